Source: an optimization exercise on an open RTL-to-GDS flow (aim: small area). Production flows keep margins and buffers that such runs may drop.
At most, simulation tests tie the RTL to the original design; equivalence was not proved.
Runs are listed by start time; runs that overlapped did not see each other's results, and the first one shown may already differ from the original design.
Some runs may be left out. An edit can pass the tests and still lose a function that they never use.
The RTL of runs 13 and 15 was laid out without a check of its function.
Power and IR drop assume default switching activity.

==> design/flow/design.v <==
`default_nettype none
package display_geom_pkg;
	typedef logic [10-1:0] coord_t;
	typedef logic [$clog2(12)-1:0] enemy_idx_t;
	typedef logic [1:0] lives_t;
endpackage
`default_nettype wire
`default_nettype none
package pixel_color_pkg;
	typedef logic [3:0] chan_t;
	typedef struct packed {
		chan_t red;
		chan_t green;
		chan_t blue;
	} rgb_t;
	typedef struct packed {
		logic [7:0] red;
		logic [7:0] green;
		logic [7:0] blue;
	} texel_ch_t;
	typedef union packed {
		logic [23:0] word;
		texel_ch_t   ch;
	} texel_t;
endpackage
`default_nettype wire
`timescale 1ns/1ps
`default_nettype none
module enemy_scan
(
	input  display_geom_pkg::coord_t                    draw_x,
	input  display_geom_pkg::coord_t                    draw_y,
	input  logic [12*10-1:0]            enemy_x,
	input  logic [12*10-1:0]            enemy_y,
	input  logic [12-1:0]                     enemy_en,
	input  logic [12-1:0]                     enemy_explode,
	output logic                                        enemy_hit,
	output logic                                        enemy_exploding
);
	logic [12-1:0]        in_box;
	display_geom_pkg::enemy_idx_t   hit_idx;
	for (genvar i = 0; i < 12; i++)
	begin : g_box
		assign in_box[i] = enemy_en[i] &&
			(draw_x >= enemy_x[i*10 +: 10]) &&
			(draw_x < enemy_x[i*10 +: 10] + 30) &&
			(draw_y >= enemy_y[i*10 +: 10]) &&
			(draw_y < enemy_y[i*10 +: 10] + 30);
	end
	always_comb
	begin
		hit_idx = '0;
		for (int i = 12 - 1; i >= 0; i--)
		begin
			if (in_box[i])
				hit_idx = display_geom_pkg::enemy_idx_t'(i);
		end
	end
	assign enemy_hit = |in_box;
	assign enemy_exploding = enemy_hit && enemy_explode[hit_idx];
endmodule
`default_nettype wire
`timescale 1ns/1ps
`default_nettype none
module player_scan
(
	input  display_geom_pkg::coord_t         draw_x,
	input  display_geom_pkg::coord_t         draw_y,
	input  display_geom_pkg::coord_t         ship_x,
	input  display_geom_pkg::coord_t         ship_y,
	input  display_geom_pkg::coord_t         ship_size,
	input  logic [4*10-1:0]  laser_x,
	input  logic [4*10-1:0]  laser_y,
	input  logic [4-1:0]           laser_en,
	output logic                             ship_hit,
	output logic                             laser_hit
);
	display_geom_pkg::coord_t dist_x;
	display_geom_pkg::coord_t dist_y;
	logic [4-1:0]   laser_box;
	assign dist_x = draw_x - ship_x;
	assign dist_y = draw_y - ship_y;
	assign ship_hit = (dist_x <= ship_size) && (dist_y <= ship_size);
	for (genvar i = 0; i < 4; i++)
	begin : g_laser
		assign laser_box[i] = laser_en[i] &&
			(draw_x >= laser_x[i*10 +: 10]) &&
			(draw_x < laser_x[i*10 +: 10] + 4) &&
			(draw_y >= laser_y[i*10 +: 10]) &&
			(draw_y < laser_y[i*10 +: 10] + 16);
	end
	assign laser_hit = |laser_box;
endmodule
`default_nettype wire
`timescale 1ns/1ps
`default_nettype none
module lives_hud
(
	input  display_geom_pkg::coord_t draw_x,
	input  display_geom_pkg::coord_t draw_y,
	input  display_geom_pkg::coord_t lives_x,
	input  display_geom_pkg::coord_t lives_y,
	input  display_geom_pkg::lives_t num_lives,
	output logic   lives_hit,
	output pixel_color_pkg::rgb_t   lives_rgb
);
	localparam logic [16*8-1:0] HEART = 128'h0000_0000_0000_183c_7eff_ffff_6600_0000;
	display_geom_pkg::coord_t                       row_off;
	logic [$clog2(16)-1:0] glyph_row;
	logic [8-1:0]            glyph_bits;
	logic                           lit;
	assign lives_hit = (draw_x >= lives_x) && (draw_x < lives_x + num_lives * 8) &&
		(draw_y >= lives_y) && (draw_y < lives_y + 16);
	assign row_off   = draw_y - lives_y;
	assign glyph_row = row_off[$clog2(16)-1:0];
	always_comb
	begin
		case (glyph_row)
			0:  glyph_bits = HEART[0*8 +: 8];
			1:  glyph_bits = HEART[1*8 +: 8];
			2:  glyph_bits = HEART[2*8 +: 8];
			3:  glyph_bits = HEART[3*8 +: 8];
			4:  glyph_bits = HEART[4*8 +: 8];
			5:  glyph_bits = HEART[5*8 +: 8];
			6:  glyph_bits = HEART[6*8 +: 8];
			7:  glyph_bits = HEART[7*8 +: 8];
			8:  glyph_bits = HEART[8*8 +: 8];
			9:  glyph_bits = HEART[9*8 +: 8];
			10: glyph_bits = HEART[10*8 +: 8];
			11: glyph_bits = HEART[11*8 +: 8];
			12: glyph_bits = HEART[12*8 +: 8];
			13: glyph_bits = HEART[13*8 +: 8];
			14: glyph_bits = HEART[14*8 +: 8];
			default: glyph_bits = HEART[15*8 +: 8];
		endcase
	end
	assign lit = glyph_bits[draw_x[2:0]];
	assign lives_rgb = lit ? pixel_color_pkg::rgb_t'(12'hf00) : pixel_color_pkg::rgb_t'('0);
endmodule
`default_nettype wire
`timescale 1ns/1ps
`default_nettype none
module pixel_priority
(
	input  logic   clk,
	input  logic   rst_n,
	input  logic   lose_game,
	input  logic   win_game,
	input  logic   ship_hit,
	input  logic   laser_hit,
	input  logic   enemy_hit,
	input  logic   enemy_exploding,
	input  logic   lives_hit,
	input  pixel_color_pkg::rgb_t   lives_rgb,
	input  pixel_color_pkg::rgb_t   bg_rgb,
	input  pixel_color_pkg::rgb_t   laser_rgb,
	input  pixel_color_pkg::texel_t ship_texel,
	input  pixel_color_pkg::texel_t enemy_texel,
	input  pixel_color_pkg::texel_t explosion_texel,
	output pixel_color_pkg::chan_t  red,
	output pixel_color_pkg::chan_t  green,
	output pixel_color_pkg::chan_t  blue
);
	pixel_color_pkg::rgb_t pix_next;
	pixel_color_pkg::rgb_t pix_q;
	function automatic pixel_color_pkg::rgb_t keyed(input pixel_color_pkg::texel_t t, input pixel_color_pkg::rgb_t bg);
		pixel_color_pkg::rgb_t c;
		if (t.word == 24'hffc0cb)
			c = bg;
		else
		begin
			c.red   = t.ch.red[7:4];
			c.green = t.ch.green[7:4];
			c.blue  = t.ch.blue[7:4];
		end
		keyed = c;
	endfunction
	always_comb
	begin
		if (lose_game || win_game)
			pix_next = bg_rgb;
		else if (ship_hit)
			pix_next = keyed(ship_texel, bg_rgb);
		else if (laser_hit)
			pix_next = laser_rgb;
		else if (enemy_hit && enemy_exploding)
			pix_next = keyed(explosion_texel, bg_rgb);
		else if (enemy_hit)
			pix_next = keyed(enemy_texel, bg_rgb);
		else if (lives_hit)
			pix_next = lives_rgb;
		else
			pix_next = bg_rgb;
	end
	always_ff @(posedge clk)
	begin
		if (!rst_n)
			pix_q <= '0;
		else
			pix_q <= pix_next;
	end
	assign red   = pix_q.red;
	assign green = pix_q.green;
	assign blue  = pix_q.blue;
endmodule
`default_nettype wire
`timescale 1ns/1ps
`default_nettype none
module color_mapper
(
	input  logic                             clk,
	input  logic                             rst_n,
	input  logic [10-1:0]              draw_x,
	input  logic [10-1:0]              draw_y,
	input  logic [10-1:0]              ship_x,
	input  logic [10-1:0]              ship_y,
	input  logic [10-1:0]              ship_size,
	input  logic [4*10-1:0]  laser_x,
	input  logic [4*10-1:0]  laser_y,
	input  logic [4-1:0]           laser_en,
	input  logic [12*10-1:0] enemy_x,
	input  logic [12*10-1:0] enemy_y,
	input  logic [12-1:0]          enemy_en,
	input  logic [12-1:0]          enemy_explode,
	input  logic [10-1:0]              lives_x,
	input  logic [10-1:0]              lives_y,
	input  logic [1:0]                       num_lives,
	input  logic [11:0]                      bg_rgb,
	input  logic [23:0]                      ship_texel,
	input  logic [23:0]                      enemy_texel,
	input  logic [23:0]                      explosion_texel,
	input  logic [11:0]                      laser_rgb,
	input  logic                             lose_game,
	input  logic                             win_game,
	output logic [3:0]                       red,
	output logic [3:0]                       green,
	output logic [3:0]                       blue
);
	logic enemy_hit;
	logic enemy_exploding;
	logic ship_hit;
	logic laser_hit;
	logic lives_hit;
	pixel_color_pkg::rgb_t lives_rgb;
	enemy_scan u_enemy_scan (
		.draw_x          (draw_x),
		.draw_y          (draw_y),
		.enemy_x         (enemy_x),
		.enemy_y         (enemy_y),
		.enemy_en        (enemy_en),
		.enemy_explode   (enemy_explode),
		.enemy_hit       (enemy_hit),
		.enemy_exploding (enemy_exploding)
	);
	player_scan u_player_scan (
		.draw_x    (draw_x),
		.draw_y    (draw_y),
		.ship_x    (ship_x),
		.ship_y    (ship_y),
		.ship_size (ship_size),
		.laser_x   (laser_x),
		.laser_y   (laser_y),
		.laser_en  (laser_en),
		.ship_hit  (ship_hit),
		.laser_hit (laser_hit)
	);
	lives_hud u_lives_hud (
		.draw_x    (draw_x),
		.draw_y    (draw_y),
		.lives_x   (lives_x),
		.lives_y   (lives_y),
		.num_lives (num_lives),
		.lives_hit (lives_hit),
		.lives_rgb (lives_rgb)
	);
	pixel_priority u_pixel_priority (
		.clk             (clk),
		.rst_n           (rst_n),
		.lose_game       (lose_game),
		.win_game        (win_game),
		.ship_hit        (ship_hit),
		.laser_hit       (laser_hit),
		.enemy_hit       (enemy_hit),
		.enemy_exploding (enemy_exploding),
		.lives_hit       (lives_hit),
		.lives_rgb       (lives_rgb),
		.bg_rgb          (bg_rgb),
		.laser_rgb       (laser_rgb),
		.ship_texel      (ship_texel),
		.enemy_texel     (enemy_texel),
		.explosion_texel (explosion_texel),
		.red             (red),
		.green           (green),
		.blue            (blue)
	);
endmodule
`default_nettype wire
==> design/flow/run.sh <==
#!/bin/bash
# synth_recipe.tcl (not shown) runs the flow's synth.tcl, then flattens the netlist and writes it again
# the make line also repeats each setting of config.mk as NAME=value (left out here)
make -C /OpenROAD-flow-scripts/flow DESIGN_CONFIG=/design/flow/config.mk WORK_HOME=/design/flow/orfs CLKGATE_MAP_FILE= SYNTH_SCRIPT=/design/flow/synth_recipe.tcl finish
==> design/flow/config.mk <==
export PLATFORM = sky130hd
export DESIGN_NAME = color_mapper
export DESIGN_NICKNAME = color_mapper
export VERILOG_FILES = /design/flow/design.v
export SDC_FILE = /design/flow/constraint.sdc
export NUM_CORES = 4
export LEC_CHECK = 0
export CAP_MARGIN = 20
export CORE_MARGIN = 2
export CORE_UTILIZATION = 40
export SLEW_MARGIN = 20
==> design/flow/constraint.sdc <==
create_clock -name core_clock -period 7.0 [get_ports {clk}]
set_input_delay 1.4000 -clock core_clock [delete_from_list [all_inputs] [get_ports {clk}]]
set_output_delay 1.4000 -clock core_clock [all_outputs]
set_load 0.01 [all_outputs]
==> results of run 1 <==
## where the power goes
group	internal, mW	leakage, nW	total (mW)	switching, mW
clock	0.0869	0.0443	0.125	0.0380
sequential	0.0776	0.100	0.0824	0.00480
combinational	0.933	13.1	1.95	1.02
total	1.10	13.3	2.16	1.06
## routing by layer
metal / global-route usage, % / up-vias / wire, um
met5: 0 / - / 120
met4: 9.95 / 18 / 2700
met3: 4.19 / 142 / 4810
met2: 52.2 / 646 / 40100
met1: 40.6 / 10800 / 39200
li1: - / 11300 / -
## worst min-delay path by stage
stage | startpoint | endpoint | slack (ns) | cells past startpoint
after global routing | laser_rgb[8] | u_pixel_priority.pix_q[8] | 1.75 | 3
after floorplan | laser_rgb[10] | u_pixel_priority.pix_q[10] | 1.55 | 2
after detailed placement | laser_rgb[8] | u_pixel_priority.pix_q[8] | 2.00 | 3
after global placement | laser_rgb[2] | u_pixel_priority.pix_q[2] | 1.99 | 3
final | laser_rgb[8] | u_pixel_priority.pix_q[8] | 1.74 | 3
after CTS | laser_rgb[8] | u_pixel_priority.pix_q[8] | 1.75 | 3
## logic make-up (layout without fill, tap and decap cells)
group	count (synthesis)	after routing	share of synthesized area [%]
AND/OR/NAND/NOR	629	629	15.7
AO/OA/AOI/OAI	741	741	23.3
multiplexers	7	7	0.419
adder cells (fa/ha/maj)	702	702	42.2
XOR/XNOR	233	233	9.77
other	0	22	0
buffers and inverters	405	978	7.46
flip-flops	12	12	1.15
## synthesized netlist by cell type (all sizes together), types with 9 or more instances
cell / instances / area, um^2
a2111oi: 14 / 129
a211o: 17 / 149
a211oi: 38 / 300
a21o: 66 / 499
a21oi: 177 / 886
a31oi: 32 / 206
and3: 26 / 163
dfxtp: 12 / 240
ha: 698 / 8730
inv: 396 / 1490
nand2: 109 / 409
nand2b: 41 / 257
nand3: 85 / 425
nand4: 68 / 425
nand4b: 9 / 78.8
nor2: 113 / 424
nor2b: 27 / 169
nor3: 76 / 380
nor4: 25 / 171
o2111ai: 12 / 105
o211ai: 22 / 165
o21a: 48 / 360
o21ai: 175 / 876
o21bai: 17 / 131
o221ai: 11 / 96.3
o22ai: 15 / 93.8
o31ai: 15 / 113
or4: 20 / 154
xnor2: 224 / 1960
xor2: 9 / 78.8
## through the flow
step	total power [mW]	utilization [%]	setup WS (ns)	std cells
2_1_floorplan	1.18	-	1.66	2729
3_3_place_gp	1.95	52.9	0.436	3978
3_5_place_dp	2.01	52.9	0.287	3978
4_1_cts	2.15	53.1	0.530	3982
5_1_grt	2.40	53.2	0.155	4002
6_report	2.16	53.2	0.511	4004
## cells in the final DEF (no fill, tap or decap), types with 12 or more instances in the layout
cell type / n
nor3_1: 76
o31ai_1: 15
buf_4: 46
o211ai_1: 22
nand3_1: 85
nor2b_1: 27
o21ai_0: 174
o22ai_1: 15
o21a_1: 48
o21bai_1: 16
or4_1: 19
nor2_1: 113
inv_1: 395
and3_1: 26
diode_2: 22
a21oi_1: 177
a31oi_1: 31
nand2_1: 109
nor4_1: 23
ha_1: 698
nand2b_1: 41
clkdlybuf4s50_1: 513
a21o_1: 63
dfxtp_1: 12
xnor2_1: 224
a2111oi_0: 13
buf_2: 18
a211oi_1: 35
nand4_1: 68
o2111ai_1: 12
a211o_1: 17
## worst max-delay path: stages
cell and delay, ns:
clkdlybuf4s50_1 0.52, inv_1 0.09, ha_1 0.23, and3_1 0.22, nor3_1 0.19, xnor2_1 0.15, ha_1 0.27, a21oi_1 0.15
o21ai_0 0.15, o41ai_1 0.80, nand4_1 0.43, o21ai_0 0.23, a31oi_2 0.10, o21a_1 0.31, mux2i_1 0.25, mux2i_1 0.14
a211o_1 0.46, a311oi_1 0.36, a22o_1 0.20
## layout make-up
type,count,share of cell area (%)
timing repair buffer,578,20.4
antenna,22,0.201
multi-input combinational,2312,69.7
clock buffer,4,0.324
tap,680,3.10
inverter,396,5.42
sequential,12,0.877
==> run_results.csv, run 1 <==
group,metric,value,unit
global_routing,grt_max_degree,29,
layout,top_register,"u_pixel_priority.pix_q",
cts,cts_made_buffers,3,
sta,worst_pin_slew,1.04,ns
synth,synth_nets,3951,
cts,cts_tree,"done",
synth,ys_ff_latch,12,
sta,finalSetupViolCount,0,
hold_path,hold_path.class,"input pin to register",
power_and_ir_drop,ir_worst_vdd,0.0000793,V
layout,syn2layout_area_growth,31.2,%
route,num_vias,22900,
power_and_ir_drop,power_density,78.9,mW/mm^2
critical_path,cp.arrival,6.67,ns
critical_path,startpoint,"enemy_x[51]",
route,wl_per_cell,21.7,um
route,drtIter0Drc,1466,
synth,synth_edf_count,0,
sta,period_share,92.7,%
sta,final_hold_viol_count,0,
global_routing,track_usage,31.0,%
synth,ys_seq_area_share,1.15,%
placed_design,portBuffers,531,
critical_path,crit_fanout,10,
critical_path,worstSetupPathType,"input pin to register",
route,route.detailed.drc,0,
sta,holdWs,1.74,ns
layout,multiInputGateArea,0.0191,mm^2
synth,postSynthCellCount,2729,
critical_path,worstSetupEndpoint,"u_pixel_priority.pix_q[5]",
global_routing,gr-total-overflow,0,
synth,ys_dominant_reg_cell,"dfxtp_1",
sta,fin_crit,6.49,ns
layout,n_fill_cell,4985,
layout,drive_above_1_share,3.18,%
layout,largest_register_ffs,12,
cts,clock-sinks,12,
floorplan,core-area,0.0515,mm^2
cts,cts_buffer_depth,2,
critical_path,critPathLaunchType,"input pin",
cts,cts-resized-gates,0,
synth,synthesis.area,0.0209,mm^2
placed_design,gp_congestion,0.947,
sta,slew_headroom,30.5,%
route,dr.pass1.iters,5,
global_routing,grt_pass1_wl,130000,um
route,routed_wl,86900,um
cts,htreeDepth,1,
sta,tns,0,ns
synth,synth_area_per_cell,7.65,um^2
layout,fin_area,0.0274,mm^2
sta,max_freq,154,MHz
cts,hold_buffers,0,
sta,grt_setup_unrepaired,"false",
floorplan,die_y,232,um
cts,postCtsSetupBuffers,0,
sta,maxSlewViolCount,0,
cts,clkTransAtPathRegs,0.05,ns
job,maxCapViolations,0,
floorplan,start_util,40.5,%
layout,nNetsFinal,4525,
cts,cts-root-buf,"clkbuf_16",
route,vias_per_cell,5.72,
placed_design,placedInstanceArea,0.0273,mm^2
layout,seq_area,240,um^2
critical_path,end_kind,"register",
global_routing,grt_pass1_vias,22700,
floorplan,die_x,232,um
synth,yosysWarnings,3,
power_and_ir_drop,power_leakage,13.3,nW
placed_design,hpwlAfterDp,74500,um
synth,synthArstFlopShare,0,%
critical_path,crit_required,7.19,ns
layout,reg_top3,"u_pixel_priority.pix_q (12)",
status,outcome,"timing/DRC/antenna clean",
floorplan,die_area,0.0540,mm^2
floorplan,rows,83,
global_routing,antenna_found_initial,28,
route,antenna_left,0,
floorplan,io_pins,532,
synth,synth_cell_types,84,
==> run 2: changes to the inputs <==
--- a/design/flow/design.v
+++ b/design/flow/design.v
@@ -37,27 +37,54 @@
 	output logic                                        enemy_hit,
 	output logic                                        enemy_exploding
 );
-	logic [12-1:0]        in_box;
-	display_geom_pkg::enemy_idx_t   hit_idx;
+	function automatic logic le(input logic [10-1:0] a, input logic [10-1:0] b);
+		logic c;
+		c = 1'b1;
+		for (int k = 0; k < 10; k++)
+			c = (b[k] & ~a[k]) | (c & (b[k] | ~a[k]));
+		le = c;
+	endfunction
+	function automatic logic [10:0] sub(input logic [10-1:0] a, input logic [10-1:0] b);
+		logic [10-1:0] d;
+		logic                bw;
+		bw = 1'b0;
+		for (int k = 0; k < 10; k++)
+		begin
+			d[k] = a[k] ^ b[k] ^ bw;
+			bw   = (b[k] & ~a[k]) | (bw & (b[k] | ~a[k]));
+		end
+		sub = {bw, d};
+	endfunction
+	logic [10:0]       lo_x;
+	logic [10:0]       lo_y;
+	logic [12-1:0] in_box;
+	assign lo_x = sub(draw_x, 30 - 1);
+	assign lo_y = sub(draw_y, 30 - 1);
 	for (genvar i = 0; i < 12; i++)
 	begin : g_box
 		assign in_box[i] = enemy_en[i] &&
-			(draw_x >= enemy_x[i*10 +: 10]) &&
-			(draw_x < enemy_x[i*10 +: 10] + 30) &&
-			(draw_y >= enemy_y[i*10 +: 10]) &&
-			(draw_y < enemy_y[i*10 +: 10] + 30);
-	end
-	always_comb
-	begin
-		hit_idx = '0;
-		for (int i = 12 - 1; i >= 0; i--)
-		begin
-			if (in_box[i])
-				hit_idx = display_geom_pkg::enemy_idx_t'(i);
-		end
-	end
+			le(enemy_x[i*10 +: 10], draw_x) &&
+			(lo_x[10] || le(lo_x[10-1:0], enemy_x[i*10 +: 10])) &&
+			le(enemy_y[i*10 +: 10], draw_y) &&
+			(lo_y[10] || le(lo_y[10-1:0], enemy_y[i*10 +: 10]));
+	end
+	function automatic logic [1:0] first_hit(input logic [12-1:0] hit, input logic [12-1:0] boom);
+		logic [15:0] h;
+		logic [15:0] b;
+		h = '0;
+		b = '0;
+		h[12-1:0] = hit;
+		b[12-1:0] = boom;
+		for (int w = 1; w < 16; w = w * 2)
+			for (int k = 0; k < 16; k = k + 2 * w)
+			begin
+				b[k] = h[k] ? b[k] : b[k + w];
+				h[k] = h[k] | h[k + w];
+			end
+		first_hit = {h[0], b[0]};
+	endfunction
+	assign enemy_exploding = first_hit(in_box, enemy_explode) == 2'b11;
 	assign enemy_hit = |in_box;
-	assign enemy_exploding = enemy_hit && enemy_explode[hit_idx];
 endmodule
 `default_nettype wire
 `timescale 1ns/1ps
@@ -75,19 +102,41 @@
 	output logic                             ship_hit,
 	output logic                             laser_hit
 );
+	function automatic logic le(input logic [10-1:0] a, input logic [10-1:0] b);
+		logic c;
+		c = 1'b1;
+		for (int k = 0; k < 10; k++)
+			c = (b[k] & ~a[k]) | (c & (b[k] | ~a[k]));
+		le = c;
+	endfunction
+	function automatic logic [10:0] sub(input logic [10-1:0] a, input logic [10-1:0] b);
+		logic [10-1:0] d;
+		logic                bw;
+		bw = 1'b0;
+		for (int k = 0; k < 10; k++)
+		begin
+			d[k] = a[k] ^ b[k] ^ bw;
+			bw   = (b[k] & ~a[k]) | (bw & (b[k] | ~a[k]));
+		end
+		sub = {bw, d};
+	endfunction
 	display_geom_pkg::coord_t dist_x;
 	display_geom_pkg::coord_t dist_y;
 	logic [4-1:0]   laser_box;
-	assign dist_x = draw_x - ship_x;
-	assign dist_y = draw_y - ship_y;
-	assign ship_hit = (dist_x <= ship_size) && (dist_y <= ship_size);
+	logic [10:0]        lo_x;
+	logic [10:0]        lo_y;
+	assign dist_x = sub(draw_x, ship_x);
+	assign dist_y = sub(draw_y, ship_y);
+	assign ship_hit = le(dist_x, ship_size) && le(dist_y, ship_size);
+	assign lo_x = sub(draw_x, 4 - 1);
+	assign lo_y = sub(draw_y, 16 - 1);
 	for (genvar i = 0; i < 4; i++)
 	begin : g_laser
 		assign laser_box[i] = laser_en[i] &&
-			(draw_x >= laser_x[i*10 +: 10]) &&
-			(draw_x < laser_x[i*10 +: 10] + 4) &&
-			(draw_y >= laser_y[i*10 +: 10]) &&
-			(draw_y < laser_y[i*10 +: 10] + 16);
+			le(laser_x[i*10 +: 10], draw_x) &&
+			(lo_x[10] || le(lo_x[10-1:0], laser_x[i*10 +: 10])) &&
+			le(laser_y[i*10 +: 10], draw_y) &&
+			(lo_y[10] || le(lo_y[10-1:0], laser_y[i*10 +: 10]));
 	end
 	assign laser_hit = |laser_box;
 endmodule
@@ -105,34 +154,30 @@
 	output pixel_color_pkg::rgb_t   lives_rgb
 );
 	localparam logic [16*8-1:0] HEART = 128'h0000_0000_0000_183c_7eff_ffff_6600_0000;
-	display_geom_pkg::coord_t                       row_off;
-	logic [$clog2(16)-1:0] glyph_row;
-	logic [8-1:0]            glyph_bits;
-	logic                           lit;
-	assign lives_hit = (draw_x >= lives_x) && (draw_x < lives_x + num_lives * 8) &&
-		(draw_y >= lives_y) && (draw_y < lives_y + 16);
-	assign row_off   = draw_y - lives_y;
-	assign glyph_row = row_off[$clog2(16)-1:0];
+	function automatic logic [10:0] sub(input logic [10-1:0] a, input logic [10-1:0] b);
+		logic [10-1:0] d;
+		logic                bw;
+		bw = 1'b0;
+		for (int k = 0; k < 10; k++)
+		begin
+			d[k] = a[k] ^ b[k] ^ bw;
+			bw   = (b[k] & ~a[k]) | (bw & (b[k] | ~a[k]));
+		end
+		sub = {bw, d};
+	endfunction
+	logic [10:0]   off_x;
+	logic [10:0]   off_y;
+	logic [3:0]          glyph_row;
+	logic [8-1:0] glyph_bits;
+	logic                lit;
+	assign off_x = sub(draw_x, lives_x);
+	assign off_y = sub(draw_y, lives_y);
+	assign lives_hit = !off_x[10] && (off_x[10-1:5] == '0) && (off_x[4:3] < num_lives) &&
+		!off_y[10] && (off_y[10-1:4] == '0);
+	assign glyph_row = off_y[3:0];
 	always_comb
 	begin
-		case (glyph_row)
-			0:  glyph_bits = HEART[0*8 +: 8];
-			1:  glyph_bits = HEART[1*8 +: 8];
-			2:  glyph_bits = HEART[2*8 +: 8];
-			3:  glyph_bits = HEART[3*8 +: 8];
-			4:  glyph_bits = HEART[4*8 +: 8];
-			5:  glyph_bits = HEART[5*8 +: 8];
-			6:  glyph_bits = HEART[6*8 +: 8];
-			7:  glyph_bits = HEART[7*8 +: 8];
-			8:  glyph_bits = HEART[8*8 +: 8];
-			9:  glyph_bits = HEART[9*8 +: 8];
-			10: glyph_bits = HEART[10*8 +: 8];
-			11: glyph_bits = HEART[11*8 +: 8];
-			12: glyph_bits = HEART[12*8 +: 8];
-			13: glyph_bits = HEART[13*8 +: 8];
-			14: glyph_bits = HEART[14*8 +: 8];
-			default: glyph_bits = HEART[15*8 +: 8];
-		endcase
+		glyph_bits = HEART[glyph_row*8 +: 8];
 	end
 	assign lit = glyph_bits[draw_x[2:0]];
 	assign lives_rgb = lit ? pixel_color_pkg::rgb_t'(12'hf00) : pixel_color_pkg::rgb_t'('0);
@@ -163,6 +208,14 @@
 );
 	pixel_color_pkg::rgb_t pix_next;
 	pixel_color_pkg::rgb_t pix_q;
+	pixel_color_pkg::rgb_t ship_rgb;
+	pixel_color_pkg::rgb_t expl_rgb;
+	pixel_color_pkg::rgb_t enemy_rgb;
+	pixel_color_pkg::rgb_t below_enemy;
+	pixel_color_pkg::rgb_t below_laser;
+	pixel_color_pkg::rgb_t below_ship;
+	logic                  live;
+	logic                  take_ship;
 	function automatic pixel_color_pkg::rgb_t keyed(input pixel_color_pkg::texel_t t, input pixel_color_pkg::rgb_t bg);
 		pixel_color_pkg::rgb_t c;
 		if (t.word == 24'hffc0cb)
@@ -175,29 +228,28 @@
 		end
 		keyed = c;
 	endfunction
+	assign ship_rgb  = keyed(ship_texel, bg_rgb);
+	assign expl_rgb  = keyed(explosion_texel, bg_rgb);
+	assign enemy_rgb = keyed(enemy_texel, bg_rgb);
+	assign live = rst_n && !(lose_game || win_game);
+	assign below_enemy = lives_hit ? lives_rgb : bg_rgb;
+	assign below_laser = enemy_hit ? (enemy_exploding ? expl_rgb : enemy_rgb) : below_enemy;
+	assign below_ship  = laser_hit ? laser_rgb : below_laser;
+	assign take_ship = live && ship_hit;
 	always_comb
 	begin
-		if (lose_game || win_game)
+		if (take_ship)
+			pix_next = ship_rgb;
+		else if (!rst_n)
+			pix_next = '0;
+		else if (!live)
 			pix_next = bg_rgb;
-		else if (ship_hit)
-			pix_next = keyed(ship_texel, bg_rgb);
-		else if (laser_hit)
-			pix_next = laser_rgb;
-		else if (enemy_hit && enemy_exploding)
-			pix_next = keyed(explosion_texel, bg_rgb);
-		else if (enemy_hit)
-			pix_next = keyed(enemy_texel, bg_rgb);
-		else if (lives_hit)
-			pix_next = lives_rgb;
 		else
-			pix_next = bg_rgb;
+			pix_next = below_ship;
 	end
 	always_ff @(posedge clk)
 	begin
-		if (!rst_n)
-			pix_q <= '0;
-		else
-			pix_q <= pix_next;
+		pix_q <= pix_next;
 	end
 	assign red   = pix_q.red;
 	assign green = pix_q.green;
==> design/flow/flow/run.sh (new file) <==
#!/bin/bash
# Layout flow: the standard ORFS flow with two changes.
#  1. Synthesis maps with an area-oriented ABC script (flow/area.abc) in place of
#     ORFS's delay-oriented one; everything else in synthesis is the standard flow's own script.
#  2. Port buffers use the smallest buffer cell (buf_1).
# Each tool's output goes to a log file of its own in this folder.
set -euo pipefail
here=$(pwd)
abc_script=$here/flow/area.abc

# synthesis script: the standard flow's, with the abc call pointed at our ABC script
{
	echo "proc abc {args} {"
	echo "  set i [lsearch \$args -script]"
	echo "  if {\$i >= 0} { set args [lreplace \$args [expr {\$i+1}] [expr {\$i+1}] $abc_script] }"
	echo "  yosys abc {*}\$args"
	echo "}"
	cat "$here/synth_recipe.tcl"
} > "$here/flow_synth.tcl"

# standard.sh with our synthesis script
sed "s#SYNTH_SCRIPT=[^ ]*#SYNTH_SCRIPT=$here/flow_synth.tcl#" "$here/standard.sh" > "$here/flow_standard.sh"
grep -q "SYNTH_SCRIPT=$here/flow_synth.tcl" "$here/flow_standard.sh"

bash "$here/flow_standard.sh" synth > "$here/synth.log" 2>&1

export BUFFER_PORTS_ARGS="-buffer_cell sky130_fd_sc_hd__buf_1"
bash "$here/flow_standard.sh" finish > "$here/layout.log" 2>&1
==> design/flow/flow/area.abc (new file) <==
strash
dch -f
map -a
topo
==> design/flow/standard.sh (new file) <==
#!/bin/bash
# synth_recipe.tcl (not shown) runs the flow's synth.tcl, then flattens the netlist and writes it again
# the make line also repeats each setting of config.mk as NAME=value (left out here)
make -C /OpenROAD-flow-scripts/flow DESIGN_CONFIG=/design/flow/config.mk WORK_HOME=/design/flow/orfs CLKGATE_MAP_FILE= SYNTH_SCRIPT=/design/flow/synth_recipe.tcl "${@:-finish}"
removed: design/flow/run.sh
==> run_results.csv, run 2 <==
group,metric,value,unit
status,outcome,"timing/DRC/antenna clean",
floorplan,die_area,0.0258,mm^2
synth,synthArstFlopShare,0,%
layout,fin_util,52.8,%
cts,cts-root-buf,"clkbuf_16",
floorplan,rows,57,
global_routing,grt_max_degree,33,
route,vias_per_cell,6.52,
cts,htreeDepth,1,
synth,netlist_top_cells_count,"clkinv_1 (246), o22ai_1 (236), o21ai_0 (201)",
synth,synth_most_common_cell,"clkinv_1",
synth,yosys.area.top_type_share,15.1,%
cts,postCtsSetupBuffers,0,
critical_path,startpoint,"draw_y[0]",
sta,fin_crit,6.59,ns
sta,final_hold_viol_count,0,
placed_design,place_inst,2502,
route,wl_per_cell,22.3,um
placed_design,gp_congestion,0.999,
power_and_ir_drop,power_leakage,4.08,nW
global_routing,grt_pass1_vias,14900,
synth,synth_cell_types,44,
synth,synth_nets,2184,
floorplan,die_x,161,um
route,antenna_left,0,
synth,ys_dominant_reg_cell,"dfxtp_1",
critical_path,worstSetupPathType,"input pin to register",
hold_path,hold_path.class,"input pin to register",
sta,maxSlewViolCount,0,
cts,cts_buffer_depth,2,
route,dr.pass1.iters,8,
critical_path,critPathLaunchType,"input pin",
floorplan,start_util,40.5,%
power_and_ir_drop,p_total,1.32,mW
synth,synth_top_area_cell,"o22ai_1",
critical_path,slowest_stage,"fa_1",
global_routing,antenna_found_initial,23,
cts,hold_buffers,0,
cts,clock-sinks,12,
route,drtIter0Drc,1911,
cts,cts_made_buffers,3,
synth,synthesis.area,0.00980,mm^2
synth,synth_area_leaders,"o22ai_1 (15%), o21ai_0 (10%), clkinv_1 (9.4%), a22oi_1 (8.3%), a21oi_1 (8.2%)",
route,route.detailed.drc,0,
layout,drive_above_1_share,3.48,%
placed_design,hpwlAfterDp,47400,um
global_routing,grt_pass1_wl,83700,um
synth,postSynthCellCount,1592,
route,routed_wl,56300,um
layout,final_common_cell,"buf_1",
critical_path,path_common_cell,"fa_1",
power_and_ir_drop,power_density,103,mW/mm^2
sta,period_share,94.2,%
critical_path,path_delay_family,"adder cells",
power_and_ir_drop,ir_worst_vdd,0.0000703,V
synth,synth_edf_count,0,
layout,finalNonFillerCells,2528,
global_routing,gr-total-overflow,0,
layout,n_fill_cell,2666,
sta,finalSetupViolCount,0,
layout,largest_register_ffs,12,
sta,grt_setup_unrepaired,"false",
critical_path,end_kind,"register",
global_routing,track_usage,41.1,%
critical_path,crit_fanout,4,
cts,cts_tree,"done",
synth,ys_seq_area_share,2.45,%
sta,max_freq,152,MHz
cts,cts-resized-gates,0,
synth,synth_area_per_cell,6.16,um^2
layout,layout_common_cells,"buf_1 (531), clkinv_1 (246), o22ai_1 (236)",
synth,yosysWarnings,4,
critical_path,cpPeakStageDelay,0.44,ns
floorplan,die_y,161,um
sta,tns,0,ns
synth,ys_ff_latch,12,
critical_path,crit_cells,26,
layout,top_register,"u_pixel_priority.pix_q",
floorplan,core-area,0.0242,mm^2
route,num_vias,16500,
sta,worst_pin_slew,1.03,ns
critical_path,crit_required,7.12,ns
placed_design,portBuffers,531,
job,maxCapViolations,0,
layout,nNetsFinal,2775,
cts,clkTransAtPathRegs,0.05,ns
layout,reg_top3,"u_pixel_priority.pix_q (12)",
layout,syn2layout_area_growth,30.2,%
sta,slew_headroom,30.8,%
floorplan,io_pins,532,
critical_path,cp.arrival,6.72,ns
critical_path,path_buf_inv,6,
critical_path,worstSetupEndpoint,"u_pixel_priority.pix_q[10]",
[run 2: cell type report]
cell class / instances / area [um^2] / share of cell area (%)
diodes: 23 / 57.6 / 0.451
multi-input cells: 1334 / 8660 / 67.8
inverters: 246 / 923 / 7.23
well taps: 324 / 405 / 3.18
flip-flops and latches: 12 / 240 / 1.88
clock buffers: 3 / 75.1 / 0.588
repair buffers: 586 / 2410 / 18.8
[run 2: cell families after synthesis]
| family | Yosys count | synth area share [%] |
|---|---|---|
| XOR/XNOR | 4 | 0.357 |
| AO/OA/AOI/OAI | 914 | 59.9 |
| buffers and inverters | 246 | 9.42 |
| multiplexers | 5 | 0.536 |
| AND/OR/NAND/NOR | 322 | 14.0 |
| adder cells (fa/ha/maj) | 89 | 13.4 |
| flip-flops | 12 | 2.45 |
[run 2: where the power goes]
part	switching, mW	internal (mW)	total [mW]
combinational	0.697	0.431	1.13
sequential	0.00308	0.0771	0.0802
clock	0.0350	0.0750	0.110
total	0.735	0.583	1.32
[run 2: worst min-delay path by stage]
stage                                 endpoint  depth (start not counted)            from  slack (ns)
global placement     u_pixel_priority.pix_q[9]                          3  ship_texel[21]        1.69
floorplan           u_pixel_priority.pix_q[10]                          2  ship_texel[22]        1.57
global route        u_pixel_priority.pix_q[10]                          3  ship_texel[22]        1.46
CTS                  u_pixel_priority.pix_q[9]                          3  ship_texel[21]        1.44
detailed placement   u_pixel_priority.pix_q[9]                          3  ship_texel[21]        1.69
finish               u_pixel_priority.pix_q[9]                          3  ship_texel[21]        1.44
[run 2: tightest hold or removal path, cell delays in order]
cell and delay [ns]:
buf_1 0.08, o21ai_0 0.07, o22ai_1 0.08
[run 2: per-stage QoR]
step	cell area [um^2]	setup slack, ns	hold slack [ns]
after floorplan	9800	0.445	1.57
after global placement	12600	0.374	1.69
after detailed placement	12600	0.223	1.69
after CTS	12700	0.488	1.44
after global routing	12800	0.0688	1.46
final	12800	0.405	1.44
[run 2: metal layers]
layer	vias to the layer above	GRT usage (%)	part of all wire, %
met5	-	0	0.041
li1	7605	-	-
met4	4	20.0	5.2
met1	7732	50.9	39
met3	171	6.38	9.4
met2	979	69.5	47
==> run 3: changes to the inputs <==
--- a/design/flow/design.v
+++ b/design/flow/design.v
@@ -44,22 +44,11 @@
 			c = (b[k] & ~a[k]) | (c & (b[k] | ~a[k]));
 		le = c;
 	endfunction
-	function automatic logic [10:0] sub(input logic [10-1:0] a, input logic [10-1:0] b);
-		logic [10-1:0] d;
-		logic                bw;
-		bw = 1'b0;
-		for (int k = 0; k < 10; k++)
-		begin
-			d[k] = a[k] ^ b[k] ^ bw;
-			bw   = (b[k] & ~a[k]) | (bw & (b[k] | ~a[k]));
-		end
-		sub = {bw, d};
-	endfunction
 	logic [10:0]       lo_x;
 	logic [10:0]       lo_y;
 	logic [12-1:0] in_box;
-	assign lo_x = sub(draw_x, 30 - 1);
-	assign lo_y = sub(draw_y, 30 - 1);
+	assign lo_x = {1'b0, draw_x} - (30 - 1);
+	assign lo_y = {1'b0, draw_y} - (30 - 1);
 	for (genvar i = 0; i < 12; i++)
 	begin : g_box
 		assign in_box[i] = enemy_en[i] &&
@@ -109,27 +98,41 @@
 			c = (b[k] & ~a[k]) | (c & (b[k] | ~a[k]));
 		le = c;
 	endfunction
-	function automatic logic [10:0] sub(input logic [10-1:0] a, input logic [10-1:0] b);
+	function automatic logic [10-1:0] wrap_sub(input logic [10-1:0] a, input logic [10-1:0] b);
 		logic [10-1:0] d;
 		logic                bw;
+		logic                gen;
+		logic                prop;
 		bw = 1'b0;
-		for (int k = 0; k < 10; k++)
+		for (int k = 0; k < 10 / 2; k++)
 		begin
 			d[k] = a[k] ^ b[k] ^ bw;
 			bw   = (b[k] & ~a[k]) | (bw & (b[k] | ~a[k]));
 		end
-		sub = {bw, d};
+		gen  = 1'b0;
+		prop = 1'b1;
+		for (int k = 0; k < 10 / 2; k++)
+		begin
+			gen  = (b[k] & ~a[k]) | ((b[k] | ~a[k]) & gen);
+		end
+		bw = gen;
+		for (int k = 10 / 2; k < 10; k++)
+		begin
+			d[k] = a[k] ^ b[k] ^ bw;
+			bw   = (b[k] & ~a[k]) | (bw & (b[k] | ~a[k]));
+		end
+		wrap_sub = d;
 	endfunction
 	display_geom_pkg::coord_t dist_x;
 	display_geom_pkg::coord_t dist_y;
 	logic [4-1:0]   laser_box;
 	logic [10:0]        lo_x;
 	logic [10:0]        lo_y;
-	assign dist_x = sub(draw_x, ship_x);
-	assign dist_y = sub(draw_y, ship_y);
+	assign dist_x = wrap_sub(draw_x, ship_x);
+	assign dist_y = wrap_sub(draw_y, ship_y);
 	assign ship_hit = le(dist_x, ship_size) && le(dist_y, ship_size);
-	assign lo_x = sub(draw_x, 4 - 1);
-	assign lo_y = sub(draw_y, 16 - 1);
+	assign lo_x = {1'b0, draw_x} - (4 - 1);
+	assign lo_y = {1'b0, draw_y} - (16 - 1);
 	for (genvar i = 0; i < 4; i++)
 	begin : g_laser
 		assign laser_box[i] = laser_en[i] &&
@@ -154,26 +157,39 @@
 	output pixel_color_pkg::rgb_t   lives_rgb
 );
 	localparam logic [16*8-1:0] HEART = 128'h0000_0000_0000_183c_7eff_ffff_6600_0000;
-	function automatic logic [10:0] sub(input logic [10-1:0] a, input logic [10-1:0] b);
+	function automatic logic [10:0] window(input logic [10-1:0] a, input logic [10-1:0] b, input int lo);
 		logic [10-1:0] d;
 		logic                bw;
+		logic                eq0;
+		logic                eq1;
+		logic                carry;
 		bw = 1'b0;
-		for (int k = 0; k < 10; k++)
+		d = '0;
+		for (int k = 0; k < lo; k++)
 		begin
 			d[k] = a[k] ^ b[k] ^ bw;
 			bw   = (b[k] & ~a[k]) | (bw & (b[k] | ~a[k]));
 		end
-		sub = {bw, d};
+		eq0   = 1'b1;
+		eq1   = 1'b1;
+		carry = 1'b1;
+		for (int k = lo; k < 10; k++)
+		begin
+			eq0   = eq0 & (a[k] == b[k]);
+			eq1   = eq1 & (a[k] == (b[k] ^ carry));
+			carry = carry & b[k];
+		end
+		eq1 = eq1 & !carry;
+		window = {bw ? eq1 : eq0, d};
 	endfunction
 	logic [10:0]   off_x;
 	logic [10:0]   off_y;
 	logic [3:0]          glyph_row;
 	logic [8-1:0] glyph_bits;
 	logic                lit;
-	assign off_x = sub(draw_x, lives_x);
-	assign off_y = sub(draw_y, lives_y);
-	assign lives_hit = !off_x[10] && (off_x[10-1:5] == '0) && (off_x[4:3] < num_lives) &&
-		!off_y[10] && (off_y[10-1:4] == '0);
+	assign off_x = window(draw_x, lives_x, 5);
+	assign off_y = window(draw_y, lives_y, 4);
+	assign lives_hit = off_x[10] && (off_x[4:3] < num_lives) && off_y[10];
 	assign glyph_row = off_y[3:0];
 	always_comb
 	begin
@@ -208,45 +224,29 @@
 );
 	pixel_color_pkg::rgb_t pix_next;
 	pixel_color_pkg::rgb_t pix_q;
-	pixel_color_pkg::rgb_t ship_rgb;
-	pixel_color_pkg::rgb_t expl_rgb;
-	pixel_color_pkg::rgb_t enemy_rgb;
-	pixel_color_pkg::rgb_t below_enemy;
-	pixel_color_pkg::rgb_t below_laser;
-	pixel_color_pkg::rgb_t below_ship;
-	logic                  live;
-	logic                  take_ship;
-	function automatic pixel_color_pkg::rgb_t keyed(input pixel_color_pkg::texel_t t, input pixel_color_pkg::rgb_t bg);
-		pixel_color_pkg::rgb_t c;
-		if (t.word == 24'hffc0cb)
-			c = bg;
-		else
-		begin
-			c.red   = t.ch.red[7:4];
-			c.green = t.ch.green[7:4];
-			c.blue  = t.ch.blue[7:4];
-		end
-		keyed = c;
-	endfunction
-	assign ship_rgb  = keyed(ship_texel, bg_rgb);
-	assign expl_rgb  = keyed(explosion_texel, bg_rgb);
-	assign enemy_rgb = keyed(enemy_texel, bg_rgb);
-	assign live = rst_n && !(lose_game || win_game);
-	assign below_enemy = lives_hit ? lives_rgb : bg_rgb;
-	assign below_laser = enemy_hit ? (enemy_exploding ? expl_rgb : enemy_rgb) : below_enemy;
-	assign below_ship  = laser_hit ? laser_rgb : below_laser;
-	assign take_ship = live && ship_hit;
-	always_comb
-	begin
-		if (take_ship)
-			pix_next = ship_rgb;
-		else if (!rst_n)
-			pix_next = '0;
-		else if (!live)
-			pix_next = bg_rgb;
-		else
-			pix_next = below_ship;
-	end
+	logic key_ship, key_expl, key_enemy;
+	logic live;
+	logic sel_ship, sel_laser, sel_expl, sel_enemy, sel_bg, sel_red;
+	logic show_enemy, show_lives;
+	assign key_ship  = ship_texel.word == 24'hffc0cb;
+	assign key_expl  = explosion_texel.word == 24'hffc0cb;
+	assign key_enemy = enemy_texel.word == 24'hffc0cb;
+	assign live       = rst_n && !(lose_game || win_game);
+	assign show_enemy = live && !ship_hit && !laser_hit && enemy_hit;
+	assign show_lives = live && !ship_hit && !laser_hit && !enemy_hit && lives_hit;
+	assign sel_ship  = live && ship_hit && !key_ship;
+	assign sel_laser = live && !ship_hit && laser_hit;
+	assign sel_expl  = show_enemy && enemy_exploding && !key_expl;
+	assign sel_enemy = show_enemy && !enemy_exploding && !key_enemy;
+	assign sel_red   = show_lives && lives_rgb.red[0];
+	assign sel_bg    = rst_n && !(sel_ship || sel_laser || sel_expl || sel_enemy || show_lives);
+	assign pix_next =
+		({12{sel_ship}}  & {ship_texel.ch.red[7:4], ship_texel.ch.green[7:4], ship_texel.ch.blue[7:4]}) |
+		({12{sel_expl}}  & {explosion_texel.ch.red[7:4], explosion_texel.ch.green[7:4], explosion_texel.ch.blue[7:4]}) |
+		({12{sel_enemy}} & {enemy_texel.ch.red[7:4], enemy_texel.ch.green[7:4], enemy_texel.ch.blue[7:4]}) |
+		({12{sel_laser}} & laser_rgb) |
+		({12{sel_bg}}    & bg_rgb) |
+		{{4{sel_red}}, 8'h00};
 	always_ff @(posedge clk)
 	begin
 		pix_q <= pix_next;
==> design/flow/flow/run.sh (replaced) <==
#!/bin/bash
# Layout flow: the standard ORFS flow with two changes.
#  1. Synthesis (hierarchical, set in config.mk) maps each module with an
#     area-oriented ABC script in place of ORFS's delay-oriented one:
#     flow/prio.abc for the output stage, flow/scan.abc for the hit tests.
#     Everything else in synthesis is the standard flow's own script.
#  2. Port buffers use the smallest buffer cell (buf_1).
# Each tool's output goes to a log file of its own in this folder.
set -euo pipefail
here=$(pwd)

# synthesis script: the standard flow's, with the abc call run once per group of modules
cat > "$here/flow_synth.tcl" <<EOT
proc abc {args} {
  set i [lsearch \$args -script]
  foreach {scr sel} {$here/flow/prio.abc pixel_priority $here/flow/scan.abc {enemy_scan player_scan lives_hud color_mapper}} {
    set a [lreplace \$args [expr {\$i+1}] [expr {\$i+1}] \$scr]
    yosys abc {*}\$a {*}\$sel
  }
}
EOT
cat "$here/synth_recipe.tcl" >> "$here/flow_synth.tcl"

# standard.sh with our synthesis script
sed "s#SYNTH_SCRIPT=[^ ]*#SYNTH_SCRIPT=$here/flow_synth.tcl#" "$here/standard.sh" > "$here/flow_standard.sh"
grep -q "SYNTH_SCRIPT=$here/flow_synth.tcl" "$here/flow_standard.sh"

bash "$here/flow_standard.sh" synth > "$here/synth.log" 2>&1

export BUFFER_PORTS_ARGS="-buffer_cell sky130_fd_sc_hd__buf_1"
bash "$here/flow_standard.sh" finish > "$here/layout.log" 2>&1
==> design/flow/flow/prio.abc (new file) <==
strash
dch -f
map -D 4500
topo
buffer -p
upsize -D 4500
dnsize -D 4500
==> design/flow/flow/scan.abc (new file) <==
strash
&get -n
&st
&syn2
&dch
&nf -a -R 1000
&st
&dch -f
&nf -a -R 1000
&st
&dch -f
&nf -a -R 1000
&put
topo
--- a/design/flow/config.mk
+++ b/design/flow/config.mk
@@ -9,3 +9,4 @@
 export CORE_MARGIN = 2
 export CORE_UTILIZATION = 40
 export SLEW_MARGIN = 20
+export SYNTH_HIERARCHICAL = 1
removed: design/flow/flow/area.abc
==> run_results.csv, run 3 <==
group,metric,value,unit
placed_design,portBuffers,531,
sta,slew_headroom,45.5,%
floorplan,die_x,155,um
cts,cts-resized-gates,0,
placed_design,gp_congestion,1.00,
sta,setup_ws,0.520,ns
layout,drive_above_1_share,3.68,%
floorplan,die_y,155,um
critical_path,worstSetupPathType,"input pin to register",
synth,synthesis.area,0.00912,mm^2
floorplan,die_area,0.0240,mm^2
layout,largest_register_ffs,12,
route,num_vias,15400,
cts,cts_tree,"done",
layout,reg_top3,"u_pixel_priority.pix_q (12)",
global_routing,grt_pass1_wl,78100,um
route,vias_per_cell,6.73,
floorplan,rows,55,
status,outcome,"timing/DRC/antenna clean",
sta,worst_pin_slew,0.813,ns
critical_path,crit_fanout,12,
cts,htreeDepth,1,
route,drtIter0Drc,1653,
layout,nNetsFinal,2542,
sta,tns,0,ns
sta,fin_crit,6.48,ns
global_routing,gr-total-overflow,0,
synth,synth_area_per_cell,6.53,um^2
sta,holdWs,1.36,ns
route,dr.pass1.iters,7,
synth,postSynthCellCount,1396,
critical_path,crit_required,7.18,ns
sta,final_hold_viol_count,0,
power_and_ir_drop,power_leakage,3.79,nW
critical_path,end_kind,"register",
global_routing,grt_max_degree,27,
layout,top_register,"u_pixel_priority.pix_q",
sta,grt_setup_unrepaired,"false",
route,wl_per_cell,22.5,um
global_routing,grt_pass1_vias,14700,
power_and_ir_drop,power_density,98.1,mW/mm^2
cts,clock-sinks,12,
cts,hold_buffers,0,
route,routed_wl,51500,um
layout,layout_common_cells,"buf_1 (531), o22ai_1 (210), a22oi_1 (132)",
global_routing,track_usage,40.3,%
critical_path,critPathLaunchType,"input pin",
cts,cts_made_buffers,3,
critical_path,cp.arrival,6.66,ns
cts,cts_buffer_depth,2,
route,route.detailed.drc,0,
route,antenna_left,0,
layout,syn2layout_area_growth,32.9,%
sta,finalSetupViolCount,0,
sta,max_freq,154,MHz
global_routing,antenna_found_initial,25,
layout,final_common_cell,"buf_1",
placed_design,dpl_worst_slack,0.271,ns
hold_path,hold_path.class,"input pin to register",
cts,cts-root-buf,"clkbuf_16",
floorplan,core-area,0.0225,mm^2
synth,synth_nets,1954,
power_and_ir_drop,p_total,1.19,mW
synth,yosysWarnings,10,
sta,maxSlewViolCount,0,
power_and_ir_drop,ir_worst_vdd,0.0000660,V
cts,postCtsSetupBuffers,0,
cts,clkTransAtPathRegs,0.05,ns
floorplan,io_pins,532,
floorplan,start_util,40.5,%
job,maxCapViolations,0,
placed_design,hpwlAfterDp,43300,um
sta,period_share,92.6,%
## run 3: area by class of cell
type / instances / area [um^2]
multi-input combinational: 1247 / 8460
tap: 285 / 357
inverter: 131 / 492
antenna: 23 / 57.6
clock buffer: 4 / 88.8
timing repair buffer: 589 / 2430
fill: 2484 / 10400
sequential: 12 / 240
## run 3: metrics by stage
| stage | instance area, um^2 | cells | utilization [%] |
|---|---|---|---|
| 4_1_cts | 12000 | 2268 | 53.5 |
| 2_1_floorplan | 9120 | 1396 | - |
| 5_1_grt | 12100 | 2285 | 53.8 |
| 6_report | 12100 | 2291 | 53.9 |
| 3_5_place_dp | 12000 | 2264 | 53.1 |
| 3_3_place_gp | 12000 | 2264 | 53.1 |
## run 3: report_power, final
part | internal [mW] | switching [mW]
Clock | 0.0863 | 0.0311
Sequential | 0.0777 | 0.00479
Combinational | 0.401 | 0.588
## run 3: worst max-delay path, stage by stage
cell	delay (ns)
buf_1	0.08
clkinv_1	0.19
ha_1	0.19
clkinv_1	0.08
fa_1	0.38
fa_1	0.39
fa_1	0.38
clkinv_1	0.07
fa_1	0.16
clkinv_1	0.07
fa_1	0.39
fa_1	0.42
fa_1	0.38
clkinv_1	0.06
fa_1	0.17
xor2_1	0.19
xnor2_1	0.16
a21oi_1	0.09
nor3_1	0.31
inv_1	0.10
nand2_1	0.10
nor4_1	0.06
nor4_1	0.24
nand3_1	0.09
inv_1	0.32
nand2_1	0.11
nand3_1	0.09
## run 3: final timing paths
check	start	endpoint	depth (start not counted)
setup / recovery	draw_y[0]	u_pixel_priority.pix_q[3]	27
hold / removal	bg_rgb[4]	u_pixel_priority.pix_q[4]	3
## run 3: per-layer routing
| layer | wire [um] | share of wire, % | global-route usage [%] |
|---|---|---|---|
| met4 | 2820 | 5.5 | 20.9 |
| met1 | 19200 | 37 | 46.8 |
| met3 | 4720 | 9.2 | 8.80 |
| met5 | 85 | 0.17 | 0 |
| met2 | 24700 | 48 | 69.7 |
==> run 4: changes to the inputs <==
--- a/design/flow/config.mk
+++ b/design/flow/config.mk
@@ -5,8 +5,9 @@
 export SDC_FILE = /design/flow/constraint.sdc
 export NUM_CORES = 4
 export LEC_CHECK = 0
-export CAP_MARGIN = 20
+export CAP_MARGIN = 10
 export CORE_MARGIN = 2
 export CORE_UTILIZATION = 40
-export SLEW_MARGIN = 20
+export CTS_BUF_LIST = sky130_fd_sc_hd__clkbuf_4
+export SLEW_MARGIN = 10
 export SYNTH_HIERARCHICAL = 1
==> run_results.csv, run 4 <==
group,metric,value,unit
critical_path,cpPeakStageDelay,0.42,ns
power_and_ir_drop,ir_worst_vdd,0.0000451,V
synth,postSynthCellCount,1396,
cts,htreeDepth,1,
sta,max_freq,155,MHz
floorplan,start_util,40.5,%
critical_path,crit_required,7.21,ns
job,maxCapViolations,0,
critical_path,slowest_stage,"fa_1",
synth,synth_nets,1954,
power_and_ir_drop,power_density,92.6,mW/mm^2
floorplan,die_x,155,um
floorplan,io_pins,532,
critical_path,crit_fanout,12,
power_and_ir_drop,power_leakage,3.76,nW
global_routing,antenna_found_initial,25,
route,routed_wl,51500,um
critical_path,worstSetupPathType,"input pin to register",
status,outcome,"timing/DRC/antenna clean",
layout,top_register,"u_pixel_priority.pix_q",
cts,clkTransAtPathRegs,0.08,ns
global_routing,met2_usage,69.7,%
cts,cts_buffer_depth,2,
route,wl_per_cell,22.5,um
layout,largest_register_ffs,12,
power_and_ir_drop,p_total,1.12,mW
placed_design,hpwlAfterDp,43300,um
layout,reg_top3,"u_pixel_priority.pix_q (12)",
route,vias_per_cell,6.74,
synth,yosysWarnings,10,
global_routing,grt.met3_usage,8.83,%
floorplan,die_area,0.0240,mm^2
cts,clock-sinks,12,
route,drtIter0Drc,1612,
critical_path,cp.arrival,6.68,ns
sta,fin_crit,6.47,ns
floorplan,rows,55,
global_routing,grt_busiest_layer,"met2",
layout,layout_common_cells,"buf_1 (531), o22ai_1 (210), a22oi_1 (132)",
critical_path,critPathLaunchType,"input pin",
critical_path,path_common_cell,"fa_1",
cts,cts_tree,"done",
layout,n_fill_cell,2499,
layout,final_common_cell,"buf_1",
sta,tns,0,ns
critical_path,path_delay_family,"adder cells",
global_routing,track_usage,40.3,%
hold_path,hold_path.class,"input pin to register",
sta,finalSetupViolCount,0,
global_routing,grt_pass1_wl,78100,um
placed_design,portBuffers,531,
sta,grt_setup_unrepaired,"false",
critical_path,end_kind,"register",
route,num_vias,15500,
sta,period_share,92.5,%
cts,hold_buffers,0,
global_routing,grtUsageMet1,46.7,%
global_routing,grt_max_degree,27,
sta,final_hold_viol_count,0,
layout,nNetsFinal,2542,
cts,cts-root-buf,"clkbuf_4",
route,route.detailed.drc,0,
sta,maxSlewViolCount,0,
cts,cts_made_buffers,3,
route,antenna_left,0,
synth,synth_area_per_cell,6.53,um^2
critical_path,path_buf_inv,8,
sta,worst_pin_slew,0.860,ns
route,dr.pass1.iters,8,
layout,drive_above_1_share,3.63,%
sta,slew_headroom,42.4,%
placed_design,gp_congestion,1.00,
global_routing,grt_pass1_vias,14700,
synth,synthesis.area,0.00912,mm^2
layout,syn2layout_area_growth,32.1,%
floorplan,die_y,155,um
floorplan,core-area,0.0225,mm^2
global_routing,gr-total-overflow,0,
==> run 4: cell count changes in the layout (fill, tap and decap cells not counted), sizes merged <==
cell,change
clkbuf,-1
diode,+1
clkinv,+1
==> run 4: metrics by stage <==
step                      std cells  worst slack, ns  hold WS, ns  utilization (%)  instance area, um^2
after floorplan                1396            0.409         1.51                -                 9120
after global placement         2264            0.384         1.60             53.1                12000
after detailed placement       2264            0.271         1.61             53.1                12000
after CTS                      2268            0.553         1.31             53.3                12000
after global routing           2285           0.0361         1.33             53.5                12000
final                          2292            0.528         1.33             53.5                12000
==> run 4: path summary, 6_finish.rpt <==
path,start,to,cells after the start
worst min-delay path,bg_rgb[4],u_pixel_priority.pix_q[4],3
worst max-delay path,draw_y[0],u_pixel_priority.pix_q[11],27
==> run 4: power breakdown <==
| group | internal (mW) | switching [mW] | leakage (nW) |
|---|---|---|---|
| logic | 0.400 | 0.588 | 3.64 |
| registers | 0.0774 | 0.00473 | 0.100 |
| clock network | 0.0207 | 0.0246 | 0.0155 |
==> run 4: what timing repair did <==
action	CTS	global route
gates resized for setup	0	3
setup buffers	0	0
setup endpoints to repair	0	12
==> run 4: layout make-up <==
class                   count  area (um^2)  area share [%]
multi-input cells        1247         8440            70.1
repair buffers            589         2430            20.2
inverters                 131          492            4.08
well taps                 285          357            2.96
flip-flops and latches     12          240            1.99
diodes                     24         60.1           0.498
clock buffers               3         22.5           0.187
clock inverters             1         3.75          0.0312
==> run 4: per-layer routing <==
layer  vias up  wire length, um
met4        14             2700
met5         -               81
li1       7045                -
met3       176             4710
met1      7329            19300
met2       889            24700
==> run 5: changes to the inputs <==
--- a/design/flow/flow/run.sh
+++ b/design/flow/flow/run.sh
@@ -4,7 +4,8 @@
 #     area-oriented ABC script in place of ORFS's delay-oriented one:
 #     flow/prio.abc for the output stage, flow/scan.abc for the hit tests.
 #     Everything else in synthesis is the standard flow's own script.
-#  2. Port buffers use the smallest buffer cell (buf_1).
+#  2. Port buffers use the smallest buffer cell (buf_1), and the layout's
+#     repairs may not use buffers larger than buf_2.
 # Each tool's output goes to a log file of its own in this folder.
 set -euo pipefail
 here=$(pwd)
@@ -28,4 +29,6 @@
 bash "$here/flow_standard.sh" synth > "$here/synth.log" 2>&1
 
 export BUFFER_PORTS_ARGS="-buffer_cell sky130_fd_sc_hd__buf_1"
+# layout repairs may not use the large buffers
+export DONT_USE_CELLS="sky130_fd_sc_hd__buf_4 sky130_fd_sc_hd__buf_6 sky130_fd_sc_hd__buf_8 sky130_fd_sc_hd__buf_12 sky130_fd_sc_hd__buf_16"
 bash "$here/flow_standard.sh" finish > "$here/layout.log" 2>&1
==> run_results.csv, run 5 <==
group,metric,value,unit
cts,cts_buffer_depth,2,
placed_design,place_inst,2264,
global_routing,grt_max_degree,27,
layout,drive_above_1_share,3.63,%
synth,postSynthCellCount,1396,
power_and_ir_drop,power_density,92.6,mW/mm^2
synth,synth_area_per_cell,6.53,um^2
sta,fin_crit,6.47,ns
sta,max_freq,155,MHz
global_routing,antenna_found_initial,25,
route,num_vias,15500,
hold_path,hold_path.class,"input pin to register",
global_routing,grt_pass1_vias,14700,
cts,cts_made_buffers,3,
sta,slew_headroom,42.4,%
floorplan,die_x,155,um
route,dr.pass1.iters,8,
cts,cts-root-buf,"clkbuf_4",
layout,multiInputGateArea,0.00844,mm^2
route,wl_per_cell,22.5,um
sta,holdWs,1.33,ns
critical_path,crit_fanout,12,
critical_path,cp.arrival,6.68,ns
cts,postCtsSetupBuffers,0,
power_and_ir_drop,ir_worst_vdd,0.0000451,V
cts,cts_tree,"done",
hold_path,hp-start,"bg_rgb[4]",
sta,period_share,92.5,%
critical_path,path_common_cell,"fa_1",
route,drtIter0Drc,1612,
synth,synth_nets,1954,
layout,final_common_cell,"buf_1",
sta,maxSlewViolCount,0,
job,maxCapViolations,0,
critical_path,crit_required,7.21,ns
global_routing,track_usage,40.3,%
layout,nNetsFinal,2542,
cts,clkTransAtPathRegs,0.08,ns
sta,finalSetupViolCount,0,
placed_design,placedInstanceArea,0.0120,mm^2
placed_design,hpwlAfterDp,43300,um
cts,hold_buffers,0,
layout,seq_area,240,um^2
critical_path,end_kind,"register",
layout,reg_top3,"u_pixel_priority.pix_q (12)",
cts,htreeDepth,1,
sta,grt_setup_unrepaired,"false",
critical_path,slowest_stage,"fa_1",
critical_path,critPathLaunchType,"input pin",
layout,fin_area,0.0120,mm^2
floorplan,die_y,155,um
layout,n_fill_cell,2499,
critical_path,worstSetupPathType,"input pin to register",
floorplan,start_util,40.5,%
synth,yosysWarnings,10,
synth,synthesis.area,0.00912,mm^2
floorplan,rows,55,
sta,worst_pin_slew,0.860,ns
global_routing,grt_pass1_wl,78100,um
power_and_ir_drop,power_leakage,3.76,nW
status,outcome,"timing/DRC/antenna clean",
placed_design,gp_congestion,1.00,
floorplan,io_pins,532,
cts,clock-sinks,12,
layout,finalNonFillerCells,2292,
sta,final_hold_viol_count,0,
layout,syn2layout_area_growth,32.1,%
route,vias_per_cell,6.74,
layout,largest_register_ffs,12,
global_routing,gr-total-overflow,0,
route,routed_wl,51500,um
floorplan,core-area,0.0225,mm^2
route,route.detailed.drc,0,
critical_path,startpoint,"draw_y[0]",
critical_path,cpPeakStageDelay,0.42,ns
route,antenna_left,0,
layout,layout_common_cells,"buf_1 (531), o22ai_1 (210), a22oi_1 (132)",
layout,top_register,"u_pixel_priority.pix_q",
placed_design,portBuffers,531,
floorplan,die_area,0.0240,mm^2
sta,tns,0,ns
==> run 5: worst paths after layout <==
path | endpoint | slack [ns] | cells past startpoint
hold / removal | u_pixel_priority.pix_q[4] | 1.33 | 3
setup / recovery | u_pixel_priority.pix_q[11] | 0.53 | 27
==> run 5: layout make-up <==
cell class / instances / area share (%)
diodes: 24 / 0.498
well taps: 285 / 2.96
inverters: 131 / 4.08
flip-flops and latches: 12 / 1.99
multi-input cells: 1247 / 70.1
clock buffers: 3 / 0.187
clock inverters: 1 / 0.0312
repair buffers: 589 / 20.2
==> run 5: what timing repair did <==
action | 4_1_cts | 5_1_grt
endpoints found under the hold margin | 0 | 0
setup endpoints to repair | 0 | 12
resized for setup | 0 | 3
==> run 5: where the power goes <==
group          internal [mW]  leakage (nW)  switching [mW]
Sequential            0.0774         0.100         0.00473
Combinational          0.400          3.64           0.588
Clock                 0.0207        0.0155          0.0246
Total                  0.498          3.76           0.618
==> run 5: stage by stage <==
| stage | setup WS, ns | util, % | power [mW] |
|---|---|---|---|
| 6_report | 0.528 | 53.5 | 1.12 |
| 5_1_grt | 0.0361 | 53.5 | 1.22 |
| 4_1_cts | 0.553 | 53.3 | 1.10 |
| 3_5_place_dp | 0.271 | 53.1 | 1.05 |
| 3_3_place_gp | 0.384 | 53.1 | 1.04 |
| 2_1_floorplan | 0.409 | - | 0.643 |
==> run 5: worst max-delay path, delay by kind of cell <==
family,cells,cell delay [ns]
and+or+nand+nor,7,1.01
buffers and inverters,8,0.97
xor gates and xnor gates,2,0.35
AOI/OAI and AO/OA,1,0.09
adders and majority gates,9,2.86
==> run 5: layer usage <==
metal / vias up / part of all wire, % / global-route usage, %
met5: - / 0.16 / 0
met1: 7329 / 37 / 46.7
met3: 176 / 9.1 / 8.83
li1: 7045 / - / -
met2: 889 / 48 / 69.7
met4: 14 / 5.2 / 21.1
==> run 6: changes to the inputs <==
--- a/design/flow/design.v
+++ b/design/flow/design.v
@@ -157,39 +157,26 @@
 	output pixel_color_pkg::rgb_t   lives_rgb
 );
 	localparam logic [16*8-1:0] HEART = 128'h0000_0000_0000_183c_7eff_ffff_6600_0000;
-	function automatic logic [10:0] window(input logic [10-1:0] a, input logic [10-1:0] b, input int lo);
+	function automatic logic [10:0] sub(input logic [10-1:0] a, input logic [10-1:0] b);
 		logic [10-1:0] d;
 		logic                bw;
-		logic                eq0;
-		logic                eq1;
-		logic                carry;
 		bw = 1'b0;
-		d = '0;
-		for (int k = 0; k < lo; k++)
+		for (int k = 0; k < 10; k++)
 		begin
 			d[k] = a[k] ^ b[k] ^ bw;
 			bw   = (b[k] & ~a[k]) | (bw & (b[k] | ~a[k]));
 		end
-		eq0   = 1'b1;
-		eq1   = 1'b1;
-		carry = 1'b1;
-		for (int k = lo; k < 10; k++)
-		begin
-			eq0   = eq0 & (a[k] == b[k]);
-			eq1   = eq1 & (a[k] == (b[k] ^ carry));
-			carry = carry & b[k];
-		end
-		eq1 = eq1 & !carry;
-		window = {bw ? eq1 : eq0, d};
+		sub = {bw, d};
 	endfunction
 	logic [10:0]   off_x;
 	logic [10:0]   off_y;
 	logic [3:0]          glyph_row;
 	logic [8-1:0] glyph_bits;
 	logic                lit;
-	assign off_x = window(draw_x, lives_x, 5);
-	assign off_y = window(draw_y, lives_y, 4);
-	assign lives_hit = off_x[10] && (off_x[4:3] < num_lives) && off_y[10];
+	assign off_x = sub(draw_x, lives_x);
+	assign off_y = sub(draw_y, lives_y);
+	assign lives_hit = !off_x[10] && (off_x[10-1:5] == '0) && (off_x[4:3] < num_lives) &&
+		!off_y[10] && (off_y[10-1:4] == '0);
 	assign glyph_row = off_y[3:0];
 	always_comb
 	begin
--- a/design/flow/flow/run.sh
+++ b/design/flow/flow/run.sh
@@ -4,8 +4,7 @@
 #     area-oriented ABC script in place of ORFS's delay-oriented one:
 #     flow/prio.abc for the output stage, flow/scan.abc for the hit tests.
 #     Everything else in synthesis is the standard flow's own script.
-#  2. Port buffers use the smallest buffer cell (buf_1), and the layout's
-#     repairs may not use buffers larger than buf_2.
+#  2. Port buffers use the smallest buffer cell (buf_1).
 # Each tool's output goes to a log file of its own in this folder.
 set -euo pipefail
 here=$(pwd)
@@ -29,6 +28,4 @@
 bash "$here/flow_standard.sh" synth > "$here/synth.log" 2>&1
 
 export BUFFER_PORTS_ARGS="-buffer_cell sky130_fd_sc_hd__buf_1"
-# layout repairs may not use the large buffers
-export DONT_USE_CELLS="sky130_fd_sc_hd__buf_4 sky130_fd_sc_hd__buf_6 sky130_fd_sc_hd__buf_8 sky130_fd_sc_hd__buf_12 sky130_fd_sc_hd__buf_16"
 bash "$here/flow_standard.sh" finish > "$here/layout.log" 2>&1
==> run_results.csv, run 6 <==
group,metric,value,unit
status,outcome,"timing/DRC/antenna clean",
cts,htreeDepth,1,
layout,drive_above_1_share,3.57,%
route,route.detailed.drc,0,
cts,clock-sinks,12,
critical_path,startpoint,"draw_y[0]",
critical_path,path_buf_inv,9,
route,antenna_left,0,
critical_path,cpPeakStageDelay,0.41,ns
sta,final_hold_viol_count,0,
floorplan,io_pins,532,
critical_path,worstSetupPathType,"input pin to register",
cts,cts_tree,"done",
cts,cts_buffer_depth,2,
hold_path,hold_path.class,"input pin to register",
placed_design,portBuffers,531,
critical_path,crit_fanout,12,
synth,postSynthCellCount,1380,
synth,synth_nets,1940,
route,vias_per_cell,6.49,
global_routing,grt_max_degree,27,
cts,cts-root-buf,"clkbuf_4",
job,maxCapViolations,0,
critical_path,worstSetupEndpoint,"u_pixel_priority.pix_q[9]",
power_and_ir_drop,power_density,94.4,mW/mm^2
critical_path,cp.arrival,6.87,ns
placed_design,hpwlAfterDp,42200,um
sta,worst_pin_slew,0.995,ns
global_routing,gr-total-overflow,0,
layout,nNetsFinal,2524,
power_and_ir_drop,ir_worst_vdd,0.0000462,V
critical_path,critPathLaunchType,"input pin",
floorplan,start_util,40.4,%
route,routed_wl,50200,um
layout,syn2layout_area_growth,32.1,%
synth,yosysWarnings,10,
global_routing,antenna_found_initial,20,
synth,synth_area_per_cell,6.56,um^2
layout,layout_common_cells,"buf_1 (531), o22ai_1 (209), a22oi_1 (133)",
route,num_vias,14700,
layout,final_common_cell,"buf_1",
critical_path,end_kind,"register",
power_and_ir_drop,power_leakage,3.71,nW
sta,finalSetupViolCount,0,
critical_path,crit_required,7.16,ns
floorplan,die_x,154,um
floorplan,core-area,0.0224,mm^2
global_routing,grt_pass1_vias,12700,
sta,maxSlewViolCount,0,
critical_path,path_delay_family,"adder cells",
cts,cts_made_buffers,3,
route,drtIter0Drc,1831,
floorplan,rows,55,
global_routing,track_usage,38.7,%
cts,clkTransAtPathRegs,0.08,ns
placed_design,gp_congestion,1.07,
route,wl_per_cell,22.1,um
layout,top_register,"u_pixel_priority.pix_q",
sta,fin_crit,6.71,ns
global_routing,grt_pass1_wl,73700,um
cts,postCtsSetupBuffers,0,
critical_path,path_common_cell,"fa_1",
layout,largest_register_ffs,12,
floorplan,die_y,154,um
sta,max_freq,149,MHz
power_and_ir_drop,p_total,1.13,mW
route,dr.pass1.iters,6,
sta,slew_headroom,33.3,%
synth,synthesis.area,0.00905,mm^2
critical_path,slowest_stage,"fa_1",
layout,fin_area,0.0120,mm^2
floorplan,die_area,0.0239,mm^2
placed_design,placedInstanceArea,0.0119,mm^2
sta,period_share,95.9,%
critical_path,crit_cells,27,
layout,reg_top3,"u_pixel_priority.pix_q (12)",
run 6: power by group:
part	leakage [nW]	switching, mW	internal, mW	total, mW
logic	3.59	0.600	0.404	1.00
clock network	0.0155	0.0254	0.0207	0.0461
registers	0.100	0.00309	0.0773	0.0804
run 6: stage by stage:
step	utilization (%)	TNS [ns]	setup slack, ns	hold WS (ns)	instances
after floorplan	-	0	0.409	1.51	1380
after global placement	52.9	0	0.0879	1.61	2244
after detailed placement	52.9	-0.0803	-0.0210	1.61	2244
after CTS	53.0	0	0.273	1.32	2248
after global routing	53.2	-0.0188	-0.00825	1.32	2258
final	53.3	0	0.289	1.31	2270
run 6: area by class of cell:
| class | instances | area, um^2 |
|---|---|---|
| antenna | 22 | 55.1 |
| clock buffer | 3 | 22.5 |
| clock inverter | 1 | 3.75 |
| fill | 2456 | 10500 |
| inverter | 138 | 518 |
| multi-input combinational | 1224 | 8370 |
| sequential | 12 | 240 |
| tap | 285 | 357 |
| timing repair buffer | 585 | 2400 |
run 6: worst min path at each step:
stage,startpoint,end,slack [ns],cells past startpoint
final,bg_rgb[5],u_pixel_priority.pix_q[5],1.31,3
after global routing,bg_rgb[5],u_pixel_priority.pix_q[5],1.32,3
after global placement,bg_rgb[2],u_pixel_priority.pix_q[2],1.61,3
after floorplan,bg_rgb[0],u_pixel_priority.pix_q[0],1.51,2
after CTS,bg_rgb[5],u_pixel_priority.pix_q[5],1.32,3
after detailed placement,bg_rgb[5],u_pixel_priority.pix_q[5],1.61,3
run 6: timing repair:
item	in CTS	in global routing
endpoints found under the setup margin	0	12
hold buffers	0	0
endpoints found under the hold margin	0	0
resized for setup	0	2
run 6: tightest hold or removal path: cells and delay by family:
family / cells / cell delay (ns)
buffers and inverters: 1 / 0.07
and+or+nand+nor: 2 / 0.10
run 6: routing by layer:
metal  part of all wire (%)  up-vias  global-route usage (%)
met5                   0.18        -                       0
met4                    3.7       12                    12.6
met3                     11      115                    7.87
met2                     42      901                    57.3
met1                     43     6754                    55.9
li1                       -     6955                       -
==> run 7: changes to the inputs <==
--- a/design/flow/config.mk
+++ b/design/flow/config.mk
@@ -9,5 +9,6 @@
 export CORE_MARGIN = 2
 export CORE_UTILIZATION = 40
 export CTS_BUF_LIST = sky130_fd_sc_hd__clkbuf_4
+export GPL_TIMING_DRIVEN = 0
 export SLEW_MARGIN = 10
 export SYNTH_HIERARCHICAL = 1
==> run_results.csv, run 7 <==
group,metric,value,unit
critical_path,critPathLaunchType,"input pin",
layout,drive_above_1_share,3.26,%
global_routing,gr-total-overflow,0,
placed_design,hpwlAfterDp,42000,um
route,vias_per_cell,6.56,
sta,holdWs,1.33,ns
status,outcome,"timing/DRC/antenna clean",
global_routing,grt.met3_usage,8.99,%
global_routing,grtUsageMet1,54.5,%
layout,multiInputGateArea,0.00844,mm^2
cts,hold_buffers,0,
layout,n_fill_cell,2464,
synth,synth_nets,1940,
route,routed_wl,50800,um
critical_path,end_kind,"register",
cts,htreeDepth,1,
route,dr.pass1.iters,8,
route,wl_per_cell,22.6,um
sta,fin_crit,6.71,ns
global_routing,grt_max_degree,28,
placed_design,portBuffers,531,
route,route.detailed.drc,0,
placed_design,gp_congestion,1.04,
cts,cts-root-buf,"clkbuf_4",
floorplan,start_util,40.4,%
layout,reg_top3,"u_pixel_priority.pix_q (12)",
sta,finalSetupViolCount,0,
layout,final_common_cell,"buf_1",
critical_path,cp.arrival,6.86,ns
global_routing,met2_usage,57.5,%
critical_path,crit_required,7.14,ns
synth,synth_area_per_cell,6.56,um^2
floorplan,die_x,154,um
layout,fin_area,0.0119,mm^2
synth,postSynthCellCount,1380,
synth,synthesis.area,0.00905,mm^2
floorplan,core-area,0.0224,mm^2
global_routing,antenna_found_initial,33,
sta,max_freq,149,MHz
global_routing,grt_pass1_vias,12800,
cts,cts_made_buffers,3,
critical_path,cpPeakStageDelay,0.40,ns
sta,final_hold_viol_count,0,
global_routing,grt_pass1_wl,74000,um
synth,yosysWarnings,10,
sta,slew_headroom,31.0,%
job,maxCapViolations,0,
cts,cts_tree,"done",
power_and_ir_drop,ir_worst_vdd,0.0000455,V
layout,largest_register_ffs,12,
floorplan,io_pins,532,
layout,top_register,"u_pixel_priority.pix_q",
sta,maxSlewViolCount,0,
route,num_vias,14700,
floorplan,die_area,0.0239,mm^2
hold_path,hold_path.class,"input pin to register",
critical_path,path_common_cell,"fa_1",
floorplan,die_y,154,um
cts,clkTransAtPathRegs,0.07,ns
route,antenna_left,0,
global_routing,grt_busiest_layer,"met2",
layout,syn2layout_area_growth,31.6,%
route,drtIter0Drc,1554,
placed_design,placedInstanceArea,0.0117,mm^2
global_routing,track_usage,39.1,%
layout,seq_area,240,um^2
layout,layout_common_cells,"buf_1 (526), o22ai_1 (209), a22oi_1 (133)",
critical_path,slowest_stage,"fa_1",
power_and_ir_drop,power_leakage,3.62,nW
critical_path,worstSetupPathType,"input pin to register",
power_and_ir_drop,power_density,94.3,mW/mm^2
layout,nNetsFinal,2493,
sta,worst_pin_slew,1.04,ns
cts,clock-sinks,12,
sta,period_share,95.9,%
floorplan,rows,55,
critical_path,crit_fanout,24,
cts,cts_buffer_depth,2,
-- run 7: area by class of cell --
type                    count  share of cell area [%]
diodes                     27                   0.567
plain buffers               6                   0.252
clock buffers               3                   0.189
clock inverters             1                  0.0315
inverters                 138                    4.60
multi-input cells        1224                    70.8
flip-flops and latches     12                    2.02
well taps                 285                    2.99
repair buffers            546                    18.4
repair inverters            2                  0.0840
-- run 7: worst paths after layout --
path              startpoint                          to  slack, ns  depth (start not counted)
setup / recovery   draw_y[0]  u_pixel_priority.pix_q[10]       0.29                         28
hold / removal     bg_rgb[8]   u_pixel_priority.pix_q[8]       1.33                          3
-- run 7: worst max-delay path: cells and delay by family --
family	cells	cell delay, ns
adders and majority gates	10	3.22
buffers and inverters	10	1.01
and+or+nand+nor	7	0.87
AOI/OAI and AO/OA	1	0.35
-- run 7: power breakdown --
part / switching (mW) / internal (mW)
logic: 0.603 / 0.399
clock network: 0.0220 / 0.0206
registers: 0.00207 / 0.0772
total: 0.627 / 0.496
-- run 7: stage by stage --
step	TNS [ns]	std cells	util (%)	worst slack [ns]	power, mW
4_1_cts	0	2214	52.4	0.00961	1.09
2_1_floorplan	0	1380	-	0.409	0.645
3_5_place_dp	-18.57	2210	52.1	-1.58	1.04
5_1_grt	-0.0536	2239	53.1	-0.0296	1.23
6_report	0	2244	53.1	0.287	1.12
3_3_place_gp	-30.61	2196	50.8	-2.59	1.00
-- run 7: per-layer routing --
metal  share of wire, %  vias up
met2                 43      889
li1                   -     6900
met4                3.9       14
met3                 11      120
met5               0.18        -
met1                 42     6805
-- run 7: timing repair --
action	CTS	global route
resized for setup	29	25
endpoints found under the setup margin	12	12
setup buffers	0	1
cloned	0	2
==> run 8: changes to the inputs <==
==> design/flow/flow/run.sh (replaced) <==
#!/bin/bash
# Layout flow: the standard ORFS flow with two changes.
#  1. Synthesis keeps the output stage (pixel_priority) as a module of its
#     own until mapping, and maps it with flow/prio.abc, a delay-aware ABC
#     script; the rest, flattened, is mapped with flow/scan.abc, an
#     area-oriented one. Both replace ORFS's delay-oriented ABC script.
#     Everything else in synthesis is the standard flow's own script, which flattens
#     the design before writing it.
#  2. Port buffers use the smallest buffer cell (buf_1).
# Each tool's output goes to a log file of its own in this folder.
set -euo pipefail
here=$(pwd)

# synthesis script: the standard flow's, with the abc call run once per group of modules
cat > "$here/flow_synth.tcl" <<EOT
proc abc {args} {
  set i [lsearch \$args -script]
  foreach {scr sel} {$here/flow/prio.abc pixel_priority $here/flow/scan.abc color_mapper} {
    set a [lreplace \$args [expr {\$i+1}] [expr {\$i+1}] \$scr]
    yosys abc {*}\$a {*}\$sel
  }
}
EOT
cat "$here/synth_recipe.tcl" >> "$here/flow_synth.tcl"

# standard.sh with our synthesis script
sed "s#SYNTH_SCRIPT=[^ ]*#SYNTH_SCRIPT=$here/flow_synth.tcl#" "$here/standard.sh" > "$here/flow_standard.sh"
grep -q "SYNTH_SCRIPT=$here/flow_synth.tcl" "$here/flow_standard.sh"

SYNTH_KEEP_MODULES=pixel_priority bash "$here/flow_standard.sh" synth > "$here/synth.log" 2>&1

export BUFFER_PORTS_ARGS="-buffer_cell sky130_fd_sc_hd__buf_1"
bash "$here/flow_standard.sh" finish > "$here/layout.log" 2>&1
--- a/design/flow/config.mk
+++ b/design/flow/config.mk
@@ -9,6 +9,4 @@
 export CORE_MARGIN = 2
 export CORE_UTILIZATION = 40
 export CTS_BUF_LIST = sky130_fd_sc_hd__clkbuf_4
-export GPL_TIMING_DRIVEN = 0
 export SLEW_MARGIN = 10
-export SYNTH_HIERARCHICAL = 1
==> run_results.csv, run 8 <==
group,metric,value,unit
hold_path,hp-start,"bg_rgb[6]",
layout,final_common_cell,"buf_1",
power_and_ir_drop,ir_worst_vdd,0.0000508,V
cts,clock-sinks,12,
global_routing,grt_pass1_wl,78400,um
cts,cts_buffer_depth,2,
synth,synthesis.area,0.00896,mm^2
floorplan,io_pins,532,
placed_design,dpl_worst_slack,0.248,ns
critical_path,end_kind,"register",
status,outcome,"timing/DRC/antenna clean",
route,drtIter0Drc,1638,
job,maxCapViolations,0,
layout,reg_top3,"u_pixel_priority.pix_q (12)",
sta,worst_pin_slew,0.987,ns
sta,period_share,93.2,%
placed_design,place_inst,2216,
cts,cts_made_buffers,3,
sta,setup_ws,0.479,ns
layout,nNetsFinal,2501,
layout,finalNonFillerCells,2242,
placed_design,placedInstanceArea,0.0118,mm^2
critical_path,crit_required,7.16,ns
layout,fin_util,54.3,%
cts,hold_buffers,0,
critical_path,critPathLaunchType,"input pin",
floorplan,die_area,0.0236,mm^2
layout,layout_common_cells,"buf_1 (531), o22ai_1 (196), a21oi_1 (147)",
floorplan,start_util,40.9,%
layout,drive_above_1_share,3.66,%
cts,postCtsSetupBuffers,0,
sta,maxSlewViolCount,0,
global_routing,track_usage,41.5,%
sta,final_hold_viol_count,0,
cts,clkTransAtPathRegs,0.09,ns
route,dr.pass1.iters,8,
global_routing,antenna_found_initial,21,
route,vias_per_cell,6.55,
layout,largest_register_ffs,12,
synth,postSynthCellCount,1354,
power_and_ir_drop,p_total,1.12,mW
layout,fin_area,0.0119,mm^2
hold_path,hold_end,"u_pixel_priority.pix_q[6]",
hold_path,whs_path_depth,3,
cts,htreeDepth,1,
cts,cts_tree,"done",
power_and_ir_drop,power_leakage,3.64,nW
global_routing,grt_max_degree,36,
hold_path,hold_path.class,"input pin to register",
sta,holdWs,1.31,ns
placed_design,portBuffers,531,
power_and_ir_drop,power_density,93.9,mW/mm^2
layout,syn2layout_area_growth,32.8,%
synth,synth_area_per_cell,6.62,um^2
critical_path,crit_fanout,12,
route,wl_per_cell,23.5,um
critical_path,cp.arrival,6.68,ns
synth,yosysWarnings,4,
cts,cts-resized-gates,0,
sta,finalSetupViolCount,0,
floorplan,core-area,0.0219,mm^2
floorplan,rows,54,
global_routing,gr-total-overflow,0,
placed_design,hpwlAfterDp,44400,um
sta,slew_headroom,33.9,%
cts,cts-root-buf,"clkbuf_4",
route,num_vias,14700,
sta,tns,0,ns
critical_path,worstSetupPathType,"input pin to register",
floorplan,die_x,154,um
route,antenna_left,0,
layout,n_fill_cell,2372,
sta,grt_setup_unrepaired,"false",
route,route.detailed.drc,0,
sta,fin_crit,6.52,ns
route,routed_wl,52600,um
global_routing,grt_pass1_vias,13300,
sta,max_freq,153,MHz
placed_design,gp_congestion,1.02,
floorplan,die_y,154,um
layout,top_register,"u_pixel_priority.pix_q",
synth,synth_nets,1914,
[run 8: how the worst max path moves through the flow]
stage | from | depth (start not counted) | endpoint
4_1_cts | draw_x[1] | 22 | u_pixel_priority.pix_q[9]
2_1_floorplan | draw_y[1] | 22 | u_pixel_priority.pix_q[10]
3_3_place_gp | draw_x[1] | 22 | u_pixel_priority.pix_q[9]
5_1_grt | draw_x[1] | 22 | u_pixel_priority.pix_q[9]
6_report | draw_x[1] | 22 | u_pixel_priority.pix_q[9]
3_5_place_dp | draw_x[1] | 22 | u_pixel_priority.pix_q[10]
[run 8: power breakdown]
part / switching, mW / total (mW) / internal, mW
Sequential: 0.00397 / 0.0813 / 0.0774
Combinational: 0.593 / 0.989 / 0.395
Clock: 0.0267 / 0.0474 / 0.0207
[run 8: final cells by class]
class	instances	area (um^2)	area share, %
antenna	22	55.1	0.463
clock buffer	3	22.5	0.189
clock inverter	1	3.75	0.0315
inverter	102	383	3.22
multi-input combinational	1235	8400	70.6
sequential	12	240	2.02
tap	280	350	2.94
timing repair buffer	587	2440	20.5
[run 8: critical path, cell delays in order]
cell and delay, ns:
buf_1 0.10, clkinv_1 0.25, a22oi_1 0.25, a2bb2oi_1 0.31, fa_1 0.28, clkinv_1 0.09, fa_1 0.38, fa_1 0.39
fa_1 0.39, fa_1 0.40, fa_1 0.43, fa_1 0.51, nand4b_1 0.09, a211oi_1 0.18, nor4bb_1 0.23, inv_1 0.08
nor4_1 0.32, nor4_1 0.11, nand3_1 0.08, inv_1 0.19, nand2_1 0.13, nand4_1 0.08
[run 8: metal layers]
| metal | vias up | global-route usage, % | part of all wire (%) |
|---|---|---|---|
| li1 | 6882 | - | - |
| met1 | 6745 | 54.2 | 40 |
| met2 | 925 | 65.8 | 45 |
| met3 | 124 | 10.0 | 11 |
| met4 | 6 | 16.4 | 4.4 |
| met5 | - | 0 | 0.068 |
==> run 9: changes to the inputs <==
--- a/design/flow/config.mk
+++ b/design/flow/config.mk
@@ -9,4 +9,5 @@
 export CORE_MARGIN = 2
 export CORE_UTILIZATION = 40
 export CTS_BUF_LIST = sky130_fd_sc_hd__clkbuf_4
+export GPL_TIMING_DRIVEN = 0
 export SLEW_MARGIN = 10
==> run_results.csv, run 9 <==
group,metric,value,unit
placed_design,portBuffers,531,
cts,clock-sinks,12,
route,antenna_left,0,
route,num_vias,14600,
status,outcome,"timing/DRC/antenna clean",
cts,cts-root-buf,"clkbuf_4",
critical_path,crit_fanout,21,
sta,slew_headroom,25.5,%
floorplan,die_x,154,um
global_routing,track_usage,40.3,%
synth,synthesis.area,0.00896,mm^2
layout,top_register,"u_pixel_priority.pix_q",
route,route.detailed.drc,0,
placed_design,gp_congestion,0.973,
global_routing,grt_max_degree,37,
critical_path,cp.arrival,6.86,ns
power_and_ir_drop,power_density,93.8,mW/mm^2
job,maxCapViolations,0,
hold_path,hold_path.class,"input pin to register",
sta,maxSlewViolCount,0,
sta,grt_setup_unrepaired,"false",
route,routed_wl,51100,um
route,dr.pass1.iters,6,
cts,htreeDepth,1,
layout,syn2layout_area_growth,31.8,%
cts,cts_tree,"done",
power_and_ir_drop,p_total,1.11,mW
layout,largest_register_ffs,12,
critical_path,crit_required,7.13,ns
sta,finalSetupViolCount,0,
sta,max_freq,149,MHz
floorplan,die_y,154,um
sta,final_hold_viol_count,0,
power_and_ir_drop,power_leakage,3.52,nW
layout,fin_area,0.0118,mm^2
global_routing,gr-total-overflow,0,
sta,worst_pin_slew,1.11,ns
hold_path,whs_path_depth,3,
critical_path,worstSetupPathType,"input pin to register",
floorplan,start_util,40.9,%
floorplan,rows,54,
layout,nNetsFinal,2466,
synth,yosysWarnings,4,
power_and_ir_drop,ir_worst_vdd,0.0000562,V
floorplan,core-area,0.0219,mm^2
global_routing,grt_pass1_vias,12700,
critical_path,end_kind,"register",
layout,layout_common_cells,"buf_1 (526), o22ai_1 (196), a21oi_1 (147)",
global_routing,grt_pass1_wl,76300,um
cts,clkTransAtPathRegs,0.08,ns
floorplan,die_area,0.0236,mm^2
layout,drive_above_1_share,3.25,%
placed_design,hpwlAfterDp,42200,um
layout,final_common_cell,"buf_1",
sta,tns,0,ns
layout,n_fill_cell,2345,
cts,cts_made_buffers,3,
sta,holdWs,1.33,ns
synth,synth_nets,1914,
synth,synth_area_per_cell,6.62,um^2
global_routing,antenna_found_initial,27,
route,vias_per_cell,6.60,
layout,reg_top3,"u_pixel_priority.pix_q (12)",
critical_path,critPathLaunchType,"input pin",
sta,period_share,96.1,%
synth,postSynthCellCount,1354,
route,drtIter0Drc,1824,
placed_design,placedInstanceArea,0.0116,mm^2
cts,cts_buffer_depth,2,
floorplan,io_pins,532,
route,wl_per_cell,23.1,um
sta,fin_crit,6.73,ns
[run 9: worst paths after layout]
kind                       from                        end  slack (ns)
worst max-delay path  draw_y[0]  u_pixel_priority.pix_q[1]        0.27
worst min-delay path  bg_rgb[6]  u_pixel_priority.pix_q[6]        1.33
[run 9: cell type report]
class,count,area [um^2],area share [%]
Multi-Input combinational cell,1235,8450,71.6
Buffer,3,15.0,0.127
Sequential cell,12,240,2.03
Tap cell,280,350,2.97
Timing Repair inverter,2,12.5,0.106
Timing Repair Buffer,547,2200,18.6
Clock inverter,1,3.75,0.0318
Clock buffer,3,22.5,0.191
Antenna cell,24,60.1,0.509
Inverter,102,452,3.82
[run 9: repair_timing]
item | 4_1_cts | 5_1_grt
setup buffers | 0 | 3
cloned | 0 | 2
gates resized for setup | 30 | 28
hold buffers | 0 | 0
hold endpoints to repair | 0 | 0
endpoints found under the setup margin | 12 | 12
[run 9: metrics by stage]
| step | cells | setup slack [ns] | util (%) |
|---|---|---|---|
| finish | 2209 | 0.271 | 53.9 |
| global route | 2204 | 0.0213 | 53.9 |
| CTS | 2180 | 0.0350 | 53.3 |
| detailed placement | 2178 | -1.86 | 52.9 |
| global placement | 2165 | -2.29 | 51.6 |
| floorplan | 1354 | 0.545 | - |
[run 9: metal layers]
layer / wire (um) / track usage [%] / share of wire [%] / vias to the layer above
met5: 47 / 0 / 0.092 / -
met4: 2100 / 14.9 / 4.1 / 8
met3: 5490 / 10.1 / 11 / 113
met2: 22700 / 62.5 / 44 / 899
met1: 20800 / 53.9 / 41 / 6741
li1: - / - / - / 6814
[run 9: critical path, cell delays in order]
cell	delay, ns
buf_4	0.28
clkinv_8	0.17
ha_1	0.25
fa_1	0.36
clkinv_1	0.06
fa_1	0.17
fa_1	0.18
clkinv_1	0.10
fa_1	0.40
fa_1	0.39
fa_1	0.40
fa_1	0.42
fa_1	0.38
clkinv_1	0.07
fa_1	0.41
nor4bb_1	0.27
inv_1	0.07
nor4_1	0.31
nor4_1	0.12
nand3_2	0.15
clkinvlp_4	0.22
nand2_1	0.14
nand3_1	0.13
[run 9: where the power goes]
group          total [mW]  switching (mW)  internal (mW)
clock network      0.0438          0.0232         0.0206
registers          0.0796         0.00235         0.0773
logic               0.985           0.593          0.392
total                1.11           0.618          0.490
==> run 10: changes to the inputs <==
==> design/flow/flow/scan.abc (replaced) <==
strash
&get -n
&st
&syn2
&dch
&nf -a -R 1000 -F 8 -A 8 -C 32
&st
&dch -f
&nf -a -R 1000 -F 8 -A 8 -C 32
&put
topo
==> run_results.csv, run 10 <==
group,metric,value,unit
floorplan,rows,54,
floorplan,die_y,153,um
layout,largest_register_ffs,12,
synth,synthesis.area,0.00890,mm^2
placed_design,placedInstanceArea,0.0115,mm^2
critical_path,path_buf_inv,6,
power_and_ir_drop,comb_power_share,88.5,%
route,route.detailed.drc,0,
critical_path,path_cells,"buf_2 -> clkinv_4 -> a22oi_1 -> a2bb2oi_1 -> fa_1 -> clkinv_1 -> fa_1 -> fa_1 -> fa_1 -> fa_1 -> fa_1 -> fa_1 -> nand4b_1 -> a211oi_1 -> nor4bb_1 -> inv_1 -> nor4_1 -> nor4_1 -> nand3_1 -> inv_1 -> clkbuf_2 -> nand2_1 -> nand4_1",
route,dr.pass1.iters,8,
synth,synth_nets,1897,
sta,setup_ws,0.228,ns
cts,clkTransAtPathRegs,0.09,ns
critical_path,slowest_stage,"fa_1",
power_and_ir_drop,intPower,490,uW
sta,final_hold_viol_count,0,
critical_path,path_delay_family,"adder cells",
global_routing,grt_max_degree,38,
cts,cts_buffer_depth,2,
power_and_ir_drop,power_leakage,3.52,nW
layout,reg_top3,"u_pixel_priority.pix_q (12)",
global_routing,gr-total-overflow,0,
route,wl_per_cell,23.7,um
sta,holdWs,1.31,ns
cts,clock-sinks,12,
hold_path,hold_end,"u_pixel_priority.pix_q[5]",
job,maxCapViolations,0,
layout,final_common_cell,"buf_1",
status,outcome,"timing/DRC/antenna clean",
layout,syn2layout_area_growth,32.0,%
global_routing,grt_pass1_wl,77600,um
sta,fin_crit,6.77,ns
layout,fin_util,53.8,%
sta,slew_headroom,27.3,%
sta,maxSlewViolCount,0,
placed_design,hpwlAfterDp,42800,um
sta,max_freq,148,MHz
power_and_ir_drop,clockPowerShare,4.3,%
sta,tns,0,ns
synth,postSynthCellCount,1337,
power_and_ir_drop,p_sw,620,uW
floorplan,die_x,153,um
placed_design,dpl_worst_slack,-1.51,ns
floorplan,io_pins,532,
floorplan,start_util,40.8,%
power_and_ir_drop,power_density,94.5,mW/mm^2
critical_path,critPathLaunchType,"input pin",
cts,cts_made_buffers,3,
critical_path,cp.arrival,6.94,ns
placed_design,portBuffers,531,
cts,cts-root-buf,"clkbuf_4",
critical_path,cpPeakStageDelay,0.51,ns
layout,n_fill_cell,2366,
global_routing,grt_pass1_vias,12700,
critical_path,path_common_cell,"fa_1",
route,drtIter0Drc,1705,
layout,nNetsFinal,2451,
hold_path,hold_path.class,"input pin to register",
critical_path,worstSetupPathType,"input pin to register",
layout,drive_above_1_share,3.12,%
layout,layout_common_cells,"buf_1 (526), o22ai_1 (191), a21oi_1 (153)",
critical_path,crit_required,7.16,ns
hold_path,whs_path_depth,3,
route,routed_wl,52000,um
route,num_vias,14500,
synth,yosysWarnings,4,
critical_path,crit_fanout,25,
power_and_ir_drop,seq_power_share,7.3,%
layout,fin_area,0.0118,mm^2
global_routing,antenna_found_initial,25,
floorplan,core-area,0.0218,mm^2
floorplan,die_area,0.0235,mm^2
sta,period_share,96.7,%
sta,finalSetupViolCount,0,
power_and_ir_drop,ir_worst_vdd,0.0000454,V
layout,top_register,"u_pixel_priority.pix_q",
hold_path,hp-start,"bg_rgb[5]",
cts,hold_buffers,0,
power_and_ir_drop,switching_share,55.9,%
sta,worst_pin_slew,1.08,ns
synth,synth_area_per_cell,6.66,um^2
placed_design,gp_congestion,0.966,
cts,cts_tree,"done",
critical_path,end_kind,"register",
global_routing,track_usage,41.1,%
route,antenna_left,0,
route,vias_per_cell,6.61,
cts,htreeDepth,1,
[run 10: metrics by stage]
stage                     std cells  power, mW
final                          2193       1.11
after CTS                      2167       1.08
after global placement         2148      0.979
after global routing           2188       1.21
after floorplan                1337      0.629
after detailed placement       2163       1.02
[run 10: how the worst max path moves through the flow]
stage | start | to | depth (start not counted)
2_1_floorplan | draw_y[1] | u_pixel_priority.pix_q[10] | 22
3_3_place_gp | draw_x[0] | u_pixel_priority.pix_q[2] | 23
3_5_place_dp | draw_y[0] | u_pixel_priority.pix_q[6] | 28
4_1_cts | draw_y[2] | u_pixel_priority.pix_q[2] | 23
5_1_grt | draw_x[1] | u_pixel_priority.pix_q[6] | 23
6_report | draw_x[1] | u_pixel_priority.pix_q[6] | 23
[run 10: what timing repair did]
action / CTS / global route
pin swaps: 1 / 0
cloned: 0 / 1
gates resized for setup: 22 / 17
setup endpoints to repair: 12 / 12
setup buffers: 1 / 0
endpoints found under the hold margin: 0 / 0
[run 10: area by class of cell]
class                   count  area (um^2)  area share [%]
diodes                     24         60.1           0.511
repair inverters            1         5.00          0.0426
repair buffers            548         2210            18.8
flip-flops and latches     12          240            2.04
clock buffers               3         22.5           0.192
plain buffers               5         22.5           0.192
multi-input cells        1222         8420            71.6
well taps                 280          350            2.98
inverters                  98          420            3.58
[run 10: power by group through the flow]
stage | clock [mW] | combinational [mW] | sequential, mW
3_3_place_gp | 0 | 0.897 | 0.0823
4_1_cts | 0.0463 | 0.948 | 0.0806
2_1_floorplan | 0 | 0.543 | 0.0860
5_1_grt | 0.0505 | 1.07 | 0.0815
6_report | 0.0474 | 0.982 | 0.0807
3_5_place_dp | 0 | 0.934 | 0.0822
[run 10: worst min-delay path: stages]
cell and delay [ns]:
buf_1 0.07, nand2_1 0.05, nand3_1 0.05
[run 10: metal layers]
metal,GRT usage [%],wire length (um),vias to the layer above
met5,0,76,-
met4,16.9,2310,10
met3,9.36,5200,119
met2,63.4,23100,876
met1,55.2,21400,6749
li1,-,-,6751
==> run 11: changes to the inputs <==
--- a/design/flow/config.mk
+++ b/design/flow/config.mk
@@ -10,4 +10,5 @@
 export CORE_UTILIZATION = 40
 export CTS_BUF_LIST = sky130_fd_sc_hd__clkbuf_4
 export GPL_TIMING_DRIVEN = 0
+export PLACE_DENSITY = 0.9
 export SLEW_MARGIN = 10
==> run_results.csv, run 11 <==
group,metric,value,unit
layout,nNetsFinal,2449,
power_and_ir_drop,power_density,95.7,mW/mm^2
placed_design,gp_congestion,1.02,
floorplan,io_pins,532,
placed_design,dpl_worst_slack,-1.59,ns
global_routing,antenna_found_initial,17,
cts,clkTransAtPathRegs,0.09,ns
sta,setup_ws,0.261,ns
critical_path,cpPeakStageDelay,0.41,ns
global_routing,grt_pass1_wl,77900,um
power_and_ir_drop,p_total,1.13,mW
hold_path,hp-start,"bg_rgb[4]",
route,route.detailed.drc,0,
synth,synthesis.area,0.00890,mm^2
cts,clock-sinks,12,
sta,grt_setup_unrepaired,"false",
synth,synth_nets,1897,
critical_path,critPathLaunchType,"input pin",
layout,top_register,"u_pixel_priority.pix_q",
sta,period_share,96.3,%
cts,cts_buffer_depth,2,
global_routing,gr-total-overflow,0,
sta,slew_headroom,23.7,%
floorplan,die_area,0.0235,mm^2
cts,cts_made_buffers,3,
layout,fin_util,53.9,%
critical_path,worstSetupPathType,"input pin to register",
cts,cts-root-buf,"clkbuf_4",
global_routing,grtUsageMet1,55.2,%
sta,worst_pin_slew,1.14,ns
route,vias_per_cell,6.90,
route,wl_per_cell,23.8,um
layout,reg_top3,"u_pixel_priority.pix_q (12)",
status,outcome,"timing/DRC/antenna clean",
cts,htreeDepth,1,
placed_design,portBuffers,531,
critical_path,end_kind,"register",
critical_path,startpoint,"draw_y[0]",
job,maxCapViolations,0,
sta,tns,0,ns
cts,cts_tree,"done",
route,routed_wl,52000,um
hold_path,hold_path.class,"input pin to register",
route,drtIter0Drc,2001,
critical_path,crit_required,7.14,ns
critical_path,crit_fanout,20,
critical_path,cp.arrival,6.88,ns
cts,hold_buffers,0,
floorplan,die_y,153,um
route,num_vias,15100,
route,antenna_left,0,
synth,postSynthCellCount,1337,
synth,synth_area_per_cell,6.66,um^2
floorplan,core-area,0.0218,mm^2
cts,postCtsSetupBuffers,0,
critical_path,slowest_stage,"a221oi_4",
global_routing,met2_usage,65.3,%
layout,layout_common_cells,"buf_1 (526), o22ai_1 (191), a21oi_1 (153)",
global_routing,grt_max_degree,38,
power_and_ir_drop,power_leakage,3.52,nW
sta,maxSlewViolCount,0,
floorplan,die_x,153,um
layout,final_common_cell,"buf_1",
critical_path,path_common_cell,"fa_1",
sta,finalSetupViolCount,0,
placed_design,hpwlAfterDp,42800,um
sta,holdWs,1.34,ns
synth,yosysWarnings,4,
power_and_ir_drop,ir_worst_vdd,0.0000652,V
global_routing,grt.met3_usage,6.44,%
floorplan,start_util,40.8,%
global_routing,grt_pass1_vias,13500,
route,dr.pass1.iters,6,
layout,largest_register_ffs,12,
sta,fin_crit,6.74,ns
layout,syn2layout_area_growth,32.1,%
layout,drive_above_1_share,3.29,%
floorplan,rows,54,
global_routing,track_usage,41.3,%
global_routing,grt_busiest_layer,"met2",
sta,max_freq,148,MHz
sta,final_hold_viol_count,0,
run 11: critical path, delay by kind of cell:
family / cells / cell delay [ns]
adders and majority gates: 9 / 2.57
xor gates and xnor gates: 2 / 0.33
AOI/OAI and AO/OA: 3 / 0.95
buffers and inverters: 9 / 1.13
and+or+nand+nor: 6 / 0.50
run 11: power breakdown:
group          switching [mW]  internal [mW]
clock                  0.0250         0.0199
combinational           0.609          0.391
sequential            0.00282         0.0773
run 11: final timing paths:
path              slack [ns]                   endpoint  cells past startpoint
hold / removal          1.34  u_pixel_priority.pix_q[4]                      3
setup / recovery        0.26  u_pixel_priority.pix_q[0]                     29
run 11: stage by stage:
step / std cells / cell area (um^2)
2_1_floorplan: 1337 / 8900
3_3_place_gp: 2148 / 11200
3_5_place_dp: 2163 / 11500
4_1_cts: 2166 / 11600
5_1_grt: 2183 / 11700
6_report: 2186 / 11800
run 11: per-layer routing:
layer / part of all wire [%] / up-vias
met5: 0 / -
met4: 5.9 / 0
met3: 11 / 190
met2: 44 / 1215
met1: 39 / 6921
li1: - / 6760
run 11: cell type report:
cell class,count,area [um^2]
well taps,280,350
plain buffers,5,21.3
clock buffers,3,22.5
flip-flops and latches,12,240
fillers,2226,10100
diodes,19,47.5
repair buffers,547,2210
multi-input cells,1222,8440
inverters,98,422
run 11: timing repair:
item	4_1_cts	5_1_grt
endpoints found under the hold margin	0	0
cloned	0	0
endpoints found under the setup margin	12	12
resized for setup	27	18
==> run 12: changes to the inputs <==
--- a/design/flow/config.mk
+++ b/design/flow/config.mk
@@ -10,5 +10,5 @@
 export CORE_UTILIZATION = 40
 export CTS_BUF_LIST = sky130_fd_sc_hd__clkbuf_4
 export GPL_TIMING_DRIVEN = 0
-export PLACE_DENSITY = 0.9
+export PLACE_DENSITY = 0.75
 export SLEW_MARGIN = 10
==> run_results.csv, run 12 <==
group,metric,value,unit
floorplan,start_util,40.8,%
synth,yosysWarnings,4,
layout,drive_above_1_share,3.02,%
sta,grt_setup_unrepaired,"false",
critical_path,end_kind,"register",
floorplan,core-area,0.0218,mm^2
placed_design,portBuffers,531,
critical_path,worstSetupPathType,"input pin to register",
layout,fin_area,0.0117,mm^2
route,wl_per_cell,24.0,um
sta,worst_pin_slew,1.12,ns
route,dr.pass1.iters,6,
placed_design,gp_congestion,0.989,
route,route.detailed.drc,0,
power_and_ir_drop,power_leakage,3.50,nW
synth,synthesis.area,0.00890,mm^2
critical_path,slowest_stage,"a221oi_2",
placed_design,place_inst,2163,
layout,largest_register_ffs,12,
route,antenna_left,0,
floorplan,io_pins,532,
power_and_ir_drop,p_total,1.11,mW
global_routing,antenna_found_initial,13,
critical_path,path_common_cell,"fa_1",
cts,clock-sinks,12,
power_and_ir_drop,ir_worst_vdd,0.0000503,V
route,vias_per_cell,6.81,
synth,postSynthCellCount,1337,
cts,cts-root-buf,"clkbuf_4",
critical_path,crit_fanout,20,
cts,htreeDepth,1,
status,outcome,"timing/DRC/antenna clean",
global_routing,gr-total-overflow,0,
layout,layout_common_cells,"buf_1 (526), o22ai_1 (191), a21oi_1 (153)",
synth,synth_area_per_cell,6.66,um^2
route,num_vias,14800,
sta,final_hold_viol_count,0,
cts,cts_made_buffers,3,
global_routing,grt_pass1_vias,13100,
layout,final_common_cell,"buf_1",
job,maxCapViolations,0,
sta,holdWs,1.32,ns
floorplan,rows,54,
cts,clkTransAtPathRegs,0.08,ns
cts,cts_tree,"done",
sta,finalSetupViolCount,0,
hold_path,hold_path.class,"input pin to register",
synth,synth_nets,1897,
placed_design,hpwlAfterDp,42700,um
layout,fin_util,53.5,%
layout,top_register,"u_pixel_priority.pix_q",
layout,syn2layout_area_growth,31.3,%
floorplan,die_x,153,um
floorplan,die_area,0.0235,mm^2
placed_design,placedInstanceArea,0.0115,mm^2
power_and_ir_drop,power_density,95.4,mW/mm^2
cts,hold_buffers,0,
layout,reg_top3,"u_pixel_priority.pix_q (12)",
sta,fin_crit,6.71,ns
global_routing,grt_max_degree,38,
sta,slew_headroom,24.9,%
global_routing,grt_pass1_wl,77800,um
sta,max_freq,149,MHz
floorplan,die_y,153,um
global_routing,track_usage,41.2,%
sta,period_share,95.9,%
sta,maxSlewViolCount,0,
cts,cts_buffer_depth,2,
layout,nNetsFinal,2449,
critical_path,critPathLaunchType,"input pin",
critical_path,crit_required,7.16,ns
critical_path,cpPeakStageDelay,0.47,ns
layout,finalNonFillerCells,2180,
critical_path,cp.arrival,6.87,ns
route,routed_wl,52300,um
route,drtIter0Drc,1906,
run 12: final cells by class:
| type | count | area, um^2 |
|---|---|---|
| fill | 2278 | 10100 |
| tap | 280 | 350 |
| antenna | 13 | 32.5 |
| timing repair inverter | 1 | 5.00 |
| inverter | 98 | 420 |
| buffer | 5 | 20.0 |
| sequential | 12 | 240 |
| clock buffer | 3 | 22.5 |
| multi-input combinational | 1222 | 8410 |
| timing repair buffer | 546 | 2190 |
run 12: what timing repair did:
action / in CTS / in global routing
pin swaps: 0 / 0
endpoints found under the hold margin: 0 / 0
setup endpoints to repair: 12 / 12
setup buffers: 0 / 0
gates resized for setup: 25 / 14
gates cloned: 0 / 1
run 12: metrics by stage:
step | TNS, ns | worst slack (ns)
final | 0 | 0.287
after global routing | 0 | 0.0474
after CTS | 0 | 0.0447
after detailed placement | -18.08 | -1.64
after global placement | -25.77 | -2.21
after floorplan | 0 | 0.526
run 12: where the power goes:
| part | internal, mW | total [mW] | switching [mW] |
|---|---|---|---|
| clock | 0.0199 | 0.0457 | 0.0257 |
| combinational | 0.388 | 0.990 | 0.602 |
| sequential | 0.0773 | 0.0795 | 0.00219 |
run 12: worst max-delay path: cells and delay by family:
family | cells | cell delay [ns]
AND/OR/NAND/NOR | 6 | 0.48
adder cells (fa/ha/maj) | 9 | 2.60
buffers and inverters | 9 | 1.11
AO/OA/AOI/OAI | 3 | 0.96
XOR/XNOR | 2 | 0.32
run 12: final timing paths:
kind / from / endpoint / slack, ns / cells past startpoint
worst max-delay path: draw_y[0] / u_pixel_priority.pix_q[2] / 0.29 / 29
worst min-delay path: bg_rgb[4] / u_pixel_priority.pix_q[4] / 1.32 / 3
run 12: routing by layer:
layer | track usage, % | up-vias | share of wire (%) | wire, um
li1 | - | 6739 | - | -
met1 | 56.4 | 6850 | 40 | 20700
met2 | 65.1 | 1128 | 45 | 23300
met3 | 7.20 | 130 | 11 | 5970
met4 | 14.7 | 0 | 4.4 | 2320
met5 | 0 | - | 0 | 0
==> run 13: changes to the inputs <==
--- a/design/flow/design.v
+++ b/design/flow/design.v
@@ -98,39 +98,25 @@
 			c = (b[k] & ~a[k]) | (c & (b[k] | ~a[k]));
 		le = c;
 	endfunction
-	function automatic logic [10-1:0] wrap_sub(input logic [10-1:0] a, input logic [10-1:0] b);
-		logic [10-1:0] d;
-		logic                bw;
-		logic                gen;
-		logic                prop;
-		bw = 1'b0;
-		for (int k = 0; k < 10 / 2; k++)
+	function automatic logic [10-1:0] back_dist(input logic [10-1:0] a, input logic [10-1:0] b);
+		logic [10-1:0] t;
+		logic                c;
+		c = 1'b0;
+		for (int k = 0; k < 10; k++)
 		begin
-			d[k] = a[k] ^ b[k] ^ bw;
-			bw   = (b[k] & ~a[k]) | (bw & (b[k] | ~a[k]));
+			t[k] = ~a[k] ^ b[k] ^ c;
+			c    = (~a[k] & b[k]) | (c & (~a[k] | b[k]));
 		end
-		gen  = 1'b0;
-		prop = 1'b1;
-		for (int k = 0; k < 10 / 2; k++)
-		begin
-			gen  = (b[k] & ~a[k]) | ((b[k] | ~a[k]) & gen);
-		end
-		bw = gen;
-		for (int k = 10 / 2; k < 10; k++)
-		begin
-			d[k] = a[k] ^ b[k] ^ bw;
-			bw   = (b[k] & ~a[k]) | (bw & (b[k] | ~a[k]));
-		end
-		wrap_sub = d;
+		back_dist = t;
 	endfunction
-	display_geom_pkg::coord_t dist_x;
-	display_geom_pkg::coord_t dist_y;
+	display_geom_pkg::coord_t back_x;
+	display_geom_pkg::coord_t back_y;
 	logic [4-1:0]   laser_box;
 	logic [10:0]        lo_x;
 	logic [10:0]        lo_y;
-	assign dist_x = wrap_sub(draw_x, ship_x);
-	assign dist_y = wrap_sub(draw_y, ship_y);
-	assign ship_hit = le(dist_x, ship_size) && le(dist_y, ship_size);
+	assign back_x = back_dist(draw_x, ship_x);
+	assign back_y = back_dist(draw_y, ship_y);
+	assign ship_hit = le(~ship_size, back_x) && le(~ship_size, back_y);
 	assign lo_x = {1'b0, draw_x} - (4 - 1);
 	assign lo_y = {1'b0, draw_y} - (16 - 1);
 	for (genvar i = 0; i < 4; i++)
==> run_results.csv, run 13 <==
group,metric,value,unit
route,antenna_left,0,
global_routing,grt_pass1_wl,76500,um
sta,final_hold_viol_count,0,
route,top_layer,"met5",
critical_path,worstSetupEndpoint,"u_pixel_priority.pix_q[11]",
power_and_ir_drop,seq_power_share,7.1,%
power_and_ir_drop,power_density,95.3,mW/mm^2
floorplan,die_y,153,um
hold_path,hold_path.class,"input pin to register",
sta,setup_ws,0.133,ns
route,drtIter0Drc,1917,
route,routed_wl,51800,um
cts,clkTransAtPathRegs,0.07,ns
floorplan,core-area,0.0218,mm^2
placed_design,portBuffers,531,
critical_path,worstSetupPathType,"input pin to register",
layout,nNetsFinal,2412,
floorplan,io_pins,532,
synth,yosysWarnings,4,
route,dr_wl_met2,23100,um
synth,synthesis.area,0.00885,mm^2
hold_path,hp-start,"bg_rgb[2]",
route,wl_per_cell,24.2,um
critical_path,end_kind,"register",
cts,clock-sinks,12,
critical_path,critPathLaunchType,"input pin",
cts,cts-root-buf,"clkbuf_4",
hold_path,whs_path_depth,3,
sta,finalSetupViolCount,0,
global_routing,gr-total-overflow,0,
placed_design,gp_congestion,1.00,
placed_design,dpl_worst_slack,-2.41,ns
power_and_ir_drop,power_leakage,3.54,nW
route,dr.pass1.iters,8,
layout,reg_top3,"u_pixel_priority.pix_q (12)",
power_and_ir_drop,ir_worst_vdd,0.0000414,V
global_routing,grt_pass1_vias,13400,
layout,largest_register_ffs,12,
job,maxCapViolations,0,
status,outcome,"timing/DRC/antenna clean",
critical_path,cp.arrival,6.93,ns
synth,synth_nets,1860,
critical_path,crit_required,7.07,ns
power_and_ir_drop,switching_share,55.8,%
global_routing,track_usage,40.6,%
global_routing,antenna_found_initial,9,
cts,cts_made_buffers,3,
route,m1WireLength,19800,um
layout,drive_above_1_share,3.78,%
cts,cts_buffer_depth,2,
layout,top_register,"u_pixel_priority.pix_q",
placed_design,hpwlAfterDp,41600,um
floorplan,rows,54,
sta,max_freq,146,MHz
sta,slew_headroom,24.0,%
critical_path,crit_fanout,21,
route,num_vias,15100,
placed_design,placedInstanceArea,0.0115,mm^2
sta,maxSlewViolCount,0,
power_and_ir_drop,comb_power_share,89.3,%
layout,final_common_cell,"buf_1",
power_and_ir_drop,p_total,1.12,mW
sta,worst_pin_slew,1.13,ns
route,detailroute.wirelength.met3,5950,um
power_and_ir_drop,intPower,496,uW
cts,postCtsSetupBuffers,0,
floorplan,start_util,40.7,%
layout,fin_area,0.0118,mm^2
power_and_ir_drop,p_sw,625,uW
layout,syn2layout_area_growth,32.8,%
synth,synth_area_per_cell,6.81,um^2
route,route.detailed.drc,0,
global_routing,grt_max_degree,37,
route,vias_per_cell,7.07,
layout,layout_common_cells,"buf_1 (525), o22ai_1 (193), a21oi_1 (134)",
sta,period_share,98.1,%
floorplan,die_area,0.0233,mm^2
critical_path,startpoint,"draw_y[0]",
power_and_ir_drop,clockPowerShare,3.6,%
floorplan,die_x,153,um
cts,cts_tree,"done",
cts,htreeDepth,1,
synth,postSynthCellCount,1300,
sta,fin_crit,6.87,ns
## run 13: critical path: stages
cell and delay (ns):
buf_16 0.16, inv_12 0.08, ha_1 0.21, fa_1 0.38, fa_2 0.36, fa_1 0.38, fa_1 0.40, fa_1 0.40
fa_1 0.39, fa_1 0.37, clkinv_1 0.06, fa_1 0.46, clkinv_1 0.08, o22ai_1 0.07, nor2_1 0.10, a221oi_1 0.06
nor3_2 0.33, inv_1 0.12, nand2_2 0.11, nor4_4 0.06, and2_1 0.25, a221oi_1 0.39, nand4_1 0.29
## run 13: final cells by class
class                           count  area, um^2
Timing Repair Buffer              545        2220
Buffer                              5        28.8
Antenna cell                        8        20.0
Sequential cell                    12         240
Clock buffer                        3        22.5
Tap cell                          280         350
Timing Repair inverter              2        10.0
Inverter                           81         359
Multi-Input combinational cell   1202        8510
Fill cell                        2267       10000
## run 13: per-stage QoR
| stage | utilization, % | instances | hold WS, ns | setup TNS [ns] |
|---|---|---|---|---|
| finish | 54.0 | 2138 | 1.34 | 0 |
| global route | 54.0 | 2136 | 1.34 | -0.0108 |
| CTS | 53.4 | 2129 | 1.34 | 0 |
| detailed placement | 52.6 | 2124 | 1.61 | -27.66 |
| global placement | 51.5 | 2111 | 1.61 | -27.86 |
| floorplan | - | 1300 | 1.51 | 0 |
## run 13: how the worst min path moves through the flow
| stage | to | slack, ns |
|---|---|---|
| after floorplan | u_pixel_priority.pix_q[0] | 1.51 |
| after global placement | u_pixel_priority.pix_q[0] | 1.61 |
| after detailed placement | u_pixel_priority.pix_q[2] | 1.61 |
| after CTS | u_pixel_priority.pix_q[2] | 1.34 |
| after global routing | u_pixel_priority.pix_q[7] | 1.34 |
| final | u_pixel_priority.pix_q[2] | 1.34 |
## run 13: layer usage
| layer | up-vias | global-route usage [%] |
|---|---|---|
| li1 | 6655 | - |
| met1 | 7115 | 52.6 |
| met2 | 1148 | 65.1 |
| met3 | 194 | 9.04 |
| met4 | 4 | 17.2 |
| met5 | - | 0 |
## run 13: power by group through the flow
stage | logic (mW) | registers, mW | clock network [mW]
floorplan | 0.544 | 0.0860 | 0
global placement | 0.905 | 0.0811 | 0
detailed placement | 0.942 | 0.0811 | 0
CTS | 0.961 | 0.0795 | 0.0408
global route | 1.09 | 0.0800 | 0.0466
finish | 1.00 | 0.0796 | 0.0401
## run 13: what timing repair did
action	CTS	global route
pin swaps	1	4
hold buffers	0	0
cloned	2	1
resized for setup	40	29
endpoints found under the setup margin	12	12
==> run 14: changes to the inputs <==
--- a/design/flow/design.v
+++ b/design/flow/design.v
@@ -98,25 +98,39 @@
 			c = (b[k] & ~a[k]) | (c & (b[k] | ~a[k]));
 		le = c;
 	endfunction
-	function automatic logic [10-1:0] back_dist(input logic [10-1:0] a, input logic [10-1:0] b);
-		logic [10-1:0] t;
-		logic                c;
-		c = 1'b0;
-		for (int k = 0; k < 10; k++)
+	function automatic logic [10-1:0] wrap_sub(input logic [10-1:0] a, input logic [10-1:0] b);
+		logic [10-1:0] d;
+		logic                bw;
+		logic                gen;
+		logic                prop;
+		bw = 1'b0;
+		for (int k = 0; k < 10 / 2; k++)
 		begin
-			t[k] = ~a[k] ^ b[k] ^ c;
-			c    = (~a[k] & b[k]) | (c & (~a[k] | b[k]));
+			d[k] = a[k] ^ b[k] ^ bw;
+			bw   = (b[k] & ~a[k]) | (bw & (b[k] | ~a[k]));
 		end
-		back_dist = t;
+		gen  = 1'b0;
+		prop = 1'b1;
+		for (int k = 0; k < 10 / 2; k++)
+		begin
+			gen  = (b[k] & ~a[k]) | ((b[k] | ~a[k]) & gen);
+		end
+		bw = gen;
+		for (int k = 10 / 2; k < 10; k++)
+		begin
+			d[k] = a[k] ^ b[k] ^ bw;
+			bw   = (b[k] & ~a[k]) | (bw & (b[k] | ~a[k]));
+		end
+		wrap_sub = d;
 	endfunction
-	display_geom_pkg::coord_t back_x;
-	display_geom_pkg::coord_t back_y;
+	display_geom_pkg::coord_t dist_x;
+	display_geom_pkg::coord_t dist_y;
 	logic [4-1:0]   laser_box;
 	logic [10:0]        lo_x;
 	logic [10:0]        lo_y;
-	assign back_x = back_dist(draw_x, ship_x);
-	assign back_y = back_dist(draw_y, ship_y);
-	assign ship_hit = le(~ship_size, back_x) && le(~ship_size, back_y);
+	assign dist_x = wrap_sub(draw_x, ship_x);
+	assign dist_y = wrap_sub(draw_y, ship_y);
+	assign ship_hit = le(dist_x, ship_size) && le(dist_y, ship_size);
 	assign lo_x = {1'b0, draw_x} - (4 - 1);
 	assign lo_y = {1'b0, draw_y} - (16 - 1);
 	for (genvar i = 0; i < 4; i++)
--- a/design/flow/config.mk
+++ b/design/flow/config.mk
@@ -7,7 +7,7 @@
 export LEC_CHECK = 0
 export CAP_MARGIN = 10
 export CORE_MARGIN = 2
-export CORE_UTILIZATION = 40
+export CORE_UTILIZATION = 55
 export CTS_BUF_LIST = sky130_fd_sc_hd__clkbuf_4
 export GPL_TIMING_DRIVEN = 0
 export PLACE_DENSITY = 0.75
==> run_results.csv, run 14 <==
group,metric,value,unit
status,outcome,"did not finish",
status,outcome.stop_stage,"I/O pin placement (3_2_place_iop)",
status,error,"[ERROR PPL-0024] Number of IO pins (532) exceeds maximum number of available positions (468). Increase the die perimeter from 524.78um to 723.52um.",
floorplan,die_x,131,um
floorplan,rows,46,
floorplan,die_y,131,um
synth,synthesis.area,0.00890,mm^2
synth,yosysWarnings,4,
synth,synth_nets,1897,
synth,synth_area_per_cell,6.66,um^2
synth,postSynthCellCount,1337,
floorplan,start_util,56.2,%
==> run 15: changes to the inputs <==
--- a/design/flow/design.v
+++ b/design/flow/design.v
@@ -212,21 +212,29 @@
 	pixel_color_pkg::rgb_t pix_next;
 	pixel_color_pkg::rgb_t pix_q;
 	logic key_ship, key_expl, key_enemy;
-	logic live;
 	logic sel_ship, sel_laser, sel_expl, sel_enemy, sel_bg, sel_red;
-	logic show_enemy, show_lives;
 	assign key_ship  = ship_texel.word == 24'hffc0cb;
 	assign key_expl  = explosion_texel.word == 24'hffc0cb;
 	assign key_enemy = enemy_texel.word == 24'hffc0cb;
-	assign live       = rst_n && !(lose_game || win_game);
-	assign show_enemy = live && !ship_hit && !laser_hit && enemy_hit;
-	assign show_lives = live && !ship_hit && !laser_hit && !enemy_hit && lives_hit;
-	assign sel_ship  = live && ship_hit && !key_ship;
-	assign sel_laser = live && !ship_hit && laser_hit;
-	assign sel_expl  = show_enemy && enemy_exploding && !key_expl;
-	assign sel_enemy = show_enemy && !enemy_exploding && !key_enemy;
-	assign sel_red   = show_lives && lives_rgb.red[0];
-	assign sel_bg    = rst_n && !(sel_ship || sel_laser || sel_expl || sel_enemy || show_lives);
+	layer_select u_layer_select (
+		.rst_n           (rst_n),
+		.game_over       (lose_game || win_game),
+		.ship_hit        (ship_hit),
+		.laser_hit       (laser_hit),
+		.enemy_hit       (enemy_hit),
+		.enemy_exploding (enemy_exploding),
+		.lives_hit       (lives_hit),
+		.lives_lit       (lives_rgb.red[0]),
+		.key_ship        (key_ship),
+		.key_expl        (key_expl),
+		.key_enemy       (key_enemy),
+		.sel_ship        (sel_ship),
+		.sel_laser       (sel_laser),
+		.sel_expl        (sel_expl),
+		.sel_enemy       (sel_enemy),
+		.sel_bg          (sel_bg),
+		.sel_red         (sel_red)
+	);
 	assign pix_next =
 		({12{sel_ship}}  & {ship_texel.ch.red[7:4], ship_texel.ch.green[7:4], ship_texel.ch.blue[7:4]}) |
 		({12{sel_expl}}  & {explosion_texel.ch.red[7:4], explosion_texel.ch.green[7:4], explosion_texel.ch.blue[7:4]}) |
@@ -242,6 +250,39 @@
 	assign green = pix_q.green;
 	assign blue  = pix_q.blue;
 endmodule
+module layer_select
+(
+	input  logic rst_n,
+	input  logic game_over,
+	input  logic ship_hit,
+	input  logic laser_hit,
+	input  logic enemy_hit,
+	input  logic enemy_exploding,
+	input  logic lives_hit,
+	input  logic lives_lit,
+	input  logic key_ship,
+	input  logic key_expl,
+	input  logic key_enemy,
+	output logic sel_ship,
+	output logic sel_laser,
+	output logic sel_expl,
+	output logic sel_enemy,
+	output logic sel_bg,
+	output logic sel_red
+);
+	logic live;
+	logic show_enemy;
+	logic show_lives;
+	assign live       = rst_n && !game_over;
+	assign show_enemy = live && !ship_hit && !laser_hit && enemy_hit;
+	assign show_lives = live && !ship_hit && !laser_hit && !enemy_hit && lives_hit;
+	assign sel_ship  = live && ship_hit && !key_ship;
+	assign sel_laser = live && !ship_hit && laser_hit;
+	assign sel_expl  = show_enemy && enemy_exploding && !key_expl;
+	assign sel_enemy = show_enemy && !enemy_exploding && !key_enemy;
+	assign sel_red   = show_lives && lives_lit;
+	assign sel_bg    = rst_n && !(sel_ship || sel_laser || sel_expl || sel_enemy || show_lives);
+endmodule
 `default_nettype wire
 `timescale 1ns/1ps
 `default_nettype none
==> design/flow/flow/run.sh (replaced) <==
#!/bin/bash
# Layout flow: the standard ORFS flow with two changes.
#  1. Synthesis keeps the output stage (pixel_priority) and its layer
#     select (layer_select) as modules of their own until mapping, and maps
#     them with flow/prio.abc, a delay-aware ABC script; the rest,
#     flattened, is mapped with flow/scan.abc, an area-oriented one. Both replace ORFS's delay-oriented ABC script.
#     Everything else in synthesis is the standard flow's own script, which flattens
#     the design before writing it.
#  2. Port buffers use the smallest buffer cell (buf_1).
# Each tool's output goes to a log file of its own in this folder.
set -euo pipefail
here=$(pwd)

# synthesis script: the standard flow's, with the abc call run once per group of modules
cat > "$here/flow_synth.tcl" <<EOT
proc abc {args} {
  set i [lsearch \$args -script]
  foreach {scr sel} {$here/flow/prio.abc {pixel_priority layer_select} $here/flow/scan.abc color_mapper} {
    set a [lreplace \$args [expr {\$i+1}] [expr {\$i+1}] \$scr]
    yosys abc {*}\$a {*}\$sel
  }
}
EOT
cat "$here/synth_recipe.tcl" >> "$here/flow_synth.tcl"

# standard.sh with our synthesis script
sed "s#SYNTH_SCRIPT=[^ ]*#SYNTH_SCRIPT=$here/flow_synth.tcl#" "$here/standard.sh" > "$here/flow_standard.sh"
grep -q "SYNTH_SCRIPT=$here/flow_synth.tcl" "$here/flow_standard.sh"

SYNTH_KEEP_MODULES="pixel_priority layer_select" bash "$here/flow_standard.sh" synth > "$here/synth.log" 2>&1

export BUFFER_PORTS_ARGS="-buffer_cell sky130_fd_sc_hd__buf_1"
bash "$here/flow_standard.sh" finish > "$here/layout.log" 2>&1
--- a/design/flow/config.mk
+++ b/design/flow/config.mk
@@ -7,7 +7,7 @@
 export LEC_CHECK = 0
 export CAP_MARGIN = 10
 export CORE_MARGIN = 2
-export CORE_UTILIZATION = 55
+export CORE_UTILIZATION = 40
 export CTS_BUF_LIST = sky130_fd_sc_hd__clkbuf_4
 export GPL_TIMING_DRIVEN = 0
 export PLACE_DENSITY = 0.75
==> run_results.csv, run 15 <==
group,metric,value,unit
cts,cts-root-buf,"clkbuf_4",
critical_path,worstSetupPathType,"input pin to register",
synth,synthesis.area,0.00888,mm^2
sta,maxSlewViolCount,0,
route,wl_per_cell,24.3,um
sta,max_freq,148,MHz
cts,clkTransAtPathRegs,0.07,ns
route,route.detailed.drc,0,
synth,synth_nets,1873,
critical_path,path_buf_inv,4,
cts,cts_buffer_depth,2,
placed_design,gp_congestion,1.01,
hold_path,hold_path.class,"input pin to register",
cts,htreeDepth,1,
status,outcome,"timing/DRC/antenna clean",
sta,period_share,96.6,%
critical_path,end_kind,"register",
layout,top_register,"u_pixel_priority.pix_q",
layout,largest_register_ffs,12,
route,drtIter0Drc,1882,
cts,cts_made_buffers,3,
sta,worst_pin_slew,1.25,ns
global_routing,grt_max_degree,38,
layout,drive_above_1_share,4.44,%
global_routing,antenna_found_initial,14,
floorplan,io_pins,532,
floorplan,die_y,153,um
critical_path,critPathLaunchType,"input pin",
critical_path,crit_fanout,34,
global_routing,track_usage,41.5,%
route,dr.pass1.iters,7,
route,num_vias,15200,
route,vias_per_cell,7.04,
critical_path,cpPeakStageDelay,0.61,ns
critical_path,cp.arrival,6.97,ns
placed_design,hpwlAfterDp,42400,um
placed_design,portBuffers,531,
sta,slew_headroom,15.9,%
cts,cts_tree,"done",
critical_path,slowest_stage,"clkinv_2",
synth,yosysWarnings,4,
sta,holdWs,1.35,ns
sta,final_hold_viol_count,0,
layout,syn2layout_area_growth,34.0,%
floorplan,rows,54,
floorplan,start_util,40.7,%
floorplan,core-area,0.0218,mm^2
sta,fin_crit,6.76,ns
layout,reg_top3,"u_pixel_priority.pix_q (12)",
critical_path,path_delay_family,"compound AO/OA/AOI/OAI gates",
layout,layout_common_cells,"buf_1 (524), o22ai_1 (193), a21oi_1 (155)",
layout,final_common_cell,"buf_1",
global_routing,grt_pass1_wl,77900,um
cts,hold_buffers,0,
power_and_ir_drop,ir_worst_vdd,0.0000385,V
power_and_ir_drop,power_density,96.0,mW/mm^2
placed_design,place_inst,2141,
sta,finalSetupViolCount,0,
job,maxCapViolations,0,
critical_path,startpoint,"draw_y[5]",
route,antenna_left,0,
synth,postSynthCellCount,1313,
power_and_ir_drop,power_leakage,3.56,nW
layout,finalNonFillerCells,2166,
floorplan,die_area,0.0234,mm^2
global_routing,gr-total-overflow,0,
floorplan,die_x,153,um
route,routed_wl,52500,um
critical_path,path_cells,"buf_1 -> clkinv_2 -> and3_1 -> xnor2_2 -> buf_6 -> a222oi_1 -> o21ai_0 -> o21ai_0 -> a2111oi_2 -> mux2i_1 -> a211oi_1 -> a211oi_1 -> nor3_1 -> a2111oi_0 -> a21oi_1 -> nor3b_4 -> nor3_1 -> buf_2 -> a22oi_1 -> nand3_1",
synth,synth_area_per_cell,6.76,um^2
global_routing,grt_pass1_vias,14100,
critical_path,crit_required,7.20,ns
hold_path,hp-start,"bg_rgb[7]",
layout,nNetsFinal,2433,
cts,clock-sinks,12,
-- run 15: path summary, 6_finish.rpt --
kind	end	slack, ns	depth (start not counted)
setup / recovery	u_pixel_priority.pix_q[10]	0.24	20
hold / removal	u_pixel_priority.pix_q[7]	1.35	3
-- run 15: where the power goes --
group          switching, mW  internal [mW]  leakage, nW
clock                 0.0210         0.0199       0.0139
combinational          0.614          0.405         3.45
sequential           0.00398         0.0775        0.100
total                  0.639          0.503         3.56
-- run 15: layout make-up --
cell class,instances,area (um^2)
antenna,15,37.5
buffer,5,21.3
clock buffer,3,22.5
fill,2214,9930
inverter,88,412
multi-input combinational,1208,8530
sequential,12,240
tap,280,350
timing repair buffer,553,2270
timing repair inverter,2,10.0
-- run 15: routing by layer --
layer  track usage (%)  vias up  wire length [um]
met5                 0        -                 0
met4              23.2        0              3740
met3              7.49      229              5330
met2              74.5     1105             25400
met1              46.3     7170             18000
li1                  -     6735                 -
-- run 15: through the flow --
step                area, um^2  power [mW]  util [%]  worst slack [ns]  TNS [ns]
finish                   11900        1.14      54.5             0.235         0
global route             11900        1.24      54.5           -0.0432   -0.0927
CTS                      11700        1.09      53.5            0.0349         0
detailed placement       11600        1.04      53.0             -2.47    -28.53
global placement         11200       0.995      51.4             -3.47    -40.39
floorplan                 8880       0.636         -             0.103         0
-- run 15: tightest hold or removal path, stage by stage --
cell	delay (ns)
buf_1	0.07
a22oi_1	0.06
nand3_1	0.06
-- run 15: repair_timing --
item | 4_1_cts | 5_1_grt
gates cloned | 1 | 1
setup buffers | 0 | 5
setup endpoints to repair | 12 | 12
resized for setup | 38 | 32
pin swaps | 0 | 2

==> re-timing with driven ports <==
The flow's constraints put no driver on any port. The routed layouts listed below were extracted and timed again, unchanged, in two steps. Step 1 assumes that a clkbuf_16 drives the clock port and a buf_2 every other input. Step 2 adds t to the input delays and takes it off the output delays; t is the mean of the earliest and latest rising clock arrival at the registers after step 1. Input paths then give back, and output paths get back, about the clock's delay inside the block. Three values: ideal ports, drivers, drivers and shift; two values: the first two.
run | shift t [ns] | setup WS [ns] | worst hold slack (ns) | worst setup path after step 2 | worst data-port slew with drivers (ns)
run 1 | 0.288 | 0.511 / 0.526 / 0.238 | 1.741 / 1.756 / 2.044 | input to register | 0.13
run 2 | 0.294 | 0.405 / 0.432 / 0.137 | 1.439 / 1.411 / 1.705 | input to register | 0.13
run 3 | 0.271 | 0.520 / 0.531 / 0.260 | 1.358 / 1.368 / 1.639 | input to register | 0.16
run 4 | 0.296 | 0.528 / 0.531 / 0.235 | 1.326 / 1.337 / 1.634 | input to register | 0.16
run 5 | 0.296 | 0.528 / 0.531 / 0.235 | 1.326 / 1.337 / 1.634 | input to register | 0.16
run 6 | 0.302 | 0.289 / 0.286 / -0.016 | 1.314 / 1.314 / 1.617 | input to register | 0.16
run 7 | 0.288 | 0.287 / 0.249 / -0.039 | 1.330 / 1.342 / 1.631 | input to register | 0.15
run 8 | 0.307 | 0.479 / 0.477 / 0.170 | 1.314 / 1.319 / 1.626 | input to register | 0.18
run 9 | 0.293 | 0.271 / 0.271 / -0.022 | 1.327 / 1.330 / 1.623 | input to register | 0.18
run 10 | 0.308 | 0.228 / 0.229 / -0.079 | 1.312 / 1.311 / 1.619 | input to register | 0.14
run 11 | 0.293 | 0.261 / 0.263 / -0.030 | 1.344 / 1.344 / 1.637 | input to register | 0.14
run 12 | 0.298 | 0.287 / 0.278 / -0.020 | 1.324 / 1.329 / 1.627 | input to register | 0.14
run 13 | 0.274 | 0.133 / 0.010 / -0.264 | 1.344 / 1.362 / 1.636 | input to register | 0.19
run 15 | 0.281 | 0.235 / 0.194 / -0.088 | 1.348 / 1.352 / 1.633 | input to register | 0.17
With both steps, setup timing fails in 8 of these runs, where it was met with ideal ports. For run 13, which loses most, drivers alone change the setup slack by -0.123 ns; drivers and shift together by -0.397 ns.
